From an optimization exercise on the open Yosys and OpenROAD flow, aimed at small area; shortcuts taken in it are not production practice. The RTL was checked by simulation tests, not by an equivalence proof against the original design. The runs stand in the order in which they began. Some may have run side by side, so a run need not build on the results above it, and the first need not be the original design. Some runs may be left out. An edit can pass the tests and still lose a function that they never use.

===== run.sh =====
#!/bin/bash
# synth_recipe.tcl (not shown) runs the flow's synth.tcl, then flattens the netlist and writes it again
# the make line also repeats each setting of config.mk as NAME=value (left out here)
make -C /OpenROAD-flow-scripts/flow DESIGN_CONFIG=/design/flow/config.mk WORK_HOME=/design/flow/orfs CLKGATE_MAP_FILE= SYNTH_SCRIPT=/design/flow/synth_recipe.tcl finish

===== config.mk =====
export PLATFORM = sky130hd
export DESIGN_NAME = phy_mgmt_top
export DESIGN_NICKNAME = phy_mgmt_top
export VERILOG_FILES = /design/flow/design.v
export SDC_FILE = /design/flow/constraint.sdc
export NUM_CORES = 4
export LEC_CHECK = 0
export CAP_MARGIN = 20
export CORE_MARGIN = 2
export CORE_UTILIZATION = 40
export SLEW_MARGIN = 20

===== constraint.sdc =====
create_clock -name core_clock -period 8.0 [get_ports {clk_125mhz}]
set_input_delay 1.6000 -clock core_clock [delete_from_list [all_inputs] [get_ports {clk_125mhz}]]
set_output_delay 1.6000 -clock core_clock [all_outputs]
set_load 0.01 [all_outputs]

===== design.v =====
package phy_mgmt_pkg;
	typedef struct packed {
		logic [4:0]  phy_addr;	 
		logic [4:0]  reg_addr;	 
		logic [15:0] wr_data;	 
		logic        wr;	 
		logic        rd;	 
	} mdio_req_t;
	typedef struct packed {
		logic [15:0] rd_data;	 
		logic        busy;	 
	} mdio_rsp_t;
	localparam int MDIO_PREAMBLE_BITS = 32;	 
	localparam int MDIO_FRAME_BITS    = 64;	 
	localparam logic [1:0] MDIO_OP_WRITE = 2'b01;
	localparam logic [1:0] MDIO_OP_READ  = 2'b10;
	localparam int DEF_NUM_PHYS     = 4;	 
	localparam int DEF_RESET_CYCLES = 65535;	 
	localparam int DEF_MDC_HALF     = 25;	 
	localparam int DEF_ACT_STRETCH  = 16777215;
endpackage
`timescale 1ns/10ps
module phy_reset_seq #(
	parameter int NUM_PHYS     = phy_mgmt_pkg::DEF_NUM_PHYS,
	parameter int RESET_CYCLES = phy_mgmt_pkg::DEF_RESET_CYCLES
) (
	input  logic                clk_125mhz,
	input  logic                arst_n,
	output logic [NUM_PHYS-1:0] phy_rst_n
);
	localparam int CNT_W = $clog2(RESET_CYCLES + 1);
	logic [CNT_W-1:0] cnt_q;	 
	logic             done_q;	 
	always_ff @(posedge clk_125mhz or negedge arst_n) begin
		if (!arst_n) begin
			cnt_q  <= '0;
			done_q <= 1'b0;
		end else if (!done_q) begin
			if (cnt_q == CNT_W'(RESET_CYCLES - 1))
				done_q <= 1'b1;	 
			else
				cnt_q <= cnt_q + 1'b1;
		end
	end
	assign phy_rst_n = {NUM_PHYS{done_q}};
endmodule
`timescale 1ns/10ps
module mdio_master #(
	parameter int MDC_HALF = phy_mgmt_pkg::DEF_MDC_HALF
) (
	input  logic                    clk_125mhz,
	input  logic                    arst_n,
	input  phy_mgmt_pkg::mdio_req_t req,
	output phy_mgmt_pkg::mdio_rsp_t rsp,
	output logic                    mdc,
	output logic                    mdio_o,
	output logic                    mdio_oe,
	input  logic                    mdio_i
);
	localparam int         MDIO_PREAMBLE_BITS = phy_mgmt_pkg::MDIO_PREAMBLE_BITS;
	localparam int         MDIO_FRAME_BITS    = phy_mgmt_pkg::MDIO_FRAME_BITS;
	localparam logic [1:0] MDIO_OP_WRITE      = phy_mgmt_pkg::MDIO_OP_WRITE;
	localparam logic [1:0] MDIO_OP_READ       = phy_mgmt_pkg::MDIO_OP_READ;
	localparam int DATA_BITS = 16;
	localparam int HALVES    = 2 * MDIO_FRAME_BITS;	 
	localparam int HALF_W    = $clog2(HALVES);
	localparam int DIV_W     = $clog2(MDC_HALF + 1);
	localparam int TA2_BIT   = MDIO_FRAME_BITS - DATA_BITS - 1;
	logic                       wr_q;	 
	logic                       rd_q;	 
	logic                       start_wr;
	logic                       start_rd;
	logic                       busy_q;
	logic                       op_rd_q;	 
	logic [DIV_W-1:0]           div_q;	 
	logic [HALF_W-1:0]          half_q;	 
	logic [HALF_W-1:0]          half_nxt;
	logic                       half_end;	 
	logic                       frame_done;
	logic [MDIO_FRAME_BITS-1:0] frame_new;
	logic [MDIO_FRAME_BITS-1:0] frame_q;	 
	logic [DATA_BITS-1:0]       rx_shift_q;
	logic [DATA_BITS-1:0]       rd_data_q;
	always_ff @(posedge clk_125mhz or negedge arst_n) begin
		if (!arst_n) begin
			wr_q <= 1'b0;
			rd_q <= 1'b0;
		end else begin
			wr_q <= req.wr;	 
			rd_q <= req.rd;
		end
	end
	assign start_wr = !busy_q && req.wr && !wr_q;
	assign start_rd = !busy_q && req.rd && !rd_q && !start_wr;	 
	assign frame_new = {
		{MDIO_PREAMBLE_BITS{1'b1}},
		2'b01,	 
		start_wr ? MDIO_OP_WRITE : MDIO_OP_READ,
		req.phy_addr,
		req.reg_addr,
		2'b10,	 
		start_wr ? req.wr_data : {DATA_BITS{1'b1}}	 
	};
	assign half_end   = (div_q == DIV_W'(MDC_HALF - 1));
	assign half_nxt   = half_q + 1'b1;
	assign frame_done = busy_q && half_end && (half_q == HALF_W'(HALVES - 1));
	always_ff @(posedge clk_125mhz or negedge arst_n) begin
		if (!arst_n) begin
			busy_q  <= 1'b0;
			op_rd_q <= 1'b0;
			div_q   <= '0;
			half_q  <= '0;
			mdc     <= 1'b0;
			mdio_oe <= 1'b0;
			frame_q <= '1;	 
		end else if (!busy_q) begin
			if (start_wr || start_rd) begin
				busy_q  <= 1'b1;
				op_rd_q <= start_rd;
				div_q   <= '0;
				half_q  <= '0;
				mdc     <= 1'b0;
				mdio_oe <= 1'b1;	 
				frame_q <= frame_new;	 
			end
		end else if (!half_end) begin
			div_q <= div_q + 1'b1;
		end else begin
			div_q  <= '0;
			half_q <= half_nxt;
			mdc    <= ~mdc;
			if (half_q[0]) begin
				frame_q <= {frame_q[MDIO_FRAME_BITS-2:0], 1'b1};
				if (op_rd_q && half_nxt == HALF_W'(2 * TA2_BIT))
					mdio_oe <= 1'b0;	 
			end
			if (frame_done) begin
				busy_q  <= 1'b0;	 
				mdio_oe <= 1'b0;
			end
		end
	end
	assign mdio_o = frame_q[MDIO_FRAME_BITS-1];
	always_ff @(posedge clk_125mhz or negedge arst_n) begin
		if (!arst_n)
			rx_shift_q <= '0;
		else if (busy_q && half_end && !half_q[0] && op_rd_q)
			rx_shift_q <= {rx_shift_q[DATA_BITS-2:0], mdio_i};
	end
	always_ff @(posedge clk_125mhz or negedge arst_n) begin
		if (!arst_n)
			rd_data_q <= '0;
		else if (frame_done && op_rd_q)
			rd_data_q <= rx_shift_q;
	end
	assign rsp.rd_data = rd_data_q;
	assign rsp.busy    = busy_q;
endmodule
`timescale 1ns/10ps
module port_led_driver #(
	parameter int NUM_PHYS    = phy_mgmt_pkg::DEF_NUM_PHYS,
	parameter int ACT_STRETCH = phy_mgmt_pkg::DEF_ACT_STRETCH
) (
	input  logic                clk_125mhz,
	input  logic                arst_n,
	input  logic [NUM_PHYS-1:0] link_up,
	input  logic [NUM_PHYS-1:0] rx_start,
	output logic [NUM_PHYS-1:0] link_led,
	output logic [NUM_PHYS-1:0] act_led
);
	localparam int CNT_W = $clog2(ACT_STRETCH + 1);
	always_ff @(posedge clk_125mhz or negedge arst_n) begin
		if (!arst_n)
			link_led <= '0;
		else
			link_led <= link_up;	 
	end
	for (genvar i = 0; i < NUM_PHYS; i++) begin : g_act
		logic [CNT_W-1:0] act_cnt_q;	 
		always_ff @(posedge clk_125mhz or negedge arst_n) begin
			if (!arst_n)
				act_cnt_q <= '0;
			else if (rx_start[i])
				act_cnt_q <= CNT_W'(ACT_STRETCH);
			else if (act_cnt_q != '0)
				act_cnt_q <= act_cnt_q - 1'b1;
		end
		assign act_led[i] = (act_cnt_q != '0);
	end
endmodule
`timescale 1ns/10ps
module phy_mgmt_top #(
	parameter int NUM_PHYS     = phy_mgmt_pkg::DEF_NUM_PHYS,
	parameter int RESET_CYCLES = phy_mgmt_pkg::DEF_RESET_CYCLES,
	parameter int MDC_HALF     = phy_mgmt_pkg::DEF_MDC_HALF,
	parameter int ACT_STRETCH  = phy_mgmt_pkg::DEF_ACT_STRETCH
) (
	input  logic                     clk_125mhz,
	input  logic                     arst_n,
	input  logic [5*NUM_PHYS-1:0]    req_phy_addr,
	input  logic [5*NUM_PHYS-1:0]    req_reg_addr,
	input  logic [16*NUM_PHYS-1:0]   req_wr_data,
	input  logic [NUM_PHYS-1:0]      req_wr,	 
	input  logic [NUM_PHYS-1:0]      req_rd,	 
	output logic [16*NUM_PHYS-1:0]   rsp_rd_data,
	output logic [NUM_PHYS-1:0]      rsp_busy,
	output logic [NUM_PHYS-1:0]      mdc,
	output logic [NUM_PHYS-1:0]      mdio_o,
	output logic [NUM_PHYS-1:0]      mdio_oe,
	input  logic [NUM_PHYS-1:0]      mdio_i,
	input  logic [NUM_PHYS-1:0]      link_up,
	input  logic [NUM_PHYS-1:0]      rx_start,	 
	output logic [NUM_PHYS-1:0]      phy_rst_n,
	output logic [NUM_PHYS-1:0]      link_led,
	output logic [NUM_PHYS-1:0]      act_led
);
	phy_reset_seq #(
		.NUM_PHYS     (NUM_PHYS),
		.RESET_CYCLES (RESET_CYCLES)
	) i_phy_reset_seq (
		.clk_125mhz (clk_125mhz),
		.arst_n     (arst_n),
		.phy_rst_n  (phy_rst_n)
	);
	for (genvar i = 0; i < NUM_PHYS; i++) begin : g_mdio
		phy_mgmt_pkg::mdio_req_t req;
		phy_mgmt_pkg::mdio_rsp_t rsp;
		assign req.phy_addr = req_phy_addr[5*i +: 5];
		assign req.reg_addr = req_reg_addr[5*i +: 5];
		assign req.wr_data  = req_wr_data[16*i +: 16];
		assign req.wr       = req_wr[i];
		assign req.rd       = req_rd[i];
		assign rsp_rd_data[16*i +: 16] = rsp.rd_data;
		assign rsp_busy[i]             = rsp.busy;
		mdio_master #(
			.MDC_HALF (MDC_HALF)
		) i_mdio_master (
			.clk_125mhz (clk_125mhz),
			.arst_n     (arst_n),
			.req        (req),
			.rsp        (rsp),
			.mdc        (mdc[i]),
			.mdio_o     (mdio_o[i]),
			.mdio_oe    (mdio_oe[i]),
			.mdio_i     (mdio_i[i])
		);
	end
	port_led_driver #(
		.NUM_PHYS    (NUM_PHYS),
		.ACT_STRETCH (ACT_STRETCH)
	) i_port_led_driver (
		.clk_125mhz (clk_125mhz),
		.arst_n     (arst_n),
		.link_up    (link_up),
		.rx_start   (rx_start),
		.link_led   (link_led),
		.act_led    (act_led)
	);
endmodule

==> run_results.csv, run 1 <==
group,metric,value,unit
outcome,run_status,"no timing/DRC/antenna violations",
drt,routed_via_density,5.14,
clocking,cts_made_buffers,66,
drt,drc_errors,0,
grt,grt_pass1_vias,17600,
grt,grt_max_degree,177,
critical_path,cp_max_fo,7,
logic_synthesis,ys_types,73,
critical_path,reg2reg_to,"g_mdio[2].i_mdio_master.rd_data_q[0]$_DFFE_PN0P_",
logic_synthesis,syn_inst,2421,
critical_path,r2r_slack,5.02,ns
logic_synthesis,synth_edf_count,0,
clocking,clk_latency,0.59,ns
drt,finalWirelength,52.1,mm
drt,drtIter0Drc,1117,
timing,clock_skew,0.0176,ns
logic_synthesis,syn_nets,2573,
clocking,clock-sinks,573,
timing,setup_viol,0,
timing,hold_ws,0.461,ns
drt,dr.pass1.iters,5,
critical_path,critPathLaunchType,"register",
timing,rsz0062_at_grt,"false",
drt,ant_nets,0,
grt,antenna_found_initial,1,
placed_design,routabilityCongestion,0.788,
drt,wl_per_cell,15.0,µm
logic_synthesis,yosys_warnings,3,
timing,period_share,0.575,
logic_synthesis,synth.area.top_cells,"dfrtp_1, dfstp_2, mux2_2",
logic_synthesis,netlist_area,25400,µm²
hold_path,hp-start,"g_mdio[3].i_mdio_master.frame_q[0]$_DFFE_PN1P_",
timing,period_needed,4.60,ns
grt,grt_usage,0.160,
job,maxCapViolCount,0,
placed_design,io_buffer_count,217,
die,rows,92,
critical_path,criticalPathCategory,"reg2out",
die,io_pins,218,
clocking,clk_pin_slew,0.06,ns
clocking,clk_path_buf_depth,3,
clocking,cts_tree,"done",
clocking,cts.hold.buffers_added,0,
timing,finalHoldViolCount,0,
clocking,post_cts.repair.setup_buffers,0,
logic_synthesis,synth_flop_cell,"dfrtp_1",
timing,tns,0,ns
grt,grt_overflow,0,
drt,vias,17900,
logic_synthesis,yosysSeqAreaShare,0.577,
timing,slew-limit-headroom,0.307,
logic_synthesis,syn_area_per_cell,10.5,µm²
placed_design,dp_hpwl,33.6,mm
logic_synthesis,synth-async-reset-ratio,1.00,
clocking,root_buffer,"clkbuf_16",
cells_and_area,syn2layout_area_growth,19.6,%
logic_synthesis,yosysTopAreaCellShare,0.312,
cells_and_area,n_antenna_cell,0,
cells_and_area,layout-drive-gt1-share,0.207,
critical_path,endpoint_kind,"primary output",
timing,slew_viol_final,0,
critical_path,crit_arrival,3.00,ns
critical_path,setup.worst_path.start,"i_port_led_driver.g_act[1].act_cnt_q[0]$_DFFE_PN0P_",
timing,worst_slew_pin_slew,1.04,ns
cells_and_area,num-fill-cells,5675,
die,die-width,256,µm
critical_path,reg2regPathDepth,6,
logic_synthesis,ys_ff_latch,573,
hold_path,hold_class,"reg2reg",
die,core,63000,µm²
cells_and_area,nNetsFinal,2738,
clocking,cts.repair.resized,0,
logic_synthesis,yosysTopAreaCell,"dfrtp_1",
clocking,htree_levels,3,
grt,grt_pass1_wl,89.1,mm
die,dieHeight,256,µm
die,start_util,0.404,
critical_path,crit_end,"act_led[1]",
die,fp.dieArea,65600,µm²
critical_path,crit_required,6.40,ns
critical_path,reg2reg_from,"g_mdio[2].i_mdio_master.busy_q$_DFF_PN0_",
timing,max_freq,0.217,GHz
## worst max-delay path, cell delays in order (launching register included)
cell             delay, ns
dfrtp_1               0.41
inv_1                 0.12
ha_1                  0.18
nor4b_2               0.37
nand3_1               0.29
nor2_1                0.44
inv_1                 0.10
clkdlybuf4s50_1       0.53
## cells by family (layout without fill, tap and decap cells)
family | after synthesis | in the layout | synth area share
AOI/OAI and AO/OA | 414 | 414 | 0.0947
xor gates and xnor gates | 71 | 71 | 0.0245
adders and majority gates | 26 | 26 | 0.0128
buffers and inverters | 183 | 399 | 0.0316
DFF | 573 | 573 | 0.577
muxes | 178 | 178 | 0.0764
and+or+nand+nor | 976 | 976 | 0.183
## Yosys cell counts, drive strengths merged, types with 26 or more instances
master    n
nand2   364
dfrtp   317
dfstp   256
nor2    196
o21ai   179
nand3   146
mux2    129
a21oi    93
clkbuf   89
o22ai    58
buf      50
mux2i    49
xor2     48
inv      44
nor3     40
nor4     37
nand2b   30
ha       26
or3      26
## worst min-delay path by stage
stage	to	slack [ns]	cells past startpoint
CTS	g_mdio[3].i_mdio_master.frame_q[0]$_DFFE_PN1P_	0.46	2
global route	g_mdio[1].i_mdio_master.frame_q[59]$_DFFE_PN1P_	0.48	2
global placement	g_mdio[3].i_mdio_master.frame_q[0]$_DFFE_PN1P_	0.45	2
floorplan	i_phy_reset_seq.cnt_q[5]$_DFFE_PN0P_	0.43	1
detailed placement	g_mdio[3].i_mdio_master.frame_q[0]$_DFFE_PN1P_	0.45	2
finish	g_mdio[3].i_mdio_master.frame_q[0]$_DFFE_PN1P_	0.46	2
## registers in the layout (all words and copies together) (netlist names), 16 cells and up
signal,cells
g_mdio.i_mdio_master.rd_data_q,64
g_mdio.i_mdio_master.div_q,20
g_mdio.i_mdio_master.frame_q,256
i_phy_reset_seq.cnt_q,16
g_mdio.i_mdio_master.half_q,28
i_port_led_driver.g_act.act_cnt_q,96
g_mdio.i_mdio_master.rx_shift_q,64
## stage by stage
stage          utilization  worst slack [ns]  cell area, µm²  cells
2_1_floorplan            -              4.55           25400   2421
3_3_place_gp         0.448              3.89           28200   3363
3_5_place_dp         0.448              3.70           28200   3363
4_1_cts              0.483              3.37           30400   3482
5_1_grt              0.483              3.14           30400   3483
6_report             0.483              3.40           30400   3483
## placed cells by master (no fill, tap or decap), types with 16 or more instances in the layout
cell	instances
nand2b_1	30
dfrtp_1	317
o22ai_1	58
xnor2_1	23
or3_1	26
nand2_1	363
clkbuf_16	69
nor4_1	35
buf_4	16
nor3_1	37
clkdlybuf4s50_1	216
o21ai_0	169
nand3_1	146
xor2_1	48
ha_1	26
clkbuf_1	20
or4_1	18
a21oi_1	92
dfstp_2	256
mux2i_1	49
nand4_1	19
a31oi_1	16
inv_1	44
mux2_2	129
nor2_1	195
## per-layer routing
| layer | GRT usage | wire length, µm | part of all wire |
|---|---|---|---|
| met1 | 0.224 | 24700 | 0.47 |
| met2 | 0.249 | 24000 | 0.46 |
| met3 | 0.0326 | 2390 | 0.046 |
| met4 | 0.0469 | 1040 | 0.020 |
| met5 | 0 | 13 | 0.00025 |
## area by class of cell
type / instances / area (µm²) / area share
Inverter: 44 / 165 / 0.00543
Clock buffer: 99 / 1940 / 0.0638
Clock inverter: 20 / 236 / 0.00778
Timing Repair Buffer: 236 / 2360 / 0.0775
Tap cell: 846 / 1060 / 0.0348
Sequential cell: 573 / 14700 / 0.482
Multi-Input combinational cell: 1665 / 10000 / 0.329
Power of run 1 is not shown: the default activity estimate is doubtful for this run.
==> run 2, diff against run 1 <==
==> design.v (replaced) <==
package phy_mgmt_pkg;
	localparam int MDIO_PREAMBLE_BITS = 32;	 
	localparam int MDIO_FRAME_BITS    = 64;	 
	localparam logic [1:0] MDIO_OP_WRITE = 2'b01;
	localparam logic [1:0] MDIO_OP_READ  = 2'b10;
	localparam int DEF_NUM_PHYS     = 4;	 
	localparam int DEF_RESET_CYCLES = 65535;	 
	localparam int DEF_MDC_HALF     = 25;	 
	localparam int DEF_ACT_STRETCH  = 16777215;
endpackage
`timescale 1ns/10ps
module phy_reset_seq #(
	parameter int NUM_PHYS     = phy_mgmt_pkg::DEF_NUM_PHYS,
	parameter int RESET_CYCLES = phy_mgmt_pkg::DEF_RESET_CYCLES
) (
	input  logic                clk_125mhz,
	input  logic                arst_n,
	output logic [NUM_PHYS-1:0] phy_rst_n
);
	logic [15:0] lfsr_q;
	logic        low_nz;	 
	logic        fb;
	assign low_nz = |lfsr_q[14:0];
	assign fb     = (lfsr_q[15] & low_nz) ^ lfsr_q[14] ^ lfsr_q[12] ^ lfsr_q[3];
	always_ff @(posedge clk_125mhz or negedge arst_n) begin
		if (!arst_n)
			lfsr_q <= 16'h0001;
		else
			lfsr_q <= {lfsr_q[14:0], fb};
	end
	assign phy_rst_n = {NUM_PHYS{!(lfsr_q[15] | low_nz)}};
endmodule
`timescale 1ns/10ps
module mdio_master (
	input  logic        clk_125mhz,
	input  logic        arst_n,
	input  logic [4:0]  phy_addr,
	input  logic [4:0]  reg_addr,
	input  logic [15:0] wr_data,
	input  logic        wr,
	input  logic        rd,
	output logic [15:0] rd_data,
	output logic        busy,
	output logic        mdc,
	output logic        mdio_o,
	output logic        mdio_oe,
	input  logic        mdio_i
);
	logic        wr_q, rd_q;	 
	logic        busy_q;
	logic        op_rd_q;	 
	logic [4:0]  div_q;	 
	logic        mdc_q;	 
	logic [5:0]  bit_q;	 
	logic [6:0]  half_q;
	logic [25:0] sr_q;	 
	logic [15:0] rd_data_q;
	logic        start_wr, start;
	logic        half_end, frame_done, shift;
	logic [4:0]  k_lo;	 
	always_ff @(posedge clk_125mhz or negedge arst_n) begin
		if (!arst_n) begin
			wr_q <= 1'b0;
			rd_q <= 1'b0;
		end else begin
			wr_q <= wr;
			rd_q <= rd;
		end
	end
	assign start_wr = wr && !wr_q;
	assign start    = start_wr || (rd && !rd_q);
	assign half_end   = (div_q == 5'h14);	 
	assign frame_done = half_end && (half_q == 7'd127);
	always_ff @(posedge clk_125mhz or negedge arst_n) begin
		if (!arst_n)
			busy_q <= 1'b0;
		else if (busy_q)
			busy_q <= !frame_done;
		else
			busy_q <= start;
	end
	always_ff @(posedge clk_125mhz) begin
		if (!busy_q || half_end)
			div_q <= '0;
		else
			div_q <= {div_q[3:0], !(div_q[4] ^ div_q[2])};
	end
	always_ff @(posedge clk_125mhz or negedge arst_n) begin
		if (!arst_n)
			mdc_q <= 1'b0;
		else if (!busy_q)
			mdc_q <= 1'b0;
		else if (half_end)
			mdc_q <= !mdc_q;
	end
	always_ff @(posedge clk_125mhz) begin
		if (!busy_q)
			bit_q <= '0;
		else if (half_end && mdc_q)
			bit_q <= bit_q + 1'b1;
	end
	assign half_q = {bit_q, mdc_q};
	assign k_lo  = half_q[5:1];
	assign shift = half_end && half_q[6] && (
		(half_q[0] && k_lo >= 5'd4 && k_lo <= 5'd13) ||
		(half_q[0] != op_rd_q && k_lo >= 5'd16));
	always_ff @(posedge clk_125mhz) begin
		if (!busy_q) begin
			op_rd_q <= !start_wr;	 
			sr_q    <= {phy_addr, reg_addr, wr_data};
		end else if (shift) begin
			sr_q    <= {sr_q[24:0], mdio_i};
		end
	end
	always_ff @(posedge clk_125mhz or negedge arst_n) begin
		if (!arst_n)
			rd_data_q <= '0;
		else if (busy_q && frame_done && op_rd_q)
			rd_data_q <= sr_q[15:0];
	end
	always_comb begin
		mdio_o = 1'b1;
		if (busy_q && half_q[6]) begin
			if (k_lo == 5'd0 || k_lo == 5'd15)
				mdio_o = 1'b0;	 
			else if (k_lo == 5'd2)
				mdio_o = op_rd_q;
			else if (k_lo == 5'd3)
				mdio_o = !op_rd_q;
			else if (k_lo >= 5'd4 && k_lo <= 5'd13)
				mdio_o = sr_q[25];
			else if (k_lo >= 5'd16)
				mdio_o = op_rd_q || sr_q[25];
		end
	end
	assign mdio_oe = busy_q && !(op_rd_q && half_q >= 7'd94);
	assign mdc     = half_q[0];
	assign busy    = busy_q;
	assign rd_data = rd_data_q;
endmodule
`timescale 1ns/10ps
module port_led_driver #(
	parameter int NUM_PHYS    = phy_mgmt_pkg::DEF_NUM_PHYS,
	parameter int ACT_STRETCH = phy_mgmt_pkg::DEF_ACT_STRETCH
) (
	input  logic                clk_125mhz,
	input  logic                arst_n,
	input  logic [NUM_PHYS-1:0] link_up,
	input  logic [NUM_PHYS-1:0] rx_start,
	output logic [NUM_PHYS-1:0] link_led,
	output logic [NUM_PHYS-1:0] act_led
);
	always_ff @(posedge clk_125mhz or negedge arst_n) begin
		if (!arst_n)
			link_led <= '0;
		else
			link_led <= link_up;	 
	end
	for (genvar i = 0; i < NUM_PHYS; i++) begin : g_act
		logic [23:0] lfsr_q;	 
		logic        on_q;
		logic        last;
		assign last = (lfsr_q == 24'h7fffff);
		always_ff @(posedge clk_125mhz) begin
			if (rx_start[i])
				lfsr_q <= '1;
			else
				lfsr_q <= {lfsr_q[22:0], lfsr_q[23] ^ lfsr_q[22] ^ lfsr_q[21] ^ lfsr_q[16]};
		end
		always_ff @(posedge clk_125mhz or negedge arst_n) begin
			if (!arst_n)
				on_q <= 1'b0;
			else
				on_q <= rx_start[i] | (on_q & !last);
		end
		assign act_led[i] = on_q;
	end
endmodule
`timescale 1ns/10ps
module phy_mgmt_top #(
	parameter int NUM_PHYS     = phy_mgmt_pkg::DEF_NUM_PHYS,
	parameter int RESET_CYCLES = phy_mgmt_pkg::DEF_RESET_CYCLES,
	parameter int MDC_HALF     = phy_mgmt_pkg::DEF_MDC_HALF,
	parameter int ACT_STRETCH  = phy_mgmt_pkg::DEF_ACT_STRETCH
) (
	input  logic                     clk_125mhz,
	input  logic                     arst_n,
	input  logic [5*NUM_PHYS-1:0]    req_phy_addr,
	input  logic [5*NUM_PHYS-1:0]    req_reg_addr,
	input  logic [16*NUM_PHYS-1:0]   req_wr_data,
	input  logic [NUM_PHYS-1:0]      req_wr,	 
	input  logic [NUM_PHYS-1:0]      req_rd,	 
	output logic [16*NUM_PHYS-1:0]   rsp_rd_data,
	output logic [NUM_PHYS-1:0]      rsp_busy,
	output logic [NUM_PHYS-1:0]      mdc,
	output logic [NUM_PHYS-1:0]      mdio_o,
	output logic [NUM_PHYS-1:0]      mdio_oe,
	input  logic [NUM_PHYS-1:0]      mdio_i,
	input  logic [NUM_PHYS-1:0]      link_up,
	input  logic [NUM_PHYS-1:0]      rx_start,	 
	output logic [NUM_PHYS-1:0]      phy_rst_n,
	output logic [NUM_PHYS-1:0]      link_led,
	output logic [NUM_PHYS-1:0]      act_led
);
	phy_reset_seq #(
		.NUM_PHYS     (NUM_PHYS),
		.RESET_CYCLES (RESET_CYCLES)
	) i_phy_reset_seq (
		.clk_125mhz (clk_125mhz),
		.arst_n     (arst_n),
		.phy_rst_n  (phy_rst_n)
	);
	for (genvar i = 0; i < NUM_PHYS; i++) begin : g_mdio
		mdio_master i_mdio_master (
			.clk_125mhz (clk_125mhz),
			.arst_n     (arst_n),
			.phy_addr   (req_phy_addr[5*i +: 5]),
			.reg_addr   (req_reg_addr[5*i +: 5]),
			.wr_data    (req_wr_data[16*i +: 16]),
			.wr         (req_wr[i]),
			.rd         (req_rd[i]),
			.rd_data    (rsp_rd_data[16*i +: 16]),
			.busy       (rsp_busy[i]),
			.mdc        (mdc[i]),
			.mdio_o     (mdio_o[i]),
			.mdio_oe    (mdio_oe[i]),
			.mdio_i     (mdio_i[i])
		);
	end
	port_led_driver #(
		.NUM_PHYS    (NUM_PHYS),
		.ACT_STRETCH (ACT_STRETCH)
	) i_port_led_driver (
		.clk_125mhz (clk_125mhz),
		.arst_n     (arst_n),
		.link_up    (link_up),
		.rx_start   (rx_start),
		.link_led   (link_led),
		.act_led    (act_led)
	);
endmodule
==> run 2 against run 1 <==
Still clean. Fmax rose by 6.8%. Die area fell by 46%. Worst hold slack got worse by 0.088 ns. Critical path type unchanged. Critical endpoint is now mdio_o[0].
==> run_results.csv, run 2 <==
group,metric,value,unit
drt,finalWirelength,27.1,mm
critical_path,crit_required,6.40,ns
drt,routed_via_density,4.81,
critical_path,critPathLaunchType,"register",
die,fp.dieArea,35700,µm²
cells_and_area,layout-drive-gt1-share,0.274,
timing,worst_slew_pin_slew,1.02,ns
outcome,run_status,"no timing/DRC/antenna violations",
logic_synthesis,yosysSeqAreaShare,0.632,
clocking,cts_made_buffers,39,
logic_synthesis,yosys_warnings,3,
critical_path,crit_arrival,2.71,ns
drt,dr.pass1.iters,4,
clocking,clock-sinks,352,
cells_and_area,layout_commonest_cell,"clkdlybuf4s50_1",
die,start_util,0.407,
die,dieHeight,189,µm
clocking,clk_latency,0.52,ns
drt,ant_nets,0,
die,rows,67,
timing,setup_viol,0,
logic_synthesis,synth-async-reset-ratio,0.295,
logic_synthesis,ys_types,52,
critical_path,endpoint_kind,"primary output",
timing,clock_skew,0.0104,ns
logic_synthesis,yosysTopAreaCell,"edfxtp_1",
clocking,cts.repair.resized,0,
timing,slew_viol_final,0,
logic_synthesis,yosysMostFrequentCell,"mux2_2",
clocking,clk_path_buf_depth,3,
cells_and_area,n_antenna_cell,0,
placed_design,routabilityCongestion,0.752,
logic_synthesis,syn_inst,997,
drt,drtIter0Drc,284,
die,io_pins,218,
cells_and_area,final_cell_mix,"clkdlybuf4s50_1, mux2_2, dfxtp_1",
logic_synthesis,synth.area.top_cells,"edfxtp_1, dfxtp_1, dfrtp_1",
clocking,cts.hold.buffers_added,0,
logic_synthesis,syn_area_per_cell,13.7,µm²
timing,period_needed,4.31,ns
cells_and_area,largest_reg_flops,104,
timing,tns,0,ns
clocking,root_buffer,"clkbuf_16",
logic_synthesis,yosysTopAreaCellShare,0.237,
clocking,clk_pin_slew,0.06,ns
clocking,cts_tree,"done",
drt,vias,8088,
placed_design,dp_hpwl,18.1,mm
die,die-width,189,µm
logic_synthesis,synth_flop_cell,"dfxtp_1",
timing,finalHoldViolCount,0,
logic_synthesis,yosys-top-cells-count,"mux2_2, dfxtp_1, edfxtp_1, dfrtp_1, or2_2",
logic_synthesis,ys_ff_latch,352,
critical_path,criticalPathCategory,"reg2out",
grt,antenna_found_initial,1,
drt,wl_per_cell,16.1,µm
clocking,post_cts.repair.setup_buffers,0,
logic_synthesis,netlist_area,13700,µm²
grt,grt_overflow,0,
logic_synthesis,syn_nets,1147,
timing,slew-limit-headroom,0.317,
cells_and_area,syn2layout_area_growth,26.9,%
grt,grt_max_degree,63,
logic_synthesis,synth_edf_count,108,
grt,grt_pass1_wl,44.3,mm
cells_and_area,nNetsFinal,1356,
job,maxCapViolCount,0,
grt,grt_pass1_vias,8330,
critical_path,cp_max_fo,6,
clocking,htree_levels,2,
drt,drc_errors,0,
grt,grt_usage,0.153,
timing,max_freq,0.232,GHz
timing,period_share,0.539,
placed_design,io_buffer_count,217,
cells_and_area,top_regs,"g_mdio.i_mdio_master.sr_q: 104 flops, i_port_led_driver.g_act.lfsr_q: 96 flops, g_mdio.i_mdio_master.rd_data_q: 64 flops",
cells_and_area,regMostFlops,"g_mdio.i_mdio_master.sr_q",
timing,rsz0062_at_grt,"false",
hold_path,hold_class,"reg2reg",
die,core,33600,µm²
-- run 2: changes by cell type in the layout (fill, tap and decap cells not counted), sizes merged, moves of 48 or more --
cell / previous run / this run
dfxtp: 0 / 140
nor2: 196 / 28
edfxtp: 0 / 108
mux2i: 49 / 1
o22ai: 58 / 0
or2: 15 / 92
nand2: 364 / 22
dfstp: 256 / 1
o21ai: 179 / 6
dfrtp: 317 / 103
a21oi: 93 / 16
nand3: 146 / 14
-- run 2: per-layer routing --
layer / global-route usage / vias to the layer above / wire length, µm
li1: - / 3939 / -
met3: 0.0460 / 43 / 1780
met4: 0.0445 / 0 / 545
met1: 0.204 / 3932 / 12500
met2: 0.241 / 174 / 12200
met5: 0 / - / 0
-- run 2: final timing paths --
path,cells past startpoint,endpoint,from,slack (ns)
setup reg to reg,4,g_mdio[3].i_mdio_master.rd_data_q[12]$_DFFE_PN0P_,g_mdio[3].i_mdio_master.div_q[1]$_SDFF_PP0_,5.71
setup / recovery,6,mdio_o[0],g_mdio[0].i_mdio_master.bit_q[0]$_SDFFE_PN0P_,3.69
max in group asynchronous,2,g_mdio[3].i_mdio_master.rd_data_q[1]$_DFFE_PN0P_,arst_n,5.59
hold reg to reg,0,i_phy_reset_seq.lfsr_q[10]$_DFF_PN0_,i_phy_reset_seq.lfsr_q[9]$_DFF_PN0_,0.37
min in group asynchronous,1,g_mdio[0].i_mdio_master.rd_data_q[0]$_DFFE_PN0P_,arst_n,1.09
hold / removal,0,i_phy_reset_seq.lfsr_q[10]$_DFF_PN0_,i_phy_reset_seq.lfsr_q[9]$_DFF_PN0_,0.37
-- run 2: cell type report --
cell class,instances,area (µm²)
inverters,32,120
fillers,2889,16300
clock inverters,14,115
well taps,448,561
repair buffers,228,2250
flip-flops and latches,352,8650
multi-input cells,553,4560
clock buffers,56,1100
-- run 2: critical path, cell delays in order, from the launching register on --
cell and delay (ns):
dfxtp_1 0.42, inv_1 0.12, ha_1 0.23, or3_1 0.36, a2111oi_0 0.38, o31ai_1 0.14, clkdlybuf4s50_1 0.54
-- run 2: logic make-up after synthesis --
group                    count (synthesis)  share of synthesized area
AO/OA/AOI/OAI                           63                     0.0319
XOR/XNOR                                29                     0.0186
adder cells (fa/ha/maj)                 24                     0.0220
buffers and inverters                   92                     0.0354
flip-flops                             352                      0.632
multiplexers                           173                      0.145
AND/OR/NAND/NOR                        264                      0.115
-- run 2: per-stage QoR --
stage,util,setup WS (ns),hold WS (ns),cells,cell area [µm²]
after detailed placement,0.480,4.25,0.361,1613,16100
after CTS,0.516,3.70,0.374,1683,17400
final,0.516,3.69,0.373,1683,17400
after global routing,0.516,3.55,0.392,1683,17400
after global placement,0.480,4.32,0.357,1613,16100
after floorplan,-,3.53,0.354,997,13700
Power of run 2 is not shown: the default activity estimate is doubtful for this run.
==> run 3, diff against run 2 <==
--- a/design.v
+++ b/design.v
@@ -53,10 +53,10 @@
 	logic        mdc_q;	 
 	logic [5:0]  bit_q;	 
-	logic [6:0]  half_q;
-	logic [25:0] sr_q;	 
+	logic [9:0]  addr_q;	 
+	logic [15:0] sr_q;	 
 	logic [15:0] rd_data_q;
 	logic        start_wr, start;
 	logic        half_end, frame_done, shift;
-	logic [4:0]  k_lo;	 
+	logic [4:0]  j;	 
 	always_ff @(posedge clk_125mhz or negedge arst_n) begin
 		if (!arst_n) begin
@@ -71,5 +71,5 @@
 	assign start    = start_wr || (rd && !rd_q);
 	assign half_end   = (div_q == 5'h14);	 
-	assign frame_done = half_end && (half_q == 7'd127);
+	assign frame_done = half_end && mdc_q && (bit_q == 6'd63);
 	always_ff @(posedge clk_125mhz or negedge arst_n) begin
 		if (!arst_n)
@@ -100,16 +100,17 @@
 			bit_q <= bit_q + 1'b1;
 	end
-	assign half_q = {bit_q, mdc_q};
-	assign k_lo  = half_q[5:1];
-	assign shift = half_end && half_q[6] && (
-		(half_q[0] && k_lo >= 5'd4 && k_lo <= 5'd13) ||
-		(half_q[0] != op_rd_q && k_lo >= 5'd16));
+	assign j = bit_q[4:0];
+	assign shift = half_end && bit_q[5] && j[4] && (mdc_q != op_rd_q);
 	always_ff @(posedge clk_125mhz) begin
 		if (!busy_q) begin
 			op_rd_q <= !start_wr;	 
-			sr_q    <= {phy_addr, reg_addr, wr_data};
-		end else if (shift) begin
-			sr_q    <= {sr_q[24:0], mdio_i};
-		end
+			addr_q  <= {phy_addr, reg_addr};
+		end
+	end
+	always_ff @(posedge clk_125mhz) begin
+		if (!busy_q)
+			sr_q <= wr_data;
+		else if (shift)
+			sr_q <= {sr_q[14:0], mdio_i};
 	end
 	always_ff @(posedge clk_125mhz or negedge arst_n) begin
@@ -117,23 +118,23 @@
 			rd_data_q <= '0;
 		else if (busy_q && frame_done && op_rd_q)
-			rd_data_q <= sr_q[15:0];
+			rd_data_q <= sr_q;
 	end
 	always_comb begin
 		mdio_o = 1'b1;
-		if (busy_q && half_q[6]) begin
-			if (k_lo == 5'd0 || k_lo == 5'd15)
-				mdio_o = 1'b0;	 
-			else if (k_lo == 5'd2)
+		if (busy_q && bit_q[5]) begin
+			if (j == 5'd0 || j == 5'd15)
+				mdio_o = 1'b0;
+			else if (j == 5'd2)
 				mdio_o = op_rd_q;
-			else if (k_lo == 5'd3)
+			else if (j == 5'd3)
 				mdio_o = !op_rd_q;
-			else if (k_lo >= 5'd4 && k_lo <= 5'd13)
-				mdio_o = sr_q[25];
-			else if (k_lo >= 5'd16)
-				mdio_o = op_rd_q || sr_q[25];
-		end
-	end
-	assign mdio_oe = busy_q && !(op_rd_q && half_q >= 7'd94);
-	assign mdc     = half_q[0];
+			else if (j >= 5'd4 && j <= 5'd13)
+				mdio_o = addr_q[5'd13 - j];
+			else if (j >= 5'd16)
+				mdio_o = op_rd_q || sr_q[15];
+		end
+	end
+	assign mdio_oe = busy_q && !(op_rd_q && bit_q >= 6'd47);
+	assign mdc     = mdc_q;
 	assign busy    = busy_q;
 	assign rd_data = rd_data_q;
@@ -158,13 +159,12 @@
 	end
 	for (genvar i = 0; i < NUM_PHYS; i++) begin : g_act
-		logic [23:0] lfsr_q;	 
+		logic [23:0] q;	 
 		logic        on_q;
 		logic        last;
-		assign last = (lfsr_q == 24'h7fffff);
+		assign last = &q;
 		always_ff @(posedge clk_125mhz) begin
-			if (rx_start[i])
-				lfsr_q <= '1;
-			else
-				lfsr_q <= {lfsr_q[22:0], lfsr_q[23] ^ lfsr_q[22] ^ lfsr_q[21] ^ lfsr_q[16]};
+			for (int b = 1; b < 24; b++)
+				q[b] <= !(rx_start[i] | q[b-1]);
+			q[0] <= !rx_start[i] & (q[23] ^ q[22] ^ q[21] ^ q[16]);
 		end
 		always_ff @(posedge clk_125mhz or negedge arst_n) begin
==> flow/run.sh (new file) <==
#!/bin/bash
set -euo pipefail
bash standard.sh \
	"BUFFER_PORTS_ARGS=-buffer_cell sky130_fd_sc_hd__buf_1" \
	"CTS_ARGS=-sink_clustering_enable -repair_clock_nets -dont_use_dummy_load -sink_clustering_size 20 -sink_clustering_max_diameter 40 -buf_list sky130_fd_sc_hd__clkbuf_8" \
	"RECOVER_POWER=100" \
	"MATCH_CELL_FOOTPRINT=0" \
	finish > flow_make.log 2>&1
==> standard.sh (new file) <==
#!/bin/bash
# synth_recipe.tcl (not shown) runs the flow's synth.tcl, then flattens the netlist and writes it again
# the make line also repeats each setting of config.mk as NAME=value (left out here)
make -C /OpenROAD-flow-scripts/flow DESIGN_CONFIG=/design/flow/config.mk WORK_HOME=/design/flow/orfs CLKGATE_MAP_FILE= SYNTH_SCRIPT=/design/flow/synth_recipe.tcl "${@:-finish}"
--- a/config.mk
+++ b/config.mk
@@ -8,4 +8,4 @@
 export CAP_MARGIN = 20
 export CORE_MARGIN = 2
-export CORE_UTILIZATION = 40
+export CORE_UTILIZATION = 70
 export SLEW_MARGIN = 20
removed: run.sh
==> run 3 against run 2 <==
The layout now fails its checks (capacitance limit, slew limit). Non-clock buffer count shrank 3. Worst hold slack lost 0.0081 ns. First-iteration DRC count grew 27%. Fmax grew 0.40%. Clock skew grew 0.033 ns. Global-route usage grew 8.5 points. Critical endpoint unchanged. Setup slack gained 0.017 ns. Wire length shrank 10%. Cell count shrank 13%. Critical path depth shrank 1. Sequential share of layout area grew 9.1 points. Largest cell class unchanged.
==> run_results.csv, run 3 <==
group,metric,value,unit
outcome,run_status,"failed layout checks",
outcome,checkFailReasons,"capacitance limit, slew limit",
clocking,cts.repair.resized,0,
logic_synthesis,yosysTopAreaCellShare,0.240,
cells_and_area,final_cell_mix,"buf_1, nor2_1, dfxtp_1",
die,die-width,143,µm
grt,antenna_found_initial,0,
logic_synthesis,synth.area.top_cells,"edfxtp_1, dfxtp_1, dfrtp_1",
placed_design,dp_hpwl,17.1,mm
critical_path,cp_max_fo,26,
die,fp.dieArea,20400,µm²
logic_synthesis,yosys-top-cells-count,"nor2_1, dfxtp_1, mux2_2, edfxtp_1, dfrtp_1",
critical_path,slowest_delay,0.95,ns
hold_path,min_delay_path_depth,0,
timing,period_share,0.536,
clocking,cts.hold.buffers_added,0,
logic_synthesis,ys_types,59,
drt,routed_via_density,5.47,
drt,finalWirelength,24.3,mm
placed_design,place_ws,4.40,ns
critical_path,crit_required,6.40,ns
cells_and_area,top_regs,"i_port_led_driver.g_act.q: 96 flops, g_mdio.i_mdio_master.rd_data_q: 64 flops, g_mdio.i_mdio_master.sr_q: 64 flops",
timing,slew_viol_final,61,
critical_path,criticalPathCategory,"reg2out",
clocking,clk_latency,0.52,ns
die,io_pins,218,
critical_path,cp_top_family,"buffers and inverters",
job,maxCapViolCount,2,
timing,max_freq,0.233,GHz
timing,setup_slack,3.71,ns
logic_synthesis,syn_inst,1007,
cells_and_area,n_antenna_cell,0,
cells_and_area,largest_reg_flops,96,
logic_synthesis,synth_flop_cell,"dfxtp_1",
critical_path,crit_arrival,2.69,ns
critical_path,cp_num_buf_inv,2,
logic_synthesis,yosysMostFrequentCell,"nor2_1",
timing,tns,0,ns
timing,setup_viol,0,
drt,wl_per_cell,16.6,µm
die,rows,50,
cells_and_area,num-fill-cells,1256,
placed_design,io_buffer_count,217,
timing,clock_skew,0.0435,ns
placed_design,routabilityCongestion,0.833,
die,dieHeight,143,µm
logic_synthesis,yosysTopAreaCell,"edfxtp_1",
logic_synthesis,syn_nets,1165,
timing,rsz0062_at_grt,"false",
drt,drtIter0Drc,362,
clocking,clock-sinks,352,
grt,grt_pass1_wl,38.7,mm
critical_path,reg2regPathDepth,5,
clocking,cts_tree,"done",
die,start_util,0.718,
critical_path,endpoint_kind,"primary output",
drt,drc_errors,0,
cells_and_area,layout_commonest_cell,"buf_1",
logic_synthesis,synth-async-reset-ratio,0.295,
grt,grt_overflow,0,
logic_synthesis,netlist_area,13500,µm²
clocking,post_cts.repair.setup_buffers,0,
timing,period_needed,4.29,ns
critical_path,critPathLaunchType,"register",
cells_and_area,layout-drive-gt1-share,0.124,
critical_path,crit_chain,"clkbuf_1 > nand2_1 > nor4_1 > a31oi_1 > buf_1",
drt,vias,8014,
critical_path,worst-path-stages,5,
drt,ant_nets,0,
clocking,clk_path_buf_depth,3,
logic_synthesis,ys_ff_latch,352,
clocking,clk_pin_slew,0.07,ns
cells_and_area,fin_util,0.780,
clocking,cts_made_buffers,36,
cells_and_area,regMostFlops,"i_port_led_driver.g_act.q",
timing,worst_slew_pin_slew,2.97,ns
logic_synthesis,yosys_warnings,3,
cells_and_area,syn2layout_area_growth,8.61,%
drt,dr.pass1.iters,4,
hold_path,hold_class,"reg2reg",
cells_and_area,nNetsFinal,1365,
clocking,root_buffer,"clkbuf_8",
logic_synthesis,synth_edf_count,108,
timing,finalHoldViolCount,0,
critical_path,crit_path_top_delay_cell,"clkbuf_1",
logic_synthesis,yosysSeqAreaShare,0.640,
grt,grt_pass1_vias,7967,
die,core,18800,µm²
grt,grt_usage,0.238,
timing,slew-limit-headroom,-0.983,
logic_synthesis,syn_area_per_cell,13.4,µm²
grt,grt_max_degree,55,
clocking,htree_levels,2,
## run 3: per-layer routing
layer | vias up | track usage | part of all wire
li1 | 3889 | - | -
met2 | 190 | 0.396 | 0.48
met4 | 0 | 0.0646 | 0.018
met1 | 3899 | 0.322 | 0.45
met3 | 36 | 0.0483 | 0.052
met5 | - | 0 | 0
## run 3: per-stage QoR
step,hold WS [ns],cells,cell area (µm²)
2_1_floorplan,0.354,1007,13500
3_3_place_gp,0.358,1428,14300
3_5_place_dp,0.361,1428,14300
4_1_cts,0.363,1464,14800
5_1_grt,0.380,1465,14700
6_report,0.365,1465,14700
## run 3: cell families (layout without fill, tap and decap cells)
group,count (synthesis),in the layout,synth area share
DFF,352,352,0.640
and+or+nand+nor,295,295,0.113
muxes,150,150,0.132
buffers and inverters,89,287,0.0353
AOI/OAI and AO/OA,52,52,0.0266
xor gates and xnor gates,37,37,0.0240
adders and majority gates,32,32,0.0296
## run 3: path summary, 6_finish.rpt
check | from | end | slack [ns]
max | g_mdio[0].i_mdio_master.busy_q$_DFF_PN0_ | mdio_o[0] | 3.71
min | i_phy_reset_seq.lfsr_q[2]$_DFF_PN0_ | i_phy_reset_seq.lfsr_q[3]$_DFF_PN0_ | 0.36
max reg2reg | g_mdio[3].i_mdio_master.busy_q$_DFF_PN0_ | g_mdio[3].i_mdio_master.rd_data_q[11]$_DFFE_PN0P_ | 4.00
min reg2reg | i_phy_reset_seq.lfsr_q[2]$_DFF_PN0_ | i_phy_reset_seq.lfsr_q[3]$_DFF_PN0_ | 0.36
max in group asynchronous | arst_n | g_mdio[1].i_mdio_master.busy_q$_DFF_PN0_ | 3.98
min in group asynchronous | arst_n | g_mdio[3].i_mdio_master.rd_data_q[5]$_DFFE_PN0P_ | 2.05
## run 3: worst register-to-register path: cells and delay by family (launching register included)
kind | cells | cell delay [ns]
AND/OR/NAND/NOR | 2 | 1.73
multiplexers | 1 | 0.39
flip-flops | 1 | 0.36
buffers and inverters | 2 | 1.40
## run 3: area by class of cell
| cell class | count | area (µm²) | area share |
|---|---|---|---|
| clock buffers | 36 | 495 | 0.0337 |
| inverters | 26 | 97.6 | 0.00664 |
| multi-input cells | 566 | 4270 | 0.291 |
| flip-flops and latches | 352 | 8650 | 0.589 |
| well taps | 260 | 325 | 0.0221 |
| repair buffers | 225 | 848 | 0.0578 |
Power of run 3 is not shown: the default activity estimate is doubtful for this run.
==> run 4, diff against run 3 <==
==> flow/run.sh (replaced) <==
#!/bin/bash
set -euo pipefail
bash standard.sh \
	"BUFFER_PORTS_ARGS=-buffer_cell sky130_fd_sc_hd__buf_1" \
	"CTS_ARGS=-sink_clustering_enable -repair_clock_nets -dont_use_dummy_load -sink_clustering_size 16 -sink_clustering_max_diameter 60 -buf_list sky130_fd_sc_hd__clkbuf_8" \
	finish > flow_make.log 2>&1
==> run 4 against run 3 <==
Now clean on timing, DRC and antenna. Cell count is 0.68% lower. Clock skew is 0.012 ns lower. Setup slack better by 0.074 ns. Fmax is 1.8% higher. Synthesized area stayed put. Final area is 0.14% higher. Sequential share of layout area is 0.080 points lower. Critical endpoint is now mdio_o[2]. Largest cell class unchanged.
==> run_results.csv, run 4 <==
group,metric,value,unit
cells_and_area,final_design_area_no_fill,14700,µm²
timing,rsz0062_at_grt,"false",
timing,tns,0,ns
clocking,clk_pin_slew,0.09,ns
die,rows,50,
drt,finalWirelength,24.2,mm
clocking,cts.repair.resized,0,
logic_synthesis,yosysSeqAreaShare,0.640,
logic_synthesis,yosysMostFrequentCell,"nor2_1",
die,io_pins,218,
logic_synthesis,yosys_warnings,3,
cells_and_area,layout-drive-gt1-share,0.152,
logic_synthesis,synth-async-reset-ratio,0.295,
critical_path,endpoint_kind,"primary output",
timing,slew-limit-headroom,0.296,
timing,clock_skew,0.0316,ns
critical_path,critPathLaunchType,"register",
placed_design,routabilityCongestion,0.833,
timing,setup_slack,3.78,ns
clocking,cts_tree,"done",
timing,period_needed,4.22,ns
placed_design,dp_hpwl,17.1,mm
logic_synthesis,syn_inst,1007,
cells_and_area,n_antenna_cell,0,
drt,drc_errors,0,
clocking,clk_latency,0.57,ns
timing,max_freq,0.237,GHz
placed_design,post_dp_cell_area,14300,µm²
grt,grt_overflow,0,
die,dieHeight,143,µm
clocking,root_buffer,"clkbuf_8",
clocking,clock-sinks,352,
die,fp.dieArea,20400,µm²
logic_synthesis,synth.area.top_cells,"edfxtp_1, dfxtp_1, dfrtp_1",
critical_path,criticalPathCategory,"reg2out",
timing,setup_viol,0,
clocking,post_cts.repair.setup_buffers,0,
drt,drtIter0Drc,372,
hold_path,hold_class,"reg2reg",
timing,worst_slew_pin_slew,1.06,ns
drt,dr.pass1.iters,4,
drt,routed_via_density,5.51,
clocking,cts_made_buffers,26,
cells_and_area,final_cell_mix,"buf_1, nor2_1, dfxtp_1",
timing,finalHoldViolCount,0,
critical_path,crit_arrival,2.62,ns
timing,period_share,0.527,
grt,grt_usage,0.237,
job,maxCapViolCount,0,
clocking,cts.hold.buffers_added,0,
die,core,18800,µm²
grt,grt_pass1_vias,7958,
placed_design,place_ws,4.40,ns
logic_synthesis,yosysTopAreaCellShare,0.240,
critical_path,slowest_delay,0.52,ns
logic_synthesis,syn_area_per_cell,13.4,µm²
drt,wl_per_cell,16.6,µm
grt,grt_pass1_wl,38.7,mm
logic_synthesis,ys_ff_latch,352,
cells_and_area,regMostFlops,"i_port_led_driver.g_act.q",
critical_path,cp_max_fo,10,
outcome,run_status,"no timing/DRC/antenna violations",
logic_synthesis,yosys-top-cells-count,"nor2_1, dfxtp_1, mux2_2, edfxtp_1, dfrtp_1",
logic_synthesis,synth_edf_count,108,
cells_and_area,top_regs,"i_port_led_driver.g_act.q: 96 flops, g_mdio.i_mdio_master.rd_data_q: 64 flops, g_mdio.i_mdio_master.sr_q: 64 flops",
placed_design,io_buffer_count,217,
grt,antenna_found_initial,0,
die,start_util,0.718,
logic_synthesis,syn_nets,1165,
logic_synthesis,synth_flop_cell,"dfxtp_1",
logic_synthesis,yosysTopAreaCell,"edfxtp_1",
logic_synthesis,netlist_area,13500,µm²
drt,vias,8022,
logic_synthesis,ys_types,59,
timing,slew_viol_final,0,
clocking,htree_levels,1,
grt,grt_max_degree,55,
critical_path,crit_chain,"inv_1 > ha_1 > or4_1 > nor2_1 > nor4_1 > a31oi_1 > buf_1",
critical_path,crit_required,6.40,ns
cells_and_area,nNetsFinal,1355,
critical_path,crit_path_top_delay_cell,"dfxtp_1",
cells_and_area,syn2layout_area_growth,8.76,%
cells_and_area,layout_commonest_cell,"buf_1",
die,die-width,143,µm
clocking,clk_path_buf_depth,3,
cells_and_area,num-fill-cells,1227,
cells_and_area,largest_reg_flops,96,
drt,ant_nets,0,
run 4: worst max-delay path, delay by kind of cell, from the launching register on:
family | cells | cell delay (ns)
AOI/OAI and AO/OA | 1 | 0.18
adders and majority gates | 1 | 0.37
buffers and inverters | 2 | 0.32
DFF | 1 | 0.52
and+or+nand+nor | 3 | 0.66
run 4: layout make-up:
cell class              count  area [µm²]  share of cell area
multi-input cells         566        4400               0.299
well taps                 260         325              0.0221
repair buffers            225         882              0.0600
flip-flops and latches    352        8650               0.588
clock buffers              26         358              0.0243
inverters                  26        97.6             0.00663
run 4: path summary, 6_finish.rpt:
path,startpoint,cells past startpoint,slack (ns),end
worst max-delay path,g_mdio[2].i_mdio_master.bit_q[1]$_SDFFE_PN0N_,7,3.78,mdio_o[2]
worst min-delay path,i_phy_reset_seq.lfsr_q[13]$_DFF_PN0_,0,0.38,i_phy_reset_seq.lfsr_q[14]$_DFF_PN0_
worst max register to register,g_mdio[1].i_mdio_master.busy_q$_DFF_PN0_,3,5.36,g_mdio[1].i_mdio_master.rd_data_q[8]$_DFFE_PN0P_
worst min register to register,i_phy_reset_seq.lfsr_q[13]$_DFF_PN0_,0,0.38,i_phy_reset_seq.lfsr_q[14]$_DFF_PN0_
max in group asynchronous,arst_n,2,5.68,g_mdio[1].i_mdio_master.rd_data_q[8]$_DFFE_PN0P_
min in group asynchronous,arst_n,1,1.13,g_mdio[1].i_mdio_master.rd_data_q[14]$_DFFE_PN0P_
run 4: logic make-up (layout without fill, tap and decap cells):
| family | Yosys count | count (layout) | share of synthesized area |
|---|---|---|---|
| xor gates and xnor gates | 37 | 37 | 0.0240 |
| adders and majority gates | 32 | 32 | 0.0296 |
| muxes | 150 | 150 | 0.132 |
| buffers and inverters | 89 | 277 | 0.0353 |
| AOI/OAI and AO/OA | 52 | 52 | 0.0266 |
| DFF | 352 | 352 | 0.640 |
| and+or+nand+nor | 295 | 295 | 0.113 |
run 4: metal layers:
layer | vias to the layer above | GRT usage | part of all wire
li1 | 3873 | - | -
met1 | 3922 | 0.325 | 0.45
met2 | 179 | 0.393 | 0.47
met3 | 48 | 0.0392 | 0.049
met4 | 0 | 0.0724 | 0.025
met5 | - | 0 | 0
run 4: metrics by stage:
stage	hold slack (ns)	cells	utilization
final	0.377	1455	0.781
after global routing	0.383	1455	0.781
after CTS	0.372	1454	0.781
after detailed placement	0.361	1428	0.762
after global placement	0.358	1428	0.762
after floorplan	0.354	1007	-
Power of run 4 is not shown: the default activity estimate is doubtful for this run.
==> run 5, diff against run 4 <==
==> flow/run.sh (replaced) <==
#!/bin/bash
set -euo pipefail
KNOBS=(
	"BUFFER_PORTS_ARGS=-buffer_cell sky130_fd_sc_hd__buf_1"
	"CTS_ARGS=-sink_clustering_enable -repair_clock_nets -dont_use_dummy_load -sink_clustering_size 16 -sink_clustering_max_diameter 60 -buf_list sky130_fd_sc_hd__clkbuf_8"
)
bash standard.sh "${KNOBS[@]}" synth > flow_synth.log 2>&1
ODB=$(ls -d orfs/results/*/phy_mgmt_top/base)/1_synth.odb \
	openroad -no_init -exit flow/downsize.tcl > flow_downsize.log 2>&1
bash standard.sh "${KNOBS[@]}" finish > flow_make.log 2>&1
==> flow/downsize.tcl (new file) <==
# Gives every combinational cell of the synthesized netlist the smallest
# drive strength of its own cell family (same function and pins, e.g.
# mux2_4 -> mux2_1). Flip-flops and clock cells are left alone. The later
# repair steps of the flow size up again wherever slew, capacitance or
# timing need it.
read_db $::env(ODB)
set db [ord::get_db]
set smallest [dict create]
foreach lib [$db getLibs] {
  foreach m [$lib getMasters] {
    set n [$m getName]
    if {![regexp {^(sky130_fd_sc_hd__[a-z0-9]+)_([0-9]+)$} $n -> base drive]} { continue }
    set a [expr {[$m getWidth] * [$m getHeight]}]
    if {![dict exists $smallest $base] || $a < [lindex [dict get $smallest $base] 1]} {
      dict set smallest $base [list $m $a]
    }
  }
}
set swapped 0
foreach inst [[ord::get_db_block] getInsts] {
  set m [$inst getMaster]
  set n [$m getName]
  if {![regexp {^(sky130_fd_sc_hd__[a-z0-9]+)_([0-9]+)$} $n -> base drive]} { continue }
  if {[regexp {^sky130_fd_sc_hd__(df|edf|sdf|sedf|dl|clk|conb|tap|fill|decap|diode|lpflow|probe)} $n]} { continue }
  set best [lindex [dict get $smallest $base] 0]
  if {[$best getName] ne $n && [lindex [dict get $smallest $base] 1] < [$m getWidth] * [$m getHeight]} {
    puts "swap [$inst getName] $n -> [$best getName]"
    $inst swapMaster $best
    incr swapped
  }
}
puts "downsize: swapped $swapped cells"
write_db $::env(ODB)
==> run 5 against run 4 <==
Utilization fell by 0.21 points. Critical path type unchanged. Global-route usage shrank 0.27 points. Final area down 1.3%.
==> run_results.csv, run 5 <==
group,metric,value,unit
cells_and_area,top_regs,"i_port_led_driver.g_act.q: 96 flops, g_mdio.i_mdio_master.rd_data_q: 64 flops, g_mdio.i_mdio_master.sr_q: 64 flops",
cells_and_area,regMostFlops,"i_port_led_driver.g_act.q",
critical_path,endpoint_kind,"primary output",
grt,grt_overflow,0,
clocking,clk_pin_slew,0.10,ns
hold_path,hold_class,"reg2reg",
drt,routed_via_density,5.53,
clocking,clk_latency,0.56,ns
cells_and_area,n_antenna_cell,0,
drt,vias,7899,
drt,drc_errors,0,
clocking,cts.hold.buffers_added,0,
drt,ant_nets,0,
timing,setup_viol,0,
clocking,post_cts.repair.setup_buffers,0,
grt,grt_pass1_vias,7860,
grt,antenna_found_initial,0,
cells_and_area,nNetsFinal,1355,
cells_and_area,final_cell_mix,"buf_1, nor2_1, dfxtp_1",
placed_design,routabilityCongestion,0.816,
clocking,clock-sinks,352,
die,dieHeight,141,µm
grt,grt_usage,0.234,
placed_design,place_ws,4.40,ns
logic_synthesis,netlist_area,13200,µm²
cells_and_area,layout_commonest_cell,"buf_1",
logic_synthesis,syn_inst,1007,
critical_path,crit_arrival,2.59,ns
placed_design,dp_hpwl,16.8,mm
placed_design,io_buffer_count,217,
timing,slew-limit-headroom,0.343,
die,die-width,141,µm
grt,grt_use_met3,0.0472,
timing,slew_viol_final,0,
timing,rsz0062_at_grt,"false",
die,fp.dieArea,20000,µm²
clocking,htree_levels,1,
grt,top_usage_layer,"met2",
critical_path,criticalPathCategory,"reg2out",
logic_synthesis,yosys_warnings,3,
job,maxCapViolCount,0,
logic_synthesis,syn_nets,1165,
timing,period_needed,4.19,ns
timing,max_freq,0.238,GHz
cells_and_area,multi_input_area,4250,µm²
outcome,run_status,"no timing/DRC/antenna violations",
cells_and_area,syn2layout_area_growth,9.80,%
cells_and_area,num-fill-cells,1213,
grt,grt_use_met2,0.405,
critical_path,crit_required,6.40,ns
clocking,clk_path_buf_depth,3,
drt,drtIter0Drc,375,
critical_path,critPathLaunchType,"register",
cells_and_area,seq_area,8650,µm²
drt,wl_per_cell,16.5,µm
grt,grt_pass1_wl,38.0,mm
clocking,cts_made_buffers,26,
die,rows,50,
drt,dr.pass1.iters,4,
die,start_util,0.710,
timing,tns,0,ns
clocking,cts.repair.resized,0,
timing,finalHoldViolCount,0,
timing,setup_slack,3.81,ns
timing,period_share,0.524,
timing,worst_slew_pin_slew,0.985,ns
cells_and_area,largest_reg_flops,96,
clocking,root_buffer,"clkbuf_8",
die,io_pins,218,
grt,grt_max_degree,56,
die,core,18600,µm²
grt,gr-usage-met1,0.308,
cells_and_area,layout-drive-gt1-share,0.129,
critical_path,cp_max_fo,10,
timing,clock_skew,0.0260,ns
clocking,cts_tree,"done",
drt,finalWirelength,23.5,mm
logic_synthesis,syn_area_per_cell,13.1,µm²
## run 5: final timing paths
path	start	end	slack, ns	cells past startpoint
worst max-delay path	g_mdio[2].i_mdio_master.bit_q[1]$_SDFFE_PN0N_	mdio_o[2]	3.81	7
worst min-delay path	i_phy_reset_seq.lfsr_q[4]$_DFF_PN0_	i_phy_reset_seq.lfsr_q[5]$_DFF_PN0_	0.36	0
worst max register to register	g_mdio[2].i_mdio_master.busy_q$_DFF_PN0_	g_mdio[2].i_mdio_master.rd_data_q[7]$_DFFE_PN0P_	5.35	3
worst min register to register	i_phy_reset_seq.lfsr_q[4]$_DFF_PN0_	i_phy_reset_seq.lfsr_q[5]$_DFF_PN0_	0.36	0
max in group asynchronous	arst_n	i_port_led_driver.g_act[2].on_q$_DFF_PN0_	5.68	2
min in group asynchronous	arst_n	g_mdio[0].i_mdio_master.rd_data_q[11]$_DFFE_PN0P_	1.15	1
## run 5: layout make-up
cell class,instances,area share
Tap cell,234,0.0202
Inverter,26,0.00672
Multi-Input combinational cell,566,0.292
Sequential cell,352,0.596
Timing Repair Buffer,225,0.0605
Clock buffer,26,0.0246
## run 5: layer usage
metal	vias to the layer above	routed length, µm	share of wire
met5	-	0	0
met1	3805	10300	0.44
met2	195	11500	0.49
met3	35	1360	0.058
li1	3864	-	-
met4	0	435	0.018
## run 5: critical path: stages (launching register included)
cell	delay (ns)
dfxtp_1	0.52
inv_1	0.14
ha_1	0.37
or4_1	0.47
nor2_1	0.10
nor4_1	0.05
a31oi_1	0.22
buf_1	0.18
## run 5: through the flow
step                      area [µm²]  hold slack, ns  utilization  instances
after detailed placement       14200           0.361        0.760       1403
final                          14500           0.361        0.779       1429
after global placement         14200           0.359        0.760       1403
after global routing           14500           0.367        0.779       1429
after floorplan                13200           0.354            -       1007
after CTS                      14500           0.358        0.779       1429
Power of run 5 is not shown: the default activity estimate is doubtful for this run.
==> run 6, diff against run 5 <==
--- a/flow/run.sh
+++ b/flow/run.sh
@@ -1,5 +1,18 @@
 #!/bin/bash
+# The standard layout (standard.sh: floorplan, power grid and taps as
+# standard), with these changes:
+#  - synthesis is synth_recipe.tcl with an area-oriented ABC script
+#    (area_synth.tcl, area.script); registers are untouched;
+#  - after synthesis, combinational cells get the smallest drive strength of
+#    their family (downsize.tcl); the flow's repair steps size up as needed;
+#  - port buffers are buf_1 instead of the resizer's default pick;
+#  - clock tree of clkbuf_8 with sink clusters of at most 16 flops, without
+#    dummy loads.
+# Each tool's full output goes to a log file in the work folder; ORFS's own
+# per-step logs stay under orfs/logs.
 set -euo pipefail
+export FLOW_WORK=$PWD
 KNOBS=(
+	"SYNTH_SCRIPT=$PWD/flow/area_synth.tcl"
 	"BUFFER_PORTS_ARGS=-buffer_cell sky130_fd_sc_hd__buf_1"
 	"CTS_ARGS=-sink_clustering_enable -repair_clock_nets -dont_use_dummy_load -sink_clustering_size 16 -sink_clustering_max_diameter 60 -buf_list sky130_fd_sc_hd__clkbuf_8"
==> flow/area.script (new file) <==
strash
&get -n
&st
&syn3
&put
dch -f
amap
==> flow/area_synth.tcl (new file) <==
# The standard flow's synthesis (synth_recipe.tcl, unchanged), except that ABC maps the
# logic with an area-oriented script (area.script) in place of ORFS's speed
# script. Registers are mapped by Yosys before ABC runs, so they are the
# same as in the standard synthesis.
proc abc {args} {
  set i [lsearch -exact $args -script]
  lset args [expr {$i + 1}] [file join $::env(FLOW_WORK) flow area.script]
  yosys abc {*}$args
}
source [file join $::env(FLOW_WORK) synth_recipe.tcl]
==> run 6 against run 5 <==
Wire length rose by 11%. Still clean on timing, DRC and antenna. Via count rose by 10%. Register-to-register slack improved by 0.03 ns. Utilization rose by 2.6 points. Synthesized cell count fell by 2.3%. Non-clock buffer count rose by 9. Critical path depth rose by 4. Fmax fell by 11%. Final area fell by 3.4%.
==> run_results.csv, run 6 <==
group,metric,value,unit
cells_and_area,largest_reg_flops,96,
logic_synthesis,syn_nets,1142,
grt,grt_pass1_wl,41.1,mm
placed_design,dp_hpwl,18.0,mm
timing,clock_skew,0.0160,ns
logic_synthesis,yosysSeqAreaShare,0.685,
critical_path,crit_path_top_delay_cell,"dfxtp_1",
cells_and_area,top_regs,"i_port_led_driver.g_act.q: 96 flops, g_mdio.i_mdio_master.rd_data_q: 64 flops, g_mdio.i_mdio_master.sr_q: 64 flops",
timing,rsz0062_at_grt,"false",
critical_path,worst_path_most_repeated_cell,"o22a_1",
logic_synthesis,synth.area.top_cells,"edfxtp_1, dfxtp_1, dfrtp_1",
grt,antenna_found_initial,0,
drt,ant_nets,0,
cells_and_area,regMostFlops,"i_port_led_driver.g_act.q",
clocking,cts.repair.resized,0,
die,fp.dieArea,19000,µm²
cells_and_area,layout-drive-gt1-share,0.0361,
timing,setup_viol,0,
cells_and_area,layout_commonest_cell,"buf_1",
clocking,htree_levels,1,
die,dieHeight,138,µm
clocking,clock-sinks,352,
clocking,cts_tree,"done",
cells_and_area,final_cell_mix,"buf_1, nor2_1, dfxtp_1",
critical_path,r2r_slack,5.38,ns
logic_synthesis,yosysTopAreaCell,"edfxtp_1",
hold_path,min_delay_path_depth,0,
cells_and_area,fin_util,0.805,
clocking,clk_path_buf_depth,3,
cells_and_area,syn2layout_area_growth,11.8,%
cells_and_area,n_antenna_cell,0,
critical_path,cp_max_fo,10,
hold_path,hp-start,"i_phy_reset_seq.lfsr_q[1]$_DFF_PN0_",
critical_path,crit_arrival,3.11,ns
clocking,clk_latency,0.55,ns
logic_synthesis,synth-async-reset-ratio,0.295,
job,maxCapViolCount,0,
drt,vias,8698,
cells_and_area,nNetsFinal,1380,
logic_synthesis,syn_area_per_cell,12.7,µm²
critical_path,reg2reg_from,"g_mdio[3].i_mdio_master.div_q[0]$_SDFF_PP0_",
die,io_pins,218,
drt,wl_per_cell,18.1,µm
drt,dr.pass1.iters,5,
drt,finalWirelength,26.1,mm
timing,max_freq,0.213,GHz
critical_path,cp_top_family,"compound AO/OA/AOI/OAI gates",
critical_path,cp_num_buf_inv,2,
grt,grt_max_degree,71,
logic_synthesis,netlist_area,12500,µm²
timing,slew-limit-headroom,0.327,
placed_design,routabilityCongestion,0.884,
clocking,root_buffer,"clkbuf_8",
clocking,clk_pin_slew,0.09,ns
timing,slew_viol_final,0,
clocking,post_cts.repair.setup_buffers,0,
logic_synthesis,synth_flop_cell,"dfxtp_1",
logic_synthesis,yosysTopAreaCellShare,0.257,
grt,grt_overflow,0,
timing,period_share,0.588,
timing,period_needed,4.71,ns
die,start_util,0.720,
die,rows,48,
critical_path,crit_chain,"clkinv_1 > ha_1 > nor3_1 > a21oi_1 > nor2_1 > o32ai_1 > o22a_1 > o22a_1 > a311oi_1 > or3_1 > buf_1",
die,die-width,138,µm
die,core,17400,µm²
critical_path,crit_required,6.40,ns
logic_synthesis,syn_inst,984,
hold_path,hold_class,"reg2reg",
timing,tns,0,ns
critical_path,critPathLaunchType,"register",
clocking,cts_made_buffers,25,
timing,worst_slew_pin_slew,1.01,ns
drt,routed_via_density,6.02,
drt,drtIter0Drc,650,
hold_path,min_to,"i_phy_reset_seq.lfsr_q[2]$_DFF_PN0_",
placed_design,io_buffer_count,217,
critical_path,reg2reg_to,"g_mdio[3].i_mdio_master.rd_data_q[11]$_DFFE_PN0P_",
logic_synthesis,yosys_warnings,3,
grt,grt_pass1_vias,8355,
logic_synthesis,synth_edf_count,108,
cells_and_area,num-fill-cells,1073,
clocking,cts.hold.buffers_added,0,
logic_synthesis,yosysChipArea,12600,µm²
logic_synthesis,ys_ff_latch,352,
outcome,run_status,"no timing/DRC/antenna violations",
critical_path,slowest_delay,0.53,ns
critical_path,reg2regPathDepth,8,
logic_synthesis,yosys-top-cells-count,"nor2_1, dfxtp_1, o22a_1, edfxtp_1, dfrtp_1",
drt,drc_errors,0,
grt,grt_usage,0.274,
critical_path,endpoint_kind,"primary output",
logic_synthesis,yosysMostFrequentCell,"nor2_1",
critical_path,criticalPathCategory,"reg2out",
logic_synthesis,ys_types,32,
timing,hold_ws,0.387,ns
timing,finalHoldViolCount,0,
==> run 6: metrics by stage <==
stage          worst slack [ns]  std cells  area (µm²)
3_5_place_dp               3.88       1420       13700
3_3_place_gp               3.99       1420       13700
6_report                   3.29       1445       14000
4_1_cts                    3.29       1445       14000
2_1_floorplan              4.23        984       12500
5_1_grt                    2.99       1445       14000
==> run 6: routing by layer <==
layer  part of all wire  global-route usage  up-vias
met5                  0                   0        -
met4              0.028              0.0833        0
met3              0.068              0.0442       58
met2               0.47               0.438      330
met1               0.43               0.391     4186
li1                   -                   -     4124
==> run 6: cell type report <==
type | instances | area (µm²) | share of cell area
inverter | 59 | 221 | 0.0158
multi-input combinational | 550 | 3580 | 0.255
sequential | 352 | 8650 | 0.617
clock buffer | 25 | 344 | 0.0245
tap | 225 | 282 | 0.0201
timing repair buffer | 234 | 946 | 0.0674
==> run 6: cell families (layout without fill, tap and decap cells) <==
family | Yosys count | in the layout | synth area share
adder cells (fa/ha/maj) | 32 | 32 | 0.0317
buffers and inverters | 82 | 318 | 0.0312
AO/OA/AOI/OAI | 253 | 253 | 0.158
flip-flops | 352 | 352 | 0.685
AND/OR/NAND/NOR | 265 | 265 | 0.0936
==> run 6: worst max-delay path by stage <==
stage / start / slack [ns] / depth (start not counted) / to
after floorplan: g_mdio[2].i_mdio_master.bit_q[1]$_SDFFE_PN0N_ / 4.23 / 11 / mdio_o[2]
after global placement: g_mdio[2].i_mdio_master.bit_q[1]$_SDFFE_PN0N_ / 3.99 / 11 / mdio_o[2]
after detailed placement: g_mdio[2].i_mdio_master.bit_q[1]$_SDFFE_PN0N_ / 3.88 / 11 / mdio_o[2]
after CTS: g_mdio[2].i_mdio_master.bit_q[1]$_SDFFE_PN0N_ / 3.29 / 11 / mdio_o[2]
after global routing: g_mdio[2].i_mdio_master.bit_q[1]$_SDFFE_PN0N_ / 2.99 / 11 / mdio_o[2]
final: g_mdio[2].i_mdio_master.bit_q[1]$_SDFFE_PN0N_ / 3.29 / 11 / mdio_o[2]
Power of run 6 is not shown: the default activity estimate is doubtful for this run.
==> run 7, diff against run 6 <==
--- a/design.v
+++ b/design.v
@@ -108,10 +108,10 @@
 		end
 	end
-	always_ff @(posedge clk_125mhz) begin
-		if (!busy_q)
-			sr_q <= wr_data;
-		else if (shift)
-			sr_q <= {sr_q[14:0], mdio_i};
-	end
+	logic ld, sh, hold;
+	assign ld   = !busy_q;
+	assign sh   = busy_q && shift;
+	assign hold = busy_q && !shift;
+	always_ff @(posedge clk_125mhz)
+		sr_q <= ({16{ld}} & wr_data) | ({16{sh}} & {sr_q[14:0], mdio_i}) | ({16{hold}} & sr_q);
 	always_ff @(posedge clk_125mhz or negedge arst_n) begin
 		if (!arst_n)
==> run 7 against run 6 <==
Still clean. Flip-flop and latch count did not move. Global-route usage fell by 0.12 points. Critical path depth rose by 1. Via count rose by 7.1%.
==> run_results.csv, run 7 <==
group,metric,value,unit
drt,drc_errors,0,
clocking,cts.hold.buffers_added,0,
grt,grt_use_met2,0.429,
die,io_pins,218,
cells_and_area,largest_reg_flops,96,
logic_synthesis,syn_inst,1126,
cells_and_area,top_regs,"i_port_led_driver.g_act.q: 96 flops, g_mdio.i_mdio_master.rd_data_q: 64 flops, g_mdio.i_mdio_master.sr_q: 64 flops",
grt,grt_usage,0.273,
grt,grt_overflow,0,
critical_path,crit_arrival,3.09,ns
placed_design,place_ws,3.92,ns
drt,ant_nets,0,
clocking,post_cts.repair.setup_buffers,0,
timing,period_needed,4.69,ns
hold_path,hold_class,"reg2reg",
critical_path,crit_required,6.40,ns
grt,top_usage_layer,"met2",
cells_and_area,regMostFlops,"i_port_led_driver.g_act.q",
timing,period_share,0.586,
drt,drtIter0Drc,612,
timing,finalHoldViolCount,0,
timing,setup_viol,0,
cells_and_area,num-fill-cells,1126,
drt,finalWirelength,26.1,mm
critical_path,critPathLaunchType,"register",
cells_and_area,syn2layout_area_growth,11.6,%
clocking,cts.repair.resized,0,
clocking,root_buffer,"clkbuf_8",
die,fp.dieArea,18800,µm²
critical_path,setup.worst_path.start,"g_mdio[2].i_mdio_master.bit_q[1]$_SDFFE_PN0N_",
logic_synthesis,yosysTopAreaCell,"dfxtp_1",
logic_synthesis,netlist_area,12400,µm²
timing,slew_viol_final,0,
clocking,clk_path_buf_depth,3,
die,core,17300,µm²
clocking,cts_tree,"done",
logic_synthesis,synth_edf_count,44,
logic_synthesis,yosysChipArea,12500,µm²
logic_synthesis,syn_area_per_cell,11.0,µm²
critical_path,cp_max_fo,10,
die,rows,48,
timing,max_freq,0.213,GHz
critical_path,reg2regPathDepth,6,
placed_design,routabilityCongestion,0.881,
logic_synthesis,yosysTopAreaCellShare,0.327,
placed_design,dp_hpwl,18.1,mm
grt,grt_pass1_wl,41.3,mm
outcome,run_status,"no timing/DRC/antenna violations",
timing,setup_slack,3.31,ns
grt,grt_use_met3,0.0407,
die,start_util,0.717,
logic_synthesis,ys_ff_latch,352,
grt,antenna_found_initial,0,
die,dieHeight,137,µm
critical_path,crit_end,"mdio_o[2]",
logic_synthesis,synth-async-reset-ratio,0.295,
timing,worst_slew_pin_slew,1.09,ns
logic_synthesis,yosys-top-cells-count,"dfxtp_1, nor2_1, nand2_1, dfrtp_1, o21ai_0",
cells_and_area,n_antenna_cell,0,
drt,routed_via_density,5.89,
critical_path,reg2reg_from,"g_mdio[3].i_mdio_master.busy_q$_DFF_PN0_",
drt,wl_per_cell,16.5,µm
placed_design,io_buffer_count,217,
timing,clock_skew,0.0294,ns
critical_path,criticalPathCategory,"reg2out",
cells_and_area,nNetsFinal,1515,
timing,rsz0062_at_grt,"false",
hold_path,hp-start,"i_port_led_driver.g_act[1].q[15]$_DFF_P_",
logic_synthesis,ys_types,35,
logic_synthesis,synth_flop_cell,"dfxtp_1",
cells_and_area,layout-drive-gt1-share,0.0273,
drt,vias,9312,
job,maxCapViolCount,0,
clocking,cts_made_buffers,26,
logic_synthesis,syn_nets,1284,
timing,slew-limit-headroom,0.271,
grt,grt_max_degree,55,
critical_path,endpoint_kind,"primary output",
critical_path,reg2reg_to,"g_mdio[3].i_mdio_master.rd_data_q[10]$_DFFE_PN0P_",
clocking,clk_pin_slew,0.09,ns
logic_synthesis,yosysSeqAreaShare,0.641,
critical_path,r2r_slack,5.12,ns
grt,grt_pass1_vias,8619,
logic_synthesis,synth.area.top_cells,"dfxtp_1, dfrtp_1, edfxtp_1",
cells_and_area,final_cell_mix,"buf_1, dfxtp_1, nor2_1",
timing,tns,0,ns
drt,dr.pass1.iters,5,
die,die-width,137,µm
logic_synthesis,yosys_warnings,3,
clocking,htree_levels,1,
grt,gr-usage-met1,0.390,
cells_and_area,layout_commonest_cell,"buf_1",
clocking,clock-sinks,352,
logic_synthesis,yosysMostFrequentCell,"dfxtp_1",
clocking,clk_latency,0.56,ns
run 7: cell types whose count changed after synthesis, moves of 11 or more:
cell	change
nand2_1	+76
a22oi_1	+65
o22a_1	-65
dfxtp_1	+64
edfxtp_1	-64
o21ai_0	+60
a21oi_1	+11
run 7: layer usage:
metal,vias to the layer above,routed length (µm),share of wire
li1,4533,-,-
met1,4419,11600,0.44
met2,290,12100,0.46
met3,70,1530,0.059
met4,0,860,0.033
met5,-,0,0
run 7: final cells by class:
| class | count | area, µm² | share of cell area |
|---|---|---|---|
| clock buffer | 26 | 358 | 0.0258 |
| tap | 225 | 282 | 0.0203 |
| timing repair buffer | 226 | 886 | 0.0640 |
| sequential | 352 | 8010 | 0.578 |
| inverter | 66 | 248 | 0.0179 |
| multi-input combinational | 685 | 4060 | 0.294 |
run 7: how the worst min path moves through the flow:
stage,to,slack [ns],cells after the start
after floorplan,i_phy_reset_seq.lfsr_q[3]$_DFF_PN0_,0.35,0
after global placement,i_phy_reset_seq.lfsr_q[10]$_DFF_PN0_,0.36,0
after detailed placement,i_phy_reset_seq.lfsr_q[6]$_DFF_PN0_,0.37,0
after CTS,i_phy_reset_seq.lfsr_q[5]$_DFF_PN0_,0.38,0
after global routing,i_port_led_driver.g_act[1].q[21]$_DFF_P_,0.39,1
final,i_port_led_driver.g_act[1].q[16]$_DFF_P_,0.38,1
run 7: cell families (layout without fill, tap and decap cells):
kind of cell / count (synthesis) / after routing / synth area share
buffers and inverters: 89 / 318 / 0.0337
AOI/OAI and AO/OA: 318 / 318 / 0.178
xor gates and xnor gates: 1 / 1 / 0.000701
DFF: 352 / 352 / 0.641
and+or+nand+nor: 334 / 334 / 0.115
adders and majority gates: 32 / 32 / 0.0320
run 7: per-stage QoR:
step           area [µm²]  std cells   util  hold WS, ns
4_1_cts             13800       1580  0.800        0.379
2_1_floorplan       12400       1126      -        0.354
3_5_place_dp        13500       1554  0.780        0.368
5_1_grt             13800       1580  0.800        0.391
6_report            13800       1580  0.800        0.377
3_3_place_gp        13500       1554  0.780        0.360
run 7: worst max-delay path, cell delays in order, from the launching register on:
cell and delay, ns:
dfxtp_1 0.54, clkinv_1 0.31, ha_1 0.40, nor3_1 0.18, a21oi_1 0.06, nor2_1 0.10, o32ai_1 0.11, o32a_1 0.17
o22a_1 0.19, a311oi_1 0.21, nor2_1 0.06, nand2_1 0.08, buf_1 0.14
Power of run 7 is not shown: the default activity estimate is doubtful for this run.
==> run 8, diff against run 7 <==
--- a/design.v
+++ b/design.v
@@ -120,19 +120,8 @@
 			rd_data_q <= sr_q;
 	end
-	always_comb begin
-		mdio_o = 1'b1;
-		if (busy_q && bit_q[5]) begin
-			if (j == 5'd0 || j == 5'd15)
-				mdio_o = 1'b0;
-			else if (j == 5'd2)
-				mdio_o = op_rd_q;
-			else if (j == 5'd3)
-				mdio_o = !op_rd_q;
-			else if (j >= 5'd4 && j <= 5'd13)
-				mdio_o = addr_q[5'd13 - j];
-			else if (j >= 5'd16)
-				mdio_o = op_rd_q || sr_q[15];
-		end
-	end
+	logic [15:0] hdr;
+	assign hdr = {1'b0, 1'b1, op_rd_q, !op_rd_q, addr_q, 1'b1, 1'b0};
+	assign mdio_o = !busy_q || !bit_q[5] ||
+		(j[4] ? (op_rd_q || sr_q[15]) : hdr[4'd15 - j[3:0]]);
 	assign mdio_oe = busy_q && !(op_rd_q && bit_q >= 6'd47);
 	assign mdc     = mdc_q;
--- a/flow/run.sh
+++ b/flow/run.sh
@@ -2,6 +2,7 @@
 # The standard layout (standard.sh: floorplan, power grid and taps as
 # standard), with these changes:
-#  - synthesis is synth_recipe.tcl with an area-oriented ABC script
-#    (area_synth.tcl, area.script); registers are untouched;
+#  - synthesis is synth_recipe.tcl with area-oriented ABC scripts
+#    (area_synth.tcl, abc_*.script; the smallest result is kept);
+#    registers are untouched;
 #  - after synthesis, combinational cells get the smallest drive strength of
 #    their family (downsize.tcl); the flow's repair steps size up as needed;
==> flow/abc_a5.script (new file) <==
strash
dch
amap
==> flow/abc_b1.script (new file) <==
strash
dch -f
amap
==> flow/abc_b4.script (new file) <==
strash
dch
amap -F 200 -A 100
==> flow/abc_c6.script (new file) <==
strash
dch -f
amap -m
==> flow/abc_c7.script (new file) <==
strash
&get -n
&st
&syn3
&put
dch -f
amap
==> flow/abc_d1.script (new file) <==
strash
&get -n
&st
&syn3
&put
dch -f
amap
==> flow/abc_d3.script (new file) <==
strash
&get -n
&st
&syn3
&dc2
&put
dch -f
amap
==> flow/abc_d4.script (new file) <==
strash
&get -n
&st
&synch2
&put
dch -f
amap
==> flow/area_synth.tcl (replaced) <==
# The standard flow's synthesis (synth_recipe.tcl, unchanged), except that ABC maps the
# logic with area-oriented scripts (abc_*.script here) in place of ORFS's
# speed script: each is tried on the same input and the netlist with the
# smallest cell area is kept. Registers are mapped by Yosys before ABC runs,
# so they are the same as in the standard synthesis.
proc abc {args} {
  set i [lsearch -exact $args -script]
  set libs {}
  foreach lib $::env(LIB_FILES) { lappend libs -liberty $lib }
  set scripts [lsort [glob [file join $::env(FLOW_WORK) flow abc_*.script]]]
  yosys design -save my_pre_abc
  set best_area ""
  foreach script $scripts {
    yosys design -load my_pre_abc
    lset args [expr {$i + 1}] $script
    yosys abc {*}$args
    set report [tee -q -s result.string stat {*}$libs]
    if {![regexp {Chip area for module '[^']*': ([0-9.]+)} $report -> area]} { continue }
    puts "area_synth: [file tail $script] gives $area"
    if {$best_area eq "" || $area < $best_area} {
      set best_area $area
      set best_script $script
      yosys design -save my_best_abc
    }
  }
  puts "area_synth: keeping [file tail $best_script] ($best_area)"
  yosys design -load my_best_abc
}
source [file join $::env(FLOW_WORK) synth_recipe.tcl]
removed: flow/area.script
==> run 8 against run 7 <==
Final area down 4.1%. Utilization barely moved. Global-route usage down 1.1 points. Clock skew hardly changed. Fmax up 15%. Critical path depth decreased by 9. Die area fell by 4.4%. Cell count shrank 7.7%. Sequential share of layout area is 2.5 points higher. Flip-flop and latch count stayed put.
==> run_results.csv, run 8 <==
group,metric,value,unit
logic_synthesis,synth_compound_area_frac,0.168,
die,start_util,0.714,
critical_path,endpoint_kind,"primary output",
clocking,clk_latency,0.56,ns
grt,grt_overflow,0,
critical_path,worst-path-stages,3,
grt,grt_pass1_wl,38.4,mm
critical_path,cp_max_fo,34,
drt,dr.pass1.iters,9,
drt,vias,8665,
cells_and_area,fin_cells,1458,
logic_synthesis,ys_ff_latch,352,
drt,drtIter0Drc,799,
die,fp.dieArea,18000,µm²
grt,grt_pass1_vias,8095,
outcome,run_status,"no timing/DRC/antenna violations",
placed_design,post_dp_cell_area,12900,µm²
critical_path,reg2reg_from,"g_mdio[3].i_mdio_master.busy_q$_DFF_PN0_",
clocking,cts_tree,"done",
logic_synthesis,synthAdderAreaFrac,0.00839,
logic_synthesis,synth-simple-area-share,0.0991,
timing,worst_slew_pin_slew,1.08,ns
logic_synthesis,synthXorXnorAreaFrac,0.000734,
critical_path,crit_path_top_delay_cell,"clkinv_1",
die,rows,47,
critical_path,cp_num_buf_inv,2,
die,die-width,134,µm
cells_and_area,layout-drive-gt1-share,0.0291,
cells_and_area,regMostFlops,"i_port_led_driver.g_act.q",
cells_and_area,final_design_area_no_fill,13300,µm²
logic_synthesis,synth.area.mux_share,0,
cells_and_area,layout_commonest_cell,"buf_1",
hold_path,hp-start,"i_phy_reset_seq.lfsr_q[4]$_DFF_PN0_",
timing,rsz0062_at_grt,"false",
clocking,clk_pin_slew,0.09,ns
critical_path,reg2reg_to,"g_mdio[3].i_mdio_master.sr_q[3]$_DFF_P_",
clocking,clock-sinks,352,
critical_path,reg2regPathDepth,4,
cells_and_area,top_regs,"i_port_led_driver.g_act.q: 96 flops, g_mdio.i_mdio_master.rd_data_q: 64 flops, g_mdio.i_mdio_master.sr_q: 64 flops",
clocking,cts_made_buffers,25,
logic_synthesis,yosysMostFrequentCell,"dfxtp_1",
drt,ant_nets,0,
grt,grt_max_degree,73,
cells_and_area,largest_reg_flops,96,
logic_synthesis,yosys_warnings,3,
placed_design,io_buffer_count,217,
hold_path,hold_class,"reg2reg",
logic_synthesis,yosysTopAreaCellShare,0.342,
drt,finalWirelength,24.1,mm
logic_synthesis,yosysChipArea,11900,µm²
clocking,htree_levels,1,
critical_path,crit_end,"mdio_oe[3]",
placed_design,place_inst,1432,
die,core,16600,µm²
cells_and_area,syn2layout_area_growth,12.1,%
grt,antenna_found_initial,1,
logic_synthesis,ys_types,34,
logic_synthesis,yosysTopAreaCell,"dfxtp_1",
clocking,clk_path_buf_depth,3,
critical_path,critPathLaunchType,"register",
cells_and_area,multi_input_area,3300,µm²
critical_path,setup.worst_path.start,"g_mdio[3].i_mdio_master.busy_q$_DFF_PN0_",
timing,finalHoldViolCount,0,
timing,tns,0,ns
timing,max_freq,0.245,GHz
logic_synthesis,synth_flop_cell,"dfxtp_1",
placed_design,dp_hpwl,16.6,mm
clocking,cts.repair.resized,0,
logic_synthesis,syn_inst,1011,
drt,drc_errors,0,
job,maxCapViolCount,0,
logic_synthesis,synth-async-reset-ratio,0.295,
placed_design,routabilityCongestion,0.835,
cells_and_area,num-fill-cells,1096,
critical_path,crit_chain,"clkinv_1 > nor2_1 > buf_1",
timing,period_needed,4.08,ns
critical_path,criticalPathCategory,"reg2out",
die,dieHeight,134,µm
drt,routed_via_density,5.94,
logic_synthesis,synth.area.top_cells,"dfxtp_1, dfrtp_1, edfxtp_1",
clocking,cts.hold.buffers_added,0,
cells_and_area,fin_util,0.800,
timing,period_share,0.510,
logic_synthesis,yosys-top-cells-count,"dfxtp_1, nor2_1, clkinv_1, dfrtp_1, o22a_1",
logic_synthesis,syn_nets,1145,
cells_and_area,seq_area,8010,µm²
drt,wl_per_cell,16.6,µm
clocking,post_cts.repair.setup_buffers,0,
timing,clock_skew,0.0297,ns
timing,slew-limit-headroom,0.278,
grt,grt_usage,0.261,
logic_synthesis,yosysSeqAreaShare,0.671,
critical_path,crit_arrival,2.48,ns
logic_synthesis,synth_comb_area_leader,"compound AO/OA/AOI/OAI gates",
die,io_pins,218,
critical_path,slowest_delay,0.85,ns
cells_and_area,n_antenna_cell,0,
timing,setup_viol,0,
timing,slew_viol_final,0,
critical_path,r2r_slack,4.98,ns
logic_synthesis,synth_edf_count,44,
critical_path,crit_required,6.40,ns
clocking,root_buffer,"clkbuf_8",
logic_synthesis,syn_area_per_cell,11.7,µm²
critical_path,cp_top_family,"buffers and inverters",
logic_synthesis,netlist_area,11800,µm²
cells_and_area,nNetsFinal,1374,
cells_and_area,final_cell_mix,"buf_1, dfxtp_1, nor2_1",
## run 8: changes by cell type after synthesis, moves of 16 or more
cell / change
nand2_1: -77
a22oi_1: -52
clkinv_1: +54
a222oi_1: +64
a211oi_1: -16
ha_1: -24
o21ai_0: -53
## run 8: logic make-up after synthesis
| family | after synthesis |
|---|---|
| fa+ha+maj | 8 |
| flops | 352 |
| xor+xnor | 1 |
| buf+inv | 143 |
| simple gates | 264 |
| compound gates | 243 |
## run 8: worst reg2reg max path: cells and delay by family, from the launching register on
kind | cells | cell delay [ns]
simple gates | 1 | 1.14
flops | 1 | 0.58
compound gates | 1 | 0.32
buf+inv | 2 | 0.93
## run 8: layout make-up
type,count,area share
clock buffers,25,0.0259
inverters,120,0.0339
multi-input cells,516,0.248
flip-flops and latches,352,0.603
well taps,220,0.0207
repair buffers,225,0.0677
## run 8: stage by stage
| stage | hold WS (ns) | worst slack [ns] |
|---|---|---|
| 2_1_floorplan | 0.354 | 4.95 |
| 3_3_place_gp | 0.360 | 4.42 |
| 3_5_place_dp | 0.364 | 4.34 |
| 4_1_cts | 0.382 | 3.75 |
| 5_1_grt | 0.400 | 3.69 |
| 6_report | 0.385 | 3.92 |
## run 8: worst min-delay path by stage
stage | to | slack [ns] | cells past startpoint
floorplan | i_phy_reset_seq.lfsr_q[14]$_DFF_PN0_ | 0.35 | 0
global placement | i_phy_reset_seq.lfsr_q[11]$_DFF_PN0_ | 0.36 | 0
detailed placement | i_phy_reset_seq.lfsr_q[5]$_DFF_PN0_ | 0.36 | 0
CTS | i_phy_reset_seq.lfsr_q[5]$_DFF_PN0_ | 0.38 | 0
global route | i_phy_reset_seq.lfsr_q[11]$_DFF_PN0_ | 0.40 | 0
finish | i_phy_reset_seq.lfsr_q[5]$_DFF_PN0_ | 0.38 | 0
## run 8: routing by layer
metal  global-route usage  share of wire  wire length (µm)  vias up
met5                    0              0                 0        -
met4               0.0766          0.024               584        0
met3               0.0480          0.070              1700       51
met2                0.424           0.47             11300      310
met1                0.366           0.44             10500     4134
li1                     -              -                 -     4170
Power of run 8 is not shown: the default activity estimate is doubtful for this run.
==> run 9, diff against run 8 <==
--- a/flow/run.sh
+++ b/flow/run.sh
@@ -17,5 +17,5 @@
 	"SYNTH_SCRIPT=$PWD/flow/area_synth.tcl"
 	"BUFFER_PORTS_ARGS=-buffer_cell sky130_fd_sc_hd__buf_1"
-	"CTS_ARGS=-sink_clustering_enable -repair_clock_nets -dont_use_dummy_load -sink_clustering_size 16 -sink_clustering_max_diameter 60 -buf_list sky130_fd_sc_hd__clkbuf_8"
+	"CTS_ARGS=-sink_clustering_enable -repair_clock_nets -dont_use_dummy_load -sink_clustering_size 16 -sink_clustering_max_diameter 60 -buf_list sky130_fd_sc_hd__clkbuf_8 -root_buf sky130_fd_sc_hd__clkbuf_4"
 )
 bash standard.sh "${KNOBS[@]}" synth > flow_synth.log 2>&1
--- a/config.mk
+++ b/config.mk
@@ -8,4 +8,4 @@
 export CAP_MARGIN = 20
 export CORE_MARGIN = 2
-export CORE_UTILIZATION = 70
+export CORE_UTILIZATION = 80
 export SLEW_MARGIN = 20
==> run 9 against run 8 <==
Register-to-register slack worse by 0.29 ns. Global-route usage up 9.4 points. First-iteration DRC count up 53%. Critical endpoint is now mdio_oe[0]. Clock skew up 0.017 ns. Via count up 6.8%. Critical path depth unchanged. Flip-flop and latch count unchanged. Clock-buffer cell count unchanged.
==> run_results.csv, run 9 <==
group,metric,value,unit
die,dieHeight,126,µm
logic_synthesis,yosysTopAreaCellShare,0.342,
critical_path,crit_required,6.40,ns
grt,grt_pass1_wl,45.5,mm
drt,wl_per_cell,19.9,µm
drt,vias,9255,
grt,grt_usage,0.355,
die,core,14500,µm²
timing,rsz0062_at_grt,"false",
critical_path,reg2reg_to,"g_mdio[1].i_mdio_master.rd_data_q[9]$_DFFE_PN0P_",
timing,finalHoldViolCount,0,
timing,setup_viol,0,
timing,period_needed,4.23,ns
timing,slew-limit-headroom,0.230,
logic_synthesis,yosysChipArea,11900,µm²
logic_synthesis,ys_types,34,
grt,grt_pass1_vias,9120,
clocking,clk_path_buf_depth,3,
clocking,cts_made_buffers,25,
drt,drc_errors,0,
hold_path,hp-start,"i_phy_reset_seq.lfsr_q[5]$_DFF_PN0_",
clocking,clk_pin_slew,0.10,ns
logic_synthesis,yosys-top-cells-count,"dfxtp_1, nor2_1, clkinv_1, dfrtp_1, o22a_1",
timing,period_share,0.529,
clocking,root_buffer,"clkbuf_4",
clocking,post_cts.repair.setup_buffers,0,
timing,worst_slew_pin_slew,1.15,ns
cells_and_area,layout_commonest_cell,"buf_1",
grt,antenna_found_initial,0,
critical_path,r2r_slack,4.69,ns
clocking,cts.repair.resized,0,
logic_synthesis,netlist_area,11800,µm²
clocking,cts_tree,"done",
critical_path,reg2regPathDepth,9,
timing,max_freq,0.236,GHz
logic_synthesis,yosysTopAreaCell,"dfxtp_1",
timing,hold_ws,0.383,ns
die,rows,44,
cells_and_area,regMostFlops,"i_port_led_driver.g_act.q",
cells_and_area,final_cell_mix,"buf_1, dfxtp_1, nor2_1",
logic_synthesis,yosysMostFrequentCell,"dfxtp_1",
die,start_util,0.818,
cells_and_area,syn2layout_area_growth,11.5,%
critical_path,endpoint_kind,"primary output",
critical_path,critPathLaunchType,"register",
timing,clock_skew,0.0469,ns
die,die-width,126,µm
clocking,clock-sinks,352,
cells_and_area,nNetsFinal,1374,
cells_and_area,layout-drive-gt1-share,0.0323,
critical_path,reg2reg_from,"g_mdio[1].i_mdio_master.bit_q[0]$_SDFFE_PN0N_",
timing,slew_viol_final,0,
cells_and_area,fin_cells,1422,
critical_path,crit_arrival,2.63,ns
logic_synthesis,synth-async-reset-ratio,0.295,
cells_and_area,num-fill-cells,574,
logic_synthesis,syn_area_per_cell,11.7,µm²
logic_synthesis,ys_ff_latch,352,
clocking,cts.hold.buffers_added,0,
grt,grt_overflow,0,
logic_synthesis,synth_edf_count,44,
critical_path,cp_max_fo,34,
cells_and_area,largest_reg_flops,96,
logic_synthesis,yosys_warnings,3,
die,io_pins,218,
die,fp.dieArea,15800,µm²
logic_synthesis,yosysSeqAreaShare,0.671,
logic_synthesis,synth_flop_cell,"dfxtp_1",
drt,ant_nets,0,
grt,grt_max_degree,54,
hold_path,hold_class,"reg2reg",
placed_design,routabilityCongestion,0.892,
hold_path,min_delay_path_depth,0,
clocking,htree_levels,1,
placed_design,io_buffer_count,217,
drt,routed_via_density,6.51,
cells_and_area,top_regs,"i_port_led_driver.g_act.q: 96 flops, g_mdio.i_mdio_master.rd_data_q: 64 flops, g_mdio.i_mdio_master.sr_q: 64 flops",
timing,tns,0,ns
logic_synthesis,syn_inst,1011,
logic_synthesis,syn_nets,1145,
drt,finalWirelength,28.3,mm
drt,drtIter0Drc,1223,
hold_path,min_to,"i_phy_reset_seq.lfsr_q[6]$_DFF_PN0_",
placed_design,place_inst,1396,
critical_path,criticalPathCategory,"reg2out",
clocking,clk_latency,0.71,ns
logic_synthesis,synth.area.top_cells,"dfxtp_1, dfrtp_1, edfxtp_1",
placed_design,dp_hpwl,18.8,mm
job,maxCapViolCount,0,
outcome,run_status,"no timing/DRC/antenna violations",
cells_and_area,n_antenna_cell,0,
drt,dr.pass1.iters,7,
run 9: cell counts after synthesis:
Identical to the previous run, type by type.
run 9: cell type report:
type,instances,area [µm²],area share
Sequential cell,352,8010,0.606
Multi-Input combinational cell,516,3310,0.251
Timing Repair Buffer,225,882,0.0668
Inverter,120,450,0.0341
Clock buffer,25,325,0.0246
Tap cell,184,230,0.0174
run 9: cell families (layout without fill, tap and decap cells):
logic type / after synthesis / in the layout / synth area share
DFF: 352 / 352 / 0.671
and+or+nand+nor: 264 / 264 / 0.0991
AOI/OAI and AO/OA: 243 / 243 / 0.168
buffers and inverters: 143 / 370 / 0.0522
adders and majority gates: 8 / 8 / 0.00839
xor gates and xnor gates: 1 / 1 / 0.000734
run 9: metal layers:
layer  vias up  share of wire  routed length (µm)  GRT usage
li1       4163              -                   -          -
met1      4467           0.36               10200      0.450
met2       532           0.52               14600      0.636
met3        93          0.090                2550     0.0637
met4         0          0.032                 910     0.0967
met5         -              0                   0          0
run 9: worst max-delay path by stage:
stage / start / endpoint / slack [ns] / cells past startpoint
2_1_floorplan: g_mdio[3].i_mdio_master.busy_q$_DFF_PN0_ / mdio_oe[3] / 4.95 / 3
3_3_place_gp: g_mdio[0].i_mdio_master.busy_q$_DFF_PN0_ / mdio_oe[0] / 4.59 / 3
3_5_place_dp: g_mdio[1].i_mdio_master.bit_q[0]$_SDFFE_PN0N_ / g_mdio[1].i_mdio_master.rd_data_q[9]$_DFFE_PN0P_ / 4.43 / 9
4_1_cts: g_mdio[0].i_mdio_master.busy_q$_DFF_PN0_ / mdio_oe[0] / 3.78 / 3
5_1_grt: g_mdio[0].i_mdio_master.busy_q$_DFF_PN0_ / mdio_oe[0] / 3.58 / 3
6_report: g_mdio[0].i_mdio_master.busy_q$_DFF_PN0_ / mdio_oe[0] / 3.77 / 3
run 9: critical path, stage by stage (launching register included):
cell	delay (ns)
dfrtp_1	0.59
clkinv_1	0.87
nor2_1	0.31
buf_1	0.18
run 9: metrics by stage:
stage / area, µm² / worst slack (ns) / utilization
finish: 13200 / 3.77 / 0.912
global route: 13200 / 3.58 / 0.912
CTS: 13200 / 3.78 / 0.910
detailed placement: 12900 / 4.43 / 0.888
global placement: 12900 / 4.59 / 0.888
floorplan: 11800 / 4.95 / -
Power of run 9 is not shown: the default activity estimate is doubtful for this run.
==> run 10, diff against run 9 <==
--- a/flow/run.sh
+++ b/flow/run.sh
@@ -8,5 +8,5 @@
 #    their family (downsize.tcl); the flow's repair steps size up as needed;
 #  - port buffers are buf_1 instead of the resizer's default pick;
-#  - clock tree of clkbuf_8 with sink clusters of at most 16 flops, without
+#  - clock tree of clkbuf_8 with sink clusters of at most 18 flops, without
 #    dummy loads.
 # Each tool's full output goes to a log file in the work folder; ORFS's own
@@ -17,5 +17,5 @@
 	"SYNTH_SCRIPT=$PWD/flow/area_synth.tcl"
 	"BUFFER_PORTS_ARGS=-buffer_cell sky130_fd_sc_hd__buf_1"
-	"CTS_ARGS=-sink_clustering_enable -repair_clock_nets -dont_use_dummy_load -sink_clustering_size 16 -sink_clustering_max_diameter 60 -buf_list sky130_fd_sc_hd__clkbuf_8 -root_buf sky130_fd_sc_hd__clkbuf_4"
+	"CTS_ARGS=-sink_clustering_enable -repair_clock_nets -dont_use_dummy_load -sink_clustering_size 18 -sink_clustering_max_diameter 60 -buf_list sky130_fd_sc_hd__clkbuf_8 -root_buf sky130_fd_sc_hd__clkbuf_4"
 )
 bash standard.sh "${KNOBS[@]}" synth > flow_synth.log 2>&1
==> run 10 against run 9 <==
Setup slack improved by 0.0071 ns. Largest cell class unchanged. Synthesized area stayed put. Final area decreased by 0.25%. Die area unchanged. Still clean on timing, DRC and antenna. Flip-flop and latch count unchanged. Cell count shrank 0.14%.
==> run_results.csv, run 10 <==
group,metric,value,unit
logic_synthesis,yosys_warnings,3,
timing,rsz0062_at_grt,"false",
drt,wl_per_cell,19.6,µm
cells_and_area,regMostFlops,"i_port_led_driver.g_act.q",
clocking,clk_latency,0.66,ns
cells_and_area,nNetsFinal,1371,
critical_path,crit_required,6.40,ns
logic_synthesis,ys_types,34,
drt,wl_met2,14.2,mm
logic_synthesis,yosysMostFrequentCell,"dfxtp_1",
die,fp.dieArea,15800,µm²
clocking,cts_tree,"done",
logic_synthesis,yosysChipArea,11900,µm²
timing,slew_viol_final,0,
cells_and_area,layout-drive-gt1-share,0.0316,
logic_synthesis,synth_edf_count,44,
cells_and_area,seq_area,8010,µm²
timing,max_freq,0.237,GHz
logic_synthesis,syn_area_per_cell,11.7,µm²
critical_path,critPathLaunchType,"register",
drt,met1_length,10.3,mm
critical_path,crit_chain,"clkinv_1 > nor2_1 > buf_1",
critical_path,slowest_delay,0.87,ns
die,start_util,0.818,
clocking,cts.repair.resized,0,
cells_and_area,syn2layout_area_growth,11.2,%
timing,slew-limit-headroom,0.246,
logic_synthesis,syn_nets,1145,
drt,dr.pass1.iters,10,
logic_synthesis,synth-async-reset-ratio,0.295,
hold_path,hold_class,"reg2reg",
drt,drc_errors,0,
job,maxCapViolCount,0,
timing,period_share,0.528,
placed_design,io_buffer_count,217,
timing,worst_slew_pin_slew,1.13,ns
clocking,cts.hold.buffers_added,0,
drt,routed_via_density,6.53,
drt,ant_nets,0,
critical_path,crit_arrival,2.62,ns
logic_synthesis,yosysTopAreaCellShare,0.342,
logic_synthesis,syn_inst,1011,
clocking,clock-sinks,352,
logic_synthesis,yosys-top-cells-count,"dfxtp_1, nor2_1, clkinv_1, dfrtp_1, o22a_1",
grt,grt_usage,0.347,
outcome,run_status,"no timing/DRC/antenna violations",
die,die-width,126,µm
clocking,clk_path_buf_depth,3,
clocking,post_cts.repair.setup_buffers,0,
cells_and_area,multi_input_area,3310,µm²
clocking,root_buffer,"clkbuf_4",
die,rows,44,
placed_design,dp_hpwl,18.8,mm
clocking,clk_pin_slew,0.11,ns
cells_and_area,top_regs,"i_port_led_driver.g_act.q: 96 flops, g_mdio.i_mdio_master.rd_data_q: 64 flops, g_mdio.i_mdio_master.sr_q: 64 flops",
timing,hold_ws,0.374,ns
cells_and_area,fin_cells,1420,
cells_and_area,largest_reg_flops,96,
grt,grt_max_degree,54,
logic_synthesis,netlist_area,11800,µm²
timing,finalHoldViolCount,0,
die,io_pins,218,
drt,finalWirelength,27.8,mm
placed_design,routabilityCongestion,0.892,
critical_path,crit_path_top_delay_cell,"clkinv_1",
logic_synthesis,synth.area.top_cells,"dfxtp_1, dfrtp_1, edfxtp_1",
critical_path,cp_max_fo,34,
placed_design,place_inst,1396,
logic_synthesis,yosysTopAreaCell,"dfxtp_1",
timing,tns,0,ns
clocking,htree_levels,1,
drt,vias,9279,
timing,setup_viol,0,
logic_synthesis,synth_flop_cell,"dfxtp_1",
logic_synthesis,ys_ff_latch,352,
die,core,14500,µm²
grt,grt_overflow,0,
critical_path,criticalPathCategory,"reg2out",
grt,grt_pass1_vias,8973,
cells_and_area,num-fill-cells,597,
timing,period_needed,4.22,ns
drt,routed-wl-met3,2.29,mm
grt,antenna_found_initial,1,
timing,clock_skew,0.0286,ns
grt,grt_pass1_wl,44.4,mm
clocking,cts_made_buffers,23,
cells_and_area,final_cell_mix,"buf_1, dfxtp_1, nor2_1",
drt,top_layer_used,"met4",
logic_synthesis,yosysSeqAreaShare,0.671,
die,dieHeight,126,µm
critical_path,endpoint_kind,"primary output",
drt,drtIter0Drc,1200,
cells_and_area,layout_commonest_cell,"buf_1",
## run 10: changes by cell type in the layout (fill, tap and decap cells not counted)
cell      delta
clkbuf_2     +1
diode_2      +1
buf_1        -1
buf_6        -1
clkbuf_8     -2
nor2b_1      -1
nor2b_2      +1
## run 10: kinds of logic after synthesis
logic type,Yosys count,share of synthesized area
AOI/OAI and AO/OA,243,0.168
xor gates and xnor gates,1,0.000734
adders and majority gates,8,0.00839
buffers and inverters,143,0.0522
DFF,352,0.671
and+or+nand+nor,264,0.0991
## run 10: layout make-up
| type | count | area share |
|---|---|---|
| flip-flops and latches | 352 | 0.608 |
| multi-input cells | 516 | 0.251 |
| repair buffers | 224 | 0.0662 |
| inverters | 120 | 0.0342 |
| clock buffers | 23 | 0.0226 |
| well taps | 184 | 0.0175 |
| diodes | 1 | 0.000190 |
## run 10: metal layers
metal  up-vias  track usage
li1       4166            -
met1      4491        0.444
met2       527        0.604
met3        95       0.0624
met4         0        0.121
met5         -            0
## run 10: critical path: cells and delay by family, from the launching register on
family | cells | cell delay (ns)
buf+inv | 2 | 1.05
flops | 1 | 0.59
simple gates | 1 | 0.31
## run 10: stage by stage
stage          utilization  instance area [µm²]  worst slack (ns)
6_report             0.910                13200              3.78
5_1_grt              0.910                13200              3.58
4_1_cts              0.909                13200              3.78
3_5_place_dp         0.888                12900              4.43
3_3_place_gp         0.888                12900              4.59
2_1_floorplan            -                11800              4.95
## run 10: final timing paths
kind | endpoint | slack (ns) | cells after the start | from
worst max-delay path | mdio_oe[0] | 3.78 | 3 | g_mdio[0].i_mdio_master.busy_q$_DFF_PN0_
worst max register to register | g_mdio[1].i_mdio_master.rd_data_q[12]$_DFFE_PN0P_ | 4.71 | 9 | g_mdio[1].i_mdio_master.bit_q[0]$_SDFFE_PN0N_
worst min-delay path | i_port_led_driver.g_act[2].q[7]$_DFF_P_ | 0.37 | 1 | i_port_led_driver.g_act[2].q[6]$_DFF_P_
min in group asynchronous | i_port_led_driver.link_led[1]$_DFF_PN0_ | 1.00 | 1 | arst_n
max in group asynchronous | i_phy_reset_seq.lfsr_q[11]$_DFF_PN0_ | 5.79 | 2 | arst_n
worst min register to register | i_port_led_driver.g_act[2].q[7]$_DFF_P_ | 0.37 | 1 | i_port_led_driver.g_act[2].q[6]$_DFF_P_
Power of run 10 is not shown: the default activity estimate is doubtful for this run.

## port drivers added, routing unchanged
In the flow no input, the clock included, has a driving cell. The finished layouts below were timed again as built, in two steps.
Step 1: set_driving_cell puts a clkbuf_16 on clk_125mhz and a buf_2 on each other input, an assumption about the parent block.
Step 2, shift: input delay + t, output delay - t, t = (earliest + latest rising clock arrival at the registers) / 2. This alone moves slack from input paths to output paths.
a / b / c = ideal ports / drivers / drivers and shift; a / b = the first two.
run | t (ns) | setup slack, ns | latest minus earliest clock arrival (ns) | worst data-port slew with drivers (ns) | cell pins on the clock port's net
run 1 | 0.629 | 3.397 / 3.343 / 3.793 | 0.023 / 0.023 | 0.10 | 1
run 2 | 0.560 | 3.691 / 3.641 / 4.201 | 0.013 / 0.013 | 0.08 | 1
run 3 | 0.546 | 3.708 / 3.670 / 3.425 | 0.061 / 0.061 | 0.07 | 1
run 4 | 0.593 | 3.782 / 3.743 / 4.335 | 0.043 / 0.043 | 0.07 | 1
run 5 | 0.591 | 3.806 / 3.766 / 4.358 | 0.030 / 0.029 | 0.07 | 1
run 6 | 0.588 | 3.294 / 3.252 / 3.840 | 0.016 / 0.016 | 0.05 | 1
run 7 | 0.585 | 3.310 / 3.269 / 3.855 | 0.038 / 0.037 | 0.05 | 1
run 8 | 0.584 | 3.921 / 3.879 / 4.463 | 0.032 / 0.032 | 0.08 | 1
run 9 | 0.724 | 3.771 / 3.734 / 4.459 | 0.049 / 0.049 | 0.06 | 1
run 10 | 0.693 | 3.778 / 3.737 / 4.430 | 0.038 / 0.037 | 0.06 | 1
The setup slack of run 3, which loses most, moves by -0.038 ns with the drivers and by -0.283 ns with both steps. The worst setup slack also covers recovery checks on asynchronous resets.
